Background: an optimization exercise with open tools, aiming at small area. Do not read the settings as production practice.
RTL that was checked went through simulation tests only; none was proved equivalent to the original.
Runs are listed by start time; runs that overlapped did not see each other's results, and the first one shown may already differ from the original design.
Some runs may be left out. An edit can pass the tests and still lose a function that they never use.
For runs 1 to 3, only the layout was checked, not whether the RTL still works.
The clock cells of runs 5 to 11 come from the design's own scripts or RTL, not from TritonCTS.
The clock input has no modelled driver; a real chip could not lean on it and would need a root buffer or a full tree.
Power figures rest on the tool's default switching activity, not on a simulated workload.

==> design/flow/design.v <==
module linebuffer #(
  parameter int DATA_W     = 8,
  parameter int KERNEL_W   = 3,
  parameter int RESOLUTION = 512
) (
  input  logic              clk_i,
  input  logic              arst_n_i,
  input  logic [DATA_W-1:0] data_i,
  input  logic              wr_valid_i,
  output logic [KERNEL_W-1:0][DATA_W-1:0] data_o,
  input  logic              rd_valid_i
);
  localparam int PTR_W = $clog2(RESOLUTION);
  localparam int IDX_W = PTR_W + 1;
  localparam logic [PTR_W-1:0] LAST_ADDR = PTR_W'(RESOLUTION - 1);
  localparam logic [IDX_W-1:0] DEPTH     = IDX_W'(RESOLUTION);
  logic [DATA_W-1:0] mem [RESOLUTION];
  logic [PTR_W-1:0]  wr_ptr;
  logic [PTR_W-1:0]  rd_ptr;
  logic [IDX_W-1:0]  win_idx;
  always_ff @(posedge clk_i or negedge arst_n_i) begin
    if (!arst_n_i) begin
      wr_ptr <= '0;
      for (int i = 0; i < RESOLUTION; i++) begin
        mem[i] <= '0;
      end
    end else if (wr_valid_i) begin
      mem[wr_ptr] <= data_i;
      wr_ptr      <= (wr_ptr == LAST_ADDR) ? '0 : wr_ptr + 1'b1;
    end
  end
  always_ff @(posedge clk_i or negedge arst_n_i) begin
    if (!arst_n_i) begin
      rd_ptr <= '0;
    end else if (rd_valid_i) begin
      rd_ptr <= (rd_ptr == LAST_ADDR) ? '0 : rd_ptr + 1'b1;
    end
  end
  always_comb begin
    win_idx = '0;
    for (int k = 0; k < KERNEL_W; k++) begin
      win_idx = {1'b0, rd_ptr} + IDX_W'(k);
      if (win_idx >= DEPTH) begin
        win_idx = win_idx - DEPTH;
      end
      data_o[k] = mem[win_idx[PTR_W-1:0]];
    end
  end
endmodule
module linebuffer_top (
  input  logic        clk_i,
  input  logic        arst_n_i,
  input  logic [7:0]  data_i,
  input  logic        wr_valid_i,
  input  logic        rd_valid_i,
  output logic [23:0] data_o
);
  logic [2:0][7:0] win;
  linebuffer #(
    .DATA_W    (8),
    .KERNEL_W  (3),
    .RESOLUTION(64)
  ) u_lb (
    .clk_i     (clk_i),
    .arst_n_i  (arst_n_i),
    .data_i    (data_i),
    .wr_valid_i(wr_valid_i),
    .data_o    (win),
    .rd_valid_i(rd_valid_i)
  );
  assign data_o = win;
endmodule
==> design/flow/run.sh <==
#!/bin/bash
# synth_recipe.tcl (not shown) runs the flow's synth.tcl, then flattens the netlist and writes it again
# the make line also repeats each setting of config.mk as NAME=value (left out here)
make -C /OpenROAD-flow-scripts/flow DESIGN_CONFIG=/design/flow/config.mk WORK_HOME=/design/flow/orfs CLKGATE_MAP_FILE= SYNTH_SCRIPT=/design/flow/synth_recipe.tcl finish
==> design/flow/config.mk <==
export PLATFORM = sky130hd
export DESIGN_NAME = linebuffer_top
export DESIGN_NICKNAME = linebuffer_top
export VERILOG_FILES = /design/flow/design.v
export SDC_FILE = /design/flow/constraint.sdc
export NUM_CORES = 8
export LEC_CHECK = 0
export CAP_MARGIN = 20
export CORE_MARGIN = 2
export CORE_UTILIZATION = 22
export SLEW_MARGIN = 20
==> design/flow/constraint.sdc <==
create_clock -name core_clock -period 10.0 [get_ports {clk_i}]
set_input_delay 2.0000 -clock core_clock [delete_from_list [all_inputs] [get_ports {clk_i}]]
set_output_delay 2.0000 -clock core_clock [all_outputs]
set_load 0.01 [all_outputs]
==> results of run 1 <==
[worst max-delay path, stage by stage (launching register included)]
cell and delay (ns):
sky130_fd_sc_hd__dfrtp_1 0.55, sky130_fd_sc_hd__inv_1 0.22, sky130_fd_sc_hd__ha_2 0.50, sky130_fd_sc_hd__clkinv_1 0.59
sky130_fd_sc_hd__nor4_2 1.18, sky130_fd_sc_hd__buf_4 0.44, sky130_fd_sc_hd__nor3_1 0.09, sky130_fd_sc_hd__a311oi_1 0.47
sky130_fd_sc_hd__a2111oi_4 0.08, sky130_fd_sc_hd__nand4_4 0.48, sky130_fd_sc_hd__mux2i_1 0.41, sky130_fd_sc_hd__clkdlybuf4s50_1 0.63
[state kept, by name, summed over array words and instances, names as in the netlist]
signal and flops:
u_lb.rd_ptr 6, u_lb.wr_ptr 6, u_lb.mem 512
[cell families after synthesis]
| logic type | count (synthesis) | share of synthesized area [%] |
|---|---|---|
| AND/OR/NAND/NOR | 761 | 11.70 |
| buffers and inverters | 281 | 3.749 |
| multiplexers | 562 | 19.79 |
| adder cells (fa/ha/maj) | 9 | 0.3540 |
| flip-flops | 524 | 41.22 |
| XOR/XNOR | 20 | 0.7041 |
| AO/OA/AOI/OAI | 950 | 22.47 |
[power groups by stage]
stage               Sequential [mW]  Combinational, mW  Clock, mW
floorplan                      3.23               2.95          0
global placement               3.99               5.87          0
detailed placement             3.96               5.83          0
CTS                            3.93               5.85       2.63
global route                   3.99               6.17       2.71
finish                         4.07               6.27       2.63
[layout by cell type, fill, tap and decap left out, drive strengths merged, types with 29 or more instances in the layout]
| cell | count |
|---|---|
| clkbuf | 88 |
| a211oi | 29 |
| o21ai | 82 |
| a222oi | 56 |
| dfrtp | 524 |
| diode | 59 |
| nor4 | 29 |
| mux2 | 526 |
| nor2 | 158 |
| buf | 216 |
| a31oi | 40 |
| nor3 | 33 |
| a221oi | 86 |
| and3 | 45 |
| a21oi | 99 |
| nand2 | 218 |
| nand4 | 66 |
| a22o | 59 |
| a22oi | 329 |
| mux2i | 35 |
| nand3 | 146 |
[worst paths after layout]
kind	endpoint	slack (ns)	cells past startpoint
worst max-delay path	data_o[9]	1.63	11
worst min-delay path	u_lb.mem[0][6]	0.54	1
worst max register to register	u_lb.rd_ptr[5]	6.73	5
worst min register to register	u_lb.mem[0][6]	0.54	1
max in group asynchronous	u_lb.mem[1][7]	6.63	3
min in group asynchronous	u_lb.mem[43][4]	1.28	1
[area by class of cell]
| type | instances | area [sq um] |
|---|---|---|
| repair buffers | 242 | 1987 |
| well taps | 1903 | 2381 |
| inverters | 22 | 82.58 |
| fillers | 15160 | 105300 |
| flip-flops and latches | 524 | 13120 |
| diodes | 59 | 147.6 |
| clock buffers | 88 | 1876 |
| multi-input cells | 2302 | 18210 |
| clock inverters | 30 | 406.6 |
[metal layers]
layer  share of wire, %  wire (um)  up-vias
met5              0.048        134        -
met2                 37     102900     4167
met1                 37     101800    18650
met3                 15      40690     1377
li1                   -          -    12460
met4                 11      31470        8
[stage by stage]
step	utilization (%)	hold slack, ns
after floorplan	-	0.4981
after global placement	24.90	0.5158
after detailed placement	24.90	0.5338
after CTS	26.49	0.5462
after global routing	26.53	0.5657
final	26.63	0.5433
==> notes.md, run 1 <==
| Parameter | Value |
|---|---|
| Power spent charging and discharging nets | 6.838 mW |
| Pre-CTS setup slack | 2.738 ns |
| Number of vias per cell after detailed routing | 7.090 |
| Beginning of the worst hold path | u_lb.mem[0][6] |
| Pins over their slew limit | 0 |
| Yosys warnings | 2 |
| Total number of vias | 36.66k |
| Number of global-route vias before repair | 32.75k |
| Most area-consuming cells after synthesis | sky130_fd_sc_hd__dfrtp_1 41%, sky130_fd_sc_hd__mux2_2 19%, sky130_fd_sc_hd__a22oi_1 7.8% |
| Met3 Use GR | 20.17% |
| First element of the critical path | u_lb.rd_ptr[0] |
| Root Buffer | sky130_fd_sc_hd__clkbuf_16 |
| Clk latency of the worst-skew pair | 0.71 ns |
| Clock network fraction of total power | 20.3% |
| Post-synthesis instance total | 3107 |
| Final-report hold violation count | 0 |
| Startpoint Class | flip-flop |
| Mapped Nets | 3128 |
| Sequential share of power | 31.3% |
| Number of I/O pins | 36 |
| Combinational group share of total power | 48.4% |
| Die height | 384.2 um |
| Average footprint of a synthesized cell | 10.24 sq um |
| Routability cong. | 1.105 |
| Number of antenna violations at the first check in global routing | 37 |
| Synth top area share | 41.22% |
| Dpl cells | 4992 |
| WP data arrival | 6.37 ns |
| Area of the core | 143500 sq um |
| Register bit count reported by yosys | 524 |
| Clock tree from TritonCTS | built |
| Clock skew after layout | 0.03951 ns |
| Die footprint | 147600 sq um |
| Internal power summed over all cells | 6.130 mW |
| Initial core utilization | 22.17% |
| Category of the critical setup timing path | reg2out |
| Status | finished clean |
| Pin slew with the least headroom to its limit | 1.304 ns |
| PnR worst setup slack | 1.628 ns |
| Buffer levels on the longest clock path | 3 |
| Floorplan row count | 139 |
| Met2 usage | 46.33% |
| Most frequent cells after synthesis | 524 x sky130_fd_sc_hd__dfrtp_1, 524 x sky130_fd_sc_hd__mux2_2, 329 x sky130_fd_sc_hd__a22oi_1 |
| Peak clock frequency supported by timing | 119.4 MHz |
| Count of buffers inserted at the top-level ports | 35 |
| DP HPWL | 182.0 mm |
| Global route overflow | 0 |
| Cts bufs inserted | 67 |
| Maximum VDD drop | 280.2 uV |
| Switching share of power | 52.73% |
| Pin count of the biggest net entering global routing | 131 |
| Setup repair after global routing missed its margin | no |
| Global-route usage over all layers | 36.57% |
| Most Crowded Layer GR | met2 |
| Sequential area share after synthesis | 41.22% |
| Fraction of layout cells with a size suffix above 1 | 30.86% |
| Wire length of the first global-routing pass | 354.0 mm |
| Leading area contributor after synthesis | sky130_fd_sc_hd__dfrtp_1 |
| Number of failing setup endpoints in the final timing report | 0 |
| Total chip power | 12.97 mW |
| Crit end category | output port |
| Area of the mapped netlist | 31810 sq um |
| Number of buffers inserted for hold repair after clock tree synthesis | 0 |
| Growth of design area from synthesis to finish | 20.12% |
| Number of different library cells in the post-synthesis netlist | 81 |
| Power per unit of standard cell area | 339.4 nW/um^2 |
| Wire length per cell after detailed routing | 53.58 um |
| Iteration-0 DRC Markers | 7664 |
| DRT antenna net count | 0 |
| Quantity of gates resized following cts | 0 |
| Final total negative setup slack | 0 ns |
| Number of enable-type register cells in the synthesized netlist | 0 |
| CP Data Required Time | 8.00 ns |
| Clock-pin slew reported for the worst setup and hold paths after clock tree synthesis | 0.06 ns |
| Total Nets Final | 3180 |
| Instance area after placement | 35730 sq um |
| Clock sink total | 524 |
| Min-delay worst type | reg2reg |
| Number of standard cells in the final layout excluding fillers | 5170 |
| Maximum level of the CTS H-tree | 3 |
| Post-CTS Setup Inserts | 0 |
| Total iterations of the first detailed-routing run | 9 |
| Top FF cell, synth | sky130_fd_sc_hd__dfrtp_1 |
| # DRC | 0 |
| Slew margin rel. | 12.39% |
| Source of the worst register-to-register timing path | u_lb.rd_ptr[2] |
| Post-layout instance area | 38210 sq um |
| Met1 Track Usage GR | 43.11% |
| Async SR Flop Fraction | 100.0% |
| MaxCap Viol Count | 0 |
| Period Utilization, post-route | 83.72% |
| DIE WIDTH | 384.2 um |
| Clock period minus worst slack | 8.372 ns |
| Leakage Power | 15.28 nW |
| Largest fanout on the critical path | 14 |
| Total detailed-routing wirelength | 277.0 mm |
==> run 2, diff against run 1 <==
==> design/flow/design.v (replaced) <==
module linebuffer #(
  parameter int DATA_W     = 8,
  parameter int KERNEL_W   = 3,
  parameter int RESOLUTION = 64
) (
  input  logic              clk_i,
  input  logic              arst_n_i,
  input  logic [DATA_W-1:0] data_i,
  input  logic              wr_valid_i,
  output logic [KERNEL_W-1:0][DATA_W-1:0] data_o,
  input  logic              rd_valid_i
);
  localparam int PTR_W = $clog2(RESOLUTION);
  localparam logic [PTR_W-1:0] LAST_ADDR = PTR_W'(RESOLUTION - 1);
  logic [DATA_W-1:0] mem [RESOLUTION];
  logic [PTR_W-1:0]  wr_ptr;
  logic [PTR_W-1:0]  ahead_ptr;    
  logic              wrapped;      
  logic [KERNEL_W-1:0][DATA_W-1:0] win;
  logic [PTR_W-1:0]  wr_nxt;
  logic [PTR_W-1:0]  ahead_nxt;
  logic [PTR_W-1:0]  wr_dist;         
  logic [KERNEL_W:0] hit;          
  logic              ahead_valid;
  logic [DATA_W-1:0] ahead_data;
  assign wr_nxt    = (wr_ptr == LAST_ADDR) ? '0 : wr_ptr + 1'b1;
  assign ahead_nxt = (ahead_ptr == LAST_ADDR) ? '0 : ahead_ptr + 1'b1;
  always_ff @(posedge clk_i) begin
    if (wr_valid_i) begin
      mem[wr_ptr] <= data_i;
    end
  end
  always_ff @(posedge clk_i or negedge arst_n_i) begin
    if (!arst_n_i) begin
      wr_ptr  <= '0;
      wrapped <= 1'b0;
    end else if (wr_valid_i) begin
      wr_ptr <= wr_nxt;
      if (wr_ptr == LAST_ADDR) begin
        wrapped <= 1'b1;
      end
    end
  end
  always_ff @(posedge clk_i or negedge arst_n_i) begin
    if (!arst_n_i) begin
      ahead_ptr <= PTR_W'(KERNEL_W);
    end else if (rd_valid_i) begin
      ahead_ptr <= ahead_nxt;
    end
  end
  assign wr_dist = wr_ptr - ahead_ptr;
  always_comb begin
    for (int k = 0; k <= KERNEL_W; k++) begin
      hit[k] = wr_valid_i && (wr_dist == PTR_W'(k - KERNEL_W));
    end
  end
  assign ahead_valid = wrapped || (ahead_ptr < wr_ptr);
  logic [7:0] sel_lo, sel_hi;
  always_comb begin
    for (int i = 0; i < 8; i++) begin
      sel_lo[i] = (ahead_ptr[2:0] == 3'(i));
      sel_hi[i] = (ahead_ptr[5:3] == 3'(i)) && ahead_valid;
    end
  end
  for (genvar b = 0; b < DATA_W; b++) begin : g_rd
    logic [7:0] grp;
    for (genvar h = 0; h < 8; h++) begin : g_grp
      logic [7:0] col;
      for (genvar l = 0; l < 8; l++) begin : g_col
        assign col[l] = mem[h*8+l][b];
      end
      lb_sel8 u_lo (.d_i(col), .s_i(sel_lo), .y_o(grp[h]));
    end
    lb_sel8 u_hi (.d_i(grp), .s_i(sel_hi), .y_o(ahead_data[b]));
  end
  always_ff @(posedge clk_i or negedge arst_n_i) begin
    if (!arst_n_i) begin
      win <= '0;
    end else begin
      for (int k = 0; k < KERNEL_W; k++) begin
        if (rd_valid_i) begin
          if (hit[k+1]) begin
            win[k] <= data_i;
          end else if (k == KERNEL_W - 1) begin
            win[k] <= ahead_data;
          end else begin
            win[k] <= win[k+1];
          end
        end else if (hit[k]) begin
          win[k] <= data_i;
        end
      end
    end
  end
  assign data_o = win;
endmodule
module lb_sel8 (
  input  logic [7:0] d_i,
  input  logic [7:0] s_i,
  output logic       y_o
);
  logic [2:0] n;
  lb_aoi222 u_a (.a_i(d_i[2:0]), .b_i(s_i[2:0]), .y_o(n[0]));
  lb_aoi222 u_b (.a_i(d_i[5:3]), .b_i(s_i[5:3]), .y_o(n[1]));
  lb_aoi22  u_c (.a_i(d_i[7:6]), .b_i(s_i[7:6]), .y_o(n[2]));
  assign y_o = ~&n;
endmodule
module lb_aoi222 (
  input  logic [2:0] a_i,
  input  logic [2:0] b_i,
  output logic       y_o
);
  assign y_o = ~|(a_i & b_i);
endmodule
module lb_aoi22 (
  input  logic [1:0] a_i,
  input  logic [1:0] b_i,
  output logic       y_o
);
  assign y_o = ~|(a_i & b_i);
endmodule
module linebuffer_top (
  input  logic        clk_i,
  input  logic        arst_n_i,
  input  logic [7:0]  data_i,
  input  logic        wr_valid_i,
  input  logic        rd_valid_i,
  output logic [23:0] data_o
);
  logic [2:0][7:0] win;
  linebuffer #(
    .DATA_W    (8),
    .KERNEL_W  (3),
    .RESOLUTION(64)
  ) u_lb (
    .clk_i     (clk_i),
    .arst_n_i  (arst_n_i),
    .data_i    (data_i),
    .wr_valid_i(wr_valid_i),
    .data_o    (win),
    .rd_valid_i(rd_valid_i)
  );
  assign data_o = win;
endmodule
--- a/design/flow/config.mk
+++ b/design/flow/config.mk
@@ -9,3 +9,4 @@
 export CORE_MARGIN = 2
-export CORE_UTILIZATION = 22
+export CORE_UTILIZATION = 60
 export SLEW_MARGIN = 20
+export SYNTH_HIERARCHICAL = 1
==> run 2 against run 1 <==
  * Area after synthesis down 34%
  * Die area down 75%
  * Wire length down 82%
  * First-iteration DRC count down 75%
  * Core utilization up 42 points
  * Critical path depth up 4
  * Final cell count down 67%
  * Sequential share of layout area up 35 points
  * Cell area down 38%
  * Highest routed layer is now met4
==> notes.md, run 2 <==
| Parameter | Value |
|---|---|
| Pin count of the biggest net entering global routing | 70 |
| Most repeated cell in the gate-level netlist after synthesis | sky130_fd_sc_hd__edfxtp_1 |
| Wire length per cell after detailed routing | 29.03 um |
| Number of antenna violations at the first check in global routing | 0 |
| Number of buffers inserted for hold repair after clock tree synthesis | 0 |
| Combinational group share of total power | 25.0% |
| Routability cong. | 0.8610 |
| Total number of vias | 11.74k |
| Register bit count reported by yosys | 549 |
| Maximum level of the CTS H-tree | 2 |
| Number of different library cells in the post-synthesis netlist | 48 |
| Number of antenna diodes | 0 |
| Leakage Power | 7.579 nW |
| Post-synthesis instance total | 1136 |
| Final total negative setup slack | 0 ns |
| Total iterations of the first detailed-routing run | 10 |
| Total chip power | 6.197 mW |
| Slowest stage delay, CP | 0.72 ns |
| Largest fanout on the critical path | 20 |
| Clock network fraction of total power | 30.7% |
| Leading area contributor after synthesis | sky130_fd_sc_hd__edfxtp_1 |
| Startpoint Class | flip-flop |
| Pin slew with the least headroom to its limit | 1.030 ns |
| Fillcell total | 2295 |
| Clock-pin slew reported for the worst setup and hold paths after clock tree synthesis | 0.06 ns |
| Growth of design area from synthesis to finish | 12.69% |
| Power per unit of standard cell area | 263.2 nW/um^2 |
| Standard cell with the maximum stage delay on the critical path | sky130_fd_sc_hd__dfrtp_1 |
| Instance area after placement | 21870 sq um |
| Area of the mapped netlist | 20900 sq um |
| Yosys warnings | 7 |
| WP data arrival | 5.15 ns |
| Period Utilization, post-route | 46.81% |
| Post-layout instance area | 23550 sq um |
| Synth top area share | 73.57% |
| Clk latency of the worst-skew pair | 0.60 ns |
| # DRC | 0 |
| Maximum VDD drop | 266.4 uV |
| Clock sink total | 549 |
| Max reg flops | 512 |
| Pins over their slew limit | 0 |
| Peak clock frequency supported by timing | 213.6 MHz |
| Category of the critical setup timing path | reg2reg |
| Cts bufs inserted | 54 |
| Clock skew after layout | 0.01439 ns |
| Quantity of gates resized following cts | 0 |
| DRT antenna net count | 0 |
| Final-report hold violation count | 0 |
| Count of buffers inserted at the top-level ports | 35 |
| Wire length of the first global-routing pass | 73.83 mm |
| Buffering stage count on the worst path with inverters included | 2 |
| Area of the core | 34460 sq um |
| Most frequent cells after synthesis | 512 x sky130_fd_sc_hd__edfxtp_1, 144 x sky130_fd_sc_hd__a222oi_1, 83 x sky130_fd_sc_hd__nand3_1 |
| Sequential area share after synthesis | 78.01% |
| CP Data Required Time | 10.47 ns |
| Global route overflow | 0 |
| Die footprint | 36340 sq um |
| Global-route usage over all layers | 28.18% |
| Iteration-0 DRC Markers | 1891 |
| Worst-path cell chain | inv_1 > ha_1 > inv_1 > fa_1 > a211oi_2 > o21bai_1 > a21oi_1 > o21bai_1 > nand2_1 > nor2_1 > a222oi_1 > nand3_1 > nand2_1 > mux2i_1 > a311o_1 |
| Root Buffer | sky130_fd_sc_hd__clkbuf_16 |
| Crit end category | flip-flop |
| Async SR Flop Fraction | 6.740% |
| Most frequent cells in the layout | 512 x sky130_fd_sc_hd__edfxtp_1, 144 x sky130_fd_sc_hd__a222oi_1, 83 x sky130_fd_sc_hd__nand3_1, 73 x sky130_fd_sc_hd__nor2_1, 72 x sky130_fd_sc_hd__a22oi_2 |
| Die height | 190.6 um |
| MaxCap Viol Count | 0 |
| Number of I/O pins | 36 |
| CP top delay family | compound AO/OA/AOI/OAI gates |
| Sequential cell area | 16300 sq um |
| Fraction of layout cells with a size suffix above 1 | 15.17% |
| Number of global-route vias before repair | 11.31k |
| Area occupied by multi-input gates | 4549 sq um |
| Number of failing setup endpoints in the final timing report | 0 |
| Largest registers in the final layout | u_lb.mem x512, u_lb.win x24 |
| Floorplan row count | 68 |
| Number of enable-type register cells in the synthesized netlist | 512 |
| Mapped Nets | 1162 |
| Average footprint of a synthesized cell | 18.40 sq um |
| Minimum setup slack among reg-to-reg paths | 5.32 ns |
| Sequential share of power | 44.3% |
| Number of vias per cell after detailed routing | 6.820 |
| DP HPWL | 30.12 mm |
| Switching share of power | 31.56% |
| Min-delay worst type | reg2reg |
| Most area-consuming cells after synthesis | sky130_fd_sc_hd__edfxtp_1 74%, sky130_fd_sc_hd__a222oi_1 6.9%, sky130_fd_sc_hd__a22oi_2 4.3% |
| Post-CTS Setup Inserts | 0 |
| Internal power summed over all cells | 4.242 mW |
| Total Nets Final | 1252 |
| Setup repair after global routing missed its margin | no |
| Initial core utilization | 60.65% |
| Commonest non-fill, non-tap cell in the layout | sky130_fd_sc_hd__edfxtp_1 |
| Clock tree from TritonCTS | built |
| Register ranked first by flip-flop count | u_lb.mem |
| DIE WIDTH | 190.6 um |
| Slew margin rel. | 30.79% |
| Total detailed-routing wirelength | 49.97 mm |
| Buffer levels on the longest clock path | 3 |
| Top FF cell, synth | sky130_fd_sc_hd__edfxtp_1 |
| Share of the core filled with cells | 68.34% |
| Power spent charging and discharging nets | 1.956 mW |
| Status | finished clean |
| Clock period minus worst slack | 4.681 ns |
==> run 2: area by class of cell <==
class	instances	area share (%)
multi-input combinational	555	19.32
inverter	14	0.2232
sequential	549	69.23
clock inverter	23	0.9511
tap	455	2.418
timing repair buffer	52	1.817
clock buffer	73	6.041
==> run 2: Yosys stat by module, one instance, submodules excluded, a selection <==
| module | cells | flip-flops and latches | cell area (sq um) | copies in the design |
|---|---|---|---|---|
| lb_aoi22 | 1 | 0 | 12.51 | 72 |
| lb_aoi222 | 1 | 0 | 10.01 | 144 |
| lb_sel8 | 1 | 0 | 5.005 | 72 |
==> run 2: stage by stage <==
stage | instances | hold WS (ns) | setup slack (ns)
after floorplan | 1136 | 0.4372 | 6.262
after global placement | 1625 | 0.4833 | 5.185
after detailed placement | 1625 | 0.4794 | 5.146
after CTS | 1721 | 0.4976 | 5.546
after global routing | 1721 | 0.5186 | 5.153
final | 1721 | 0.4947 | 5.319
==> run 2: layer usage <==
layer | global-route usage [%] | vias to the layer above | part of all wire [%]
li1 | - | 5113 | -
met1 | 43.58 | 5988 | 43
met2 | 41.83 | 564 | 46
met3 | 4.711 | 73 | 8.8
met4 | 8.318 | 0 | 2.2
met5 | 0 | - | 0
==> run 2: power groups by stage <==
| stage | clock network (mW) | registers [mW] | logic (mW) |
|---|---|---|---|
| after floorplan | 0 | 2.74 | 0.932 |
| after global placement | 0 | 2.78 | 1.52 |
| after detailed placement | 0 | 2.79 | 1.52 |
| after CTS | 1.93 | 2.74 | 1.53 |
| after global routing | 2.02 | 2.75 | 1.65 |
| final | 1.90 | 2.74 | 1.55 |
==> run 2: worst reg2reg max path, cell delays in order (launching register included) <==
cell and delay [ns]:
sky130_fd_sc_hd__dfrtp_1 0.72, sky130_fd_sc_hd__inv_1 0.33, sky130_fd_sc_hd__ha_1 0.22, sky130_fd_sc_hd__inv_1 0.05, sky130_fd_sc_hd__fa_1 0.42, sky130_fd_sc_hd__a211oi_2 0.44, sky130_fd_sc_hd__o21bai_1 0.15, sky130_fd_sc_hd__a21oi_1 0.20
sky130_fd_sc_hd__o21bai_1 0.11, sky130_fd_sc_hd__nand2_1 0.14, sky130_fd_sc_hd__nor2_1 0.18, sky130_fd_sc_hd__a222oi_1 0.68, sky130_fd_sc_hd__nand3_1 0.28, sky130_fd_sc_hd__nand2_1 0.19, sky130_fd_sc_hd__mux2i_1 0.10, sky130_fd_sc_hd__a311o_1 0.34
==> run 2: kinds of logic after synthesis <==
family | after synthesis | synth area share, %
multiplexers | 54 | 2.593
buffers and inverters | 32 | 0.5807
XOR/XNOR | 5 | 0.2095
flip-flops | 549 | 78.01
AO/OA/AOI/OAI | 256 | 12.67
AND/OR/NAND/NOR | 226 | 5.059
adder cells (fa/ha/maj) | 14 | 0.8742
==> run 2: final timing paths <==
path | from | end | cells past startpoint
min in group asynchronous | arst_n_i | u_lb.win[12] | 1
max in group asynchronous | arst_n_i | u_lb.win[22] | 1
worst min register to register | u_lb.wrapped | u_lb.wrapped | 1
worst max register to register | u_lb.wr_ptr[0] | u_lb.win[22] | 15
worst min-delay path | u_lb.wrapped | u_lb.wrapped | 1
worst max-delay path | u_lb.wr_ptr[0] | u_lb.win[22] | 15
==> run 3, diff against run 2 <==
--- a/design/flow/config.mk
+++ b/design/flow/config.mk
@@ -10,2 +10,3 @@
 export CORE_UTILIZATION = 60
+export CTS_BUF_LIST = sky130_fd_sc_hd__clkbuf_4 sky130_fd_sc_hd__clkbuf_8
 export SLEW_MARGIN = 20
==> run 3 against run 2 <==
  * First-iteration DRC count decreased by 4.3%
  * Via count increased by 1.9%
  * Cell area increased by 0.45%
  * Setup slack improved by 0.011 ns
  * Core utilization increased by 0.31 points
  * Global-route usage increased by 0.23 points
  * Sequential power about the same
  * Wire length increased by 0.73%
  * Clock skew increased by 0.014 ns
  * Register-to-register slack about the same
  * Maximum frequency increased by 0.24%
  * Critical endpoint unchanged
  * Highest routed layer unchanged
==> notes.md, run 3 <==
| Parameter | Value |
|---|---|
| Max reg flops | 512 |
| Wire length per cell after detailed routing | 28.29 um |
| Sequential cell area | 16300 sq um |
| Cts bufs inserted | 85 |
| Number of antenna violations at the first check in global routing | 0 |
| Initial core utilization | 60.65% |
| Buffer levels on the longest clock path | 3 |
| Post-CTS Setup Inserts | 0 |
| Final-report hold violation count | 0 |
| Setup repair after global routing missed its margin | no |
| Synth top area share | 73.57% |
| DP HPWL | 30.12 mm |
| # DRC | 0 |
| Clock-pin slew reported for the worst setup and hold paths after clock tree synthesis | 0.07 ns |
| Die height | 190.6 um |
| Slew margin rel. | 26.30% |
| Number of I/O pins | 36 |
| Power per unit of standard cell area | 262.9 nW/um^2 |
| Mapped Nets | 1162 |
| Startpoint Class | flip-flop |
| Total chip power | 6.218 mW |
| Number of vias per cell after detailed routing | 6.724 |
| Peak clock frequency supported by timing | 214.1 MHz |
| Maximum level of the CTS H-tree | 3 |
| Most frequent cells in the layout | 512 x sky130_fd_sc_hd__edfxtp_1, 144 x sky130_fd_sc_hd__a222oi_1, 88 x sky130_fd_sc_hd__clkbuf_8, 83 x sky130_fd_sc_hd__nand3_1, 73 x sky130_fd_sc_hd__nor2_1 |
| Clock sink total | 549 |
| Top FF cell, synth | sky130_fd_sc_hd__edfxtp_1 |
| Global route overflow | 0 |
| Clock skew after layout | 0.02794 ns |
| Count of buffers inserted at the top-level ports | 35 |
| Area occupied by multi-input gates | 4549 sq um |
| Largest registers in the final layout | u_lb.mem x512, u_lb.win x24 |
| Slowest stage delay, CP | 0.72 ns |
| Number of global-route vias before repair | 11.62k |
| Total iterations of the first detailed-routing run | 10 |
| Category of the critical setup timing path | reg2reg |
| Root Buffer | sky130_fd_sc_hd__clkbuf_8 |
| Number of buffers inserted for hold repair after clock tree synthesis | 0 |
| Fillcell total | 2309 |
| Commonest non-fill, non-tap cell in the layout | sky130_fd_sc_hd__edfxtp_1 |
| Fraction of layout cells with a size suffix above 1 | 19.79% |
| Sequential area share after synthesis | 78.01% |
| Number of antenna diodes | 0 |
| Average footprint of a synthesized cell | 18.40 sq um |
| Maximum VDD drop | 263.7 uV |
| WP data arrival | 5.18 ns |
| Floorplan row count | 68 |
| Routability cong. | 0.8610 |
| Global-route usage over all layers | 28.40% |
| Final total negative setup slack | 0 ns |
| Pins over their slew limit | 0 |
| Clk latency of the worst-skew pair | 0.64 ns |
| Area of the core | 34460 sq um |
| DRT antenna net count | 0 |
| Period Utilization, post-route | 46.70% |
| Most area-consuming cells after synthesis | sky130_fd_sc_hd__edfxtp_1 74%, sky130_fd_sc_hd__a222oi_1 6.9%, sky130_fd_sc_hd__a22oi_2 4.3% |
| Leading area contributor after synthesis | sky130_fd_sc_hd__edfxtp_1 |
| Pin slew with the least headroom to its limit | 1.097 ns |
| Largest fanout on the critical path | 20 |
| Pin count of the biggest net entering global routing | 70 |
| Register bit count reported by yosys | 549 |
| Most repeated cell in the gate-level netlist after synthesis | sky130_fd_sc_hd__edfxtp_1 |
| Status | finished clean |
| Number of different library cells in the post-synthesis netlist | 48 |
| Async SR Flop Fraction | 6.740% |
| Min-delay worst type | reg2reg |
| Total number of vias | 11.96k |
| Total detailed-routing wirelength | 50.33 mm |
| CP Data Required Time | 10.51 ns |
| Clock tree from TritonCTS | built |
| Growth of design area from synthesis to finish | 13.20% |
| Number of failing setup endpoints in the final timing report | 0 |
| MaxCap Viol Count | 0 |
| DIE WIDTH | 190.6 um |
| Post-synthesis instance total | 1136 |
| Iteration-0 DRC Markers | 1809 |
| Clock period minus worst slack | 4.670 ns |
| Quantity of gates resized following cts | 0 |
| Register ranked first by flip-flop count | u_lb.mem |
| Wire length of the first global-routing pass | 74.34 mm |
| Standard cell with the maximum stage delay on the critical path | sky130_fd_sc_hd__dfrtp_1 |
| Most frequent cells after synthesis | 512 x sky130_fd_sc_hd__edfxtp_1, 144 x sky130_fd_sc_hd__a222oi_1, 83 x sky130_fd_sc_hd__nand3_1 |
| Worst-path cell chain | inv_1 > ha_1 > inv_1 > fa_1 > a211oi_2 > o21bai_1 > a21oi_1 > o21bai_1 > nand2_1 > nor2_1 > a222oi_1 > nand3_1 > nand2_1 > mux2i_1 > a311o_1 |
| Area of the mapped netlist | 20900 sq um |
| Yosys warnings | 7 |
| Number of enable-type register cells in the synthesized netlist | 512 |
| Die footprint | 36340 sq um |
| Total Nets Final | 1283 |
| Crit end category | flip-flop |
| Leakage Power | 7.702 nW |
run 3: logic make-up after synthesis:
family,share of synthesized area (%)
flops,78.01
compound gates,12.67
simple gates,5.059
mux,2.593
buf+inv,0.5807
fa+ha+maj,0.8742
xor+xnor,0.2095
run 3: worst paths after layout:
kind / startpoint / end / slack [ns] / cells after the start
max reg2reg: u_lb.wr_ptr[0] / u_lb.win[22] / 5.33 / 15
max in group asynchronous: arst_n_i / u_lb.win[8] / 7.94 / 1
min: u_lb.wrapped / u_lb.wrapped / 0.50 / 1
min reg2reg: u_lb.wrapped / u_lb.wrapped / 0.50 / 1
min in group asynchronous: arst_n_i / u_lb.wr_ptr[0] / 1.49 / 1
max: u_lb.wr_ptr[0] / u_lb.win[22] / 5.33 / 15
run 3: worst max-delay path, delay by kind of cell, from the launching register on:
| kind | cells | cell delay (ns) |
|---|---|---|
| adder cells (fa/ha/maj) | 2 | 0.64 |
| AO/OA/AOI/OAI | 6 | 1.90 |
| multiplexers | 1 | 0.10 |
| AND/OR/NAND/NOR | 4 | 0.78 |
| flip-flops | 1 | 0.72 |
| buffers and inverters | 2 | 0.39 |
run 3: per-layer routing:
metal / part of all wire, % / vias up / GRT usage, % / wire length, um
li1: - / 5188 / - / -
met1: 42 / 6102 / 43.14 / 21180
met2: 46 / 590 / 42.03 / 23280
met3: 9.4 / 82 / 5.539 / 4729
met4: 2.3 / 0 / 9.213 / 1147
met5: 0 / - / 0 / 0
run 3: area by class of cell:
cell class                      count  area share (%)
Sequential cell                   549           68.92
Clock inverter                     49           1.751
Clock buffer                      105           5.660
Timing Repair Buffer               52           1.809
Multi-Input combinational cell    555           19.23
Tap cell                          455           2.407
Inverter                           14          0.2222
run 3: metrics by stage:
stage,util (%),cells,hold slack [ns],area (sq um),setup WS (ns)
2_1_floorplan,-,1136,0.4372,20900,6.262
3_3_place_gp,63.46,1625,0.4833,21870,5.185
3_5_place_dp,63.46,1625,0.4794,21870,5.146
4_1_cts,68.55,1779,0.4984,23620,5.543
5_1_grt,68.65,1779,0.5199,23660,5.153
6_report,68.65,1779,0.5008,23660,5.330
run 3: where the power goes:
group          switching [mW]  leakage (nW)  internal [mW]  total [mW]
Clock                   0.856         0.914           1.07        1.92
Sequential              0.104          5.09           2.64        2.74
Combinational            1.04          1.70          0.509        1.55
Total                    2.01          7.70           4.21        6.22
run 3: Yosys stat by module (local to each module, per instance), excerpt:
module | area [sq um] | flops+latches
lb_aoi22 | 12.51 | 0
lb_aoi222 | 10.01 | 0
lb_sel8 | 5.005 | 0
==> run 4, diff against run 3 <==
==> design/flow/design.v (replaced) <==
module linebuffer #(
  parameter int DATA_W     = 8,
  parameter int KERNEL_W   = 3,
  parameter int RESOLUTION = 64
) (
  input  logic              clk_i,
  input  logic              arst_n_i,
  input  logic [DATA_W-1:0] data_i,
  input  logic              wr_valid_i,
  output logic [KERNEL_W-1:0][DATA_W-1:0] data_o,
  input  logic              rd_valid_i
);
  localparam int PTR_W = $clog2(RESOLUTION);
  localparam int NGRP  = (RESOLUTION + 2) / 3;    
  logic [DATA_W-1:0] mem [RESOLUTION];
  logic [PTR_W-1:0]  wr_ptr;
  logic [PTR_W-1:0]  ahead_ptr;    
  logic              wrapped;      
  logic [KERNEL_W-1:0][DATA_W-1:0] win;
  logic [KERNEL_W-1:0][DATA_W-1:0] win_nxt;
  always_ff @(posedge clk_i) begin
    if (wr_valid_i) begin
      mem[wr_ptr] <= data_i;
    end
  end
  always_ff @(posedge clk_i or negedge arst_n_i) begin
    if (!arst_n_i) begin
      wr_ptr  <= '0;
      wrapped <= 1'b0;
    end else if (wr_valid_i) begin
      wr_ptr <= wr_ptr + 1'b1;
      if (&wr_ptr) begin
        wrapped <= 1'b1;
      end
    end
  end
  always_ff @(posedge clk_i or negedge arst_n_i) begin
    if (!arst_n_i) begin
      ahead_ptr <= PTR_W'(KERNEL_W);
    end else if (rd_valid_i) begin
      ahead_ptr <= ahead_ptr + 1'b1;
    end
  end
  logic [PTR_W-1:0] wr_dist;       
  logic [KERNEL_W:0] hit;          
  logic              ahead_valid;
  assign wr_dist = wr_ptr - ahead_ptr;
  always_comb begin
    for (int k = 0; k <= KERNEL_W; k++) begin
      hit[k] = wr_valid_i && (wr_dist == PTR_W'(k - KERNEL_W));
    end
  end
  assign ahead_valid = wrapped || (ahead_ptr < wr_ptr);
  logic [KERNEL_W-1:0] sel_hold, sel_shift, sel_load;
  always_comb begin
    for (int k = 0; k < KERNEL_W; k++) begin
      sel_hold[k]  = !rd_valid_i && !hit[k];
      sel_shift[k] = rd_valid_i && !hit[k+1];
      sel_load[k]  = rd_valid_i ? hit[k+1] : hit[k];
    end
  end
  logic [RESOLUTION-1:0] rd_sel;
  always_comb begin
    for (int i = 0; i < RESOLUTION; i++) begin
      rd_sel[i] = (ahead_ptr == PTR_W'(i)) && ahead_valid && sel_shift[KERNEL_W-1];
    end
  end
  for (genvar b = 0; b < DATA_W; b++) begin : g_bit
    for (genvar k = 0; k < KERNEL_W - 1; k++) begin : g_win
      logic n;
      lb_aoi222 u_aoi (
        .a_i({win[k][b], win[k+1][b], data_i[b]}),
        .b_i({sel_hold[k], sel_shift[k], sel_load[k]}),
        .y_o(n)
      );
      assign win_nxt[k][b] = ~n;
    end
    logic [3*NGRP-1:0] cand, csel;
    logic [NGRP-1:0]   n;
    for (genvar i = 0; i < RESOLUTION; i++) begin : g_cand
      assign cand[i] = mem[i][b];
      assign csel[i] = rd_sel[i];
    end
    assign cand[RESOLUTION]     = win[KERNEL_W-1][b];
    assign csel[RESOLUTION]     = sel_hold[KERNEL_W-1];
    assign cand[RESOLUTION + 1] = data_i[b];
    assign csel[RESOLUTION + 1] = sel_load[KERNEL_W-1];
    for (genvar i = RESOLUTION + 2; i < 3*NGRP; i++) begin : g_pad
      assign cand[i] = 1'b0;
      assign csel[i] = 1'b0;
    end
    for (genvar g = 0; g < NGRP; g++) begin : g_grp
      lb_aoi222 u_aoi (.a_i(cand[3*g +: 3]), .b_i(csel[3*g +: 3]), .y_o(n[g]));
    end
    assign win_nxt[KERNEL_W-1][b] = ~&n;
  end
  always_ff @(posedge clk_i or negedge arst_n_i) begin
    if (!arst_n_i) begin
      win <= '0;
    end else begin
      win <= win_nxt;
    end
  end
  assign data_o = win;
endmodule
module lb_aoi222 (
  input  logic [2:0] a_i,
  input  logic [2:0] b_i,
  output logic       y_o
);
  assign y_o = ~|(a_i & b_i);
endmodule
module linebuffer_top (
  input  logic        clk_i,
  input  logic        arst_n_i,
  input  logic [7:0]  data_i,
  input  logic        wr_valid_i,
  input  logic        rd_valid_i,
  output logic [23:0] data_o
);
  logic [2:0][7:0] win;
  linebuffer #(
    .DATA_W    (8),
    .KERNEL_W  (3),
    .RESOLUTION(64)
  ) u_lb (
    .clk_i     (clk_i),
    .arst_n_i  (arst_n_i),
    .data_i    (data_i),
    .wr_valid_i(wr_valid_i),
    .data_o    (win),
    .rd_valid_i(rd_valid_i)
  );
  assign data_o = win;
endmodule
--- a/design/flow/config.mk
+++ b/design/flow/config.mk
@@ -9,4 +9,3 @@
 export CORE_MARGIN = 2
-export CORE_UTILIZATION = 60
-export CTS_BUF_LIST = sky130_fd_sc_hd__clkbuf_4 sky130_fd_sc_hd__clkbuf_8
+export CORE_UTILIZATION = 65
 export SLEW_MARGIN = 20
==> run 4 against run 3 <==
  * First-iteration DRC count up 28%
  * Clock power down 5%
  * Critical path depth down 6
  * Register-to-register slack worse by 0.51 ns
  * Final cell count down 5.3%
  * Still clean on timing, DRC and antenna
  * Maximum frequency down 16%
  * Area after synthesis down 1.7%
  * Combinational power down 31%
  * Largest cell class unchanged
  * Largest power group unchanged
  * Global-route usage up 4.6 points
  * Via count up 4.6%
  * Count of clock-buffer cells in the layout down 26
  * Synthesized cell count up 3.2%
==> notes.md, run 4 <==
| Parameter | Value |
|---|---|
| Maximum VDD drop | 174.2 uV |
| Number of antenna diodes | 0 |
| Min-delay worst type | reg2reg |
| Slowest stage delay, CP | 0.81 ns |
| Buffering stage count on the worst path with inverters included | 2 |
| Average footprint of a synthesized cell | 17.53 sq um |
| Wire length of the first global-routing pass | 78.66 mm |
| Clock tree from TritonCTS | built |
| Die height | 181.8 um |
| Number of enable-type register cells in the synthesized netlist | 512 |
| Post-synthesis instance total | 1172 |
| Cts bufs inserted | 53 |
| Number of failing setup endpoints in the final timing report | 0 |
| Yosys warnings | 7 |
| Period Utilization, post-route | 55.28% |
| Setup repair after global routing missed its margin | no |
| Total detailed-routing wirelength | 54.18 mm |
| Destination of the worst register-to-register timing path | u_lb.win[22] |
| Growth of design area from synthesis to finish | 11.37% |
| Largest fanout on the critical path | 65 |
| Minimum setup slack among reg-to-reg paths | 4.82 ns |
| DP HPWL | 34.37 mm |
| Number of vias per cell after detailed routing | 7.431 |
| Buffer levels on the longest clock path | 3 |
| Number of I/O pins | 36 |
| Combinational group share of total power | 18.9% |
| Most used cell, CP | sky130_fd_sc_hd__nand4_1 |
| Total Nets Final | 1266 |
| Number of buffers inserted for hold repair after clock tree synthesis | 0 |
| Category of the critical setup timing path | in2reg |
| Number of different library cells in the post-synthesis netlist | 43 |
| Quantity of gates resized following cts | 0 |
| Die footprint | 33050 sq um |
| Total chip power | 5.676 mW |
| Sequential share of power | 49.2% |
| Most repeated cell in the gate-level netlist after synthesis | sky130_fd_sc_hd__edfxtp_1 |
| CP Data Required Time | 10.43 ns |
| Leading area contributor after synthesis | sky130_fd_sc_hd__edfxtp_1 |
| Register ranked first by flip-flop count | u_lb.mem |
| Count of buffers inserted at the top-level ports | 35 |
| Total number of vias | 12.51k |
| Source of the worst register-to-register timing path | u_lb.ahead_ptr[5] |
| Clock network fraction of total power | 32.0% |
| Switching share of power | 29.65% |
| Area occupied by multi-input gates | 3975 sq um |
| Wire length per cell after detailed routing | 32.17 um |
| Clock skew after layout | 0.01964 ns |
| Initial core utilization | 65.61% |
| Beginning of the worst hold path | u_lb.mem[25][7] |
| Power per unit of standard cell area | 248.1 nW/um^2 |
| Pre-CTS setup slack | 4.104 ns |
| Area of the mapped netlist | 20540 sq um |
| Number of global-route vias before repair | 11.87k |
| Clock-pin slew reported for the worst setup and hold paths after clock tree synthesis | 0.07 ns |
| Final-report hold violation count | 0 |
| Global route overflow | 0 |
| Top FF cell, synth | sky130_fd_sc_hd__edfxtp_1 |
| CP top delay family | simple AND/OR/NAND/NOR gates |
| Global-route usage over all layers | 32.99% |
| MaxCap Viol Count | 0 |
| Maximum level of the CTS H-tree | 2 |
| Slew margin rel. | 24.31% |
| Largest registers in the final layout | u_lb.mem x512, u_lb.win x24 |
| Worst hold path depth | 2 |
| Depth of the worst register-to-register path | 10 |
| Pin slew with the least headroom to its limit | 1.127 ns |
| DRT antenna net count | 0 |
| Leakage Power | 7.277 nW |
| Floorplan row count | 65 |
| Post-CTS Setup Inserts | 0 |
| Routability cong. | 0.9731 |
| Power spent charging and discharging nets | 1.683 mW |
| Most frequent cells after synthesis | 512 x sky130_fd_sc_hd__edfxtp_1, 192 x sky130_fd_sc_hd__a222oi_1, 77 x sky130_fd_sc_hd__nor2_1 |
| Number of antenna violations at the first check in global routing | 0 |
| Detail Route met2 WL | 24.43 mm |
| Tightest hold margin | 0.4908 ns |
| DIE WIDTH | 181.8 um |
| Crit end category | flip-flop |
| Clock sink total | 549 |
| Startpoint Class | primary input |
| Commonest non-fill, non-tap cell in the layout | sky130_fd_sc_hd__edfxtp_1 |
| Root Buffer | sky130_fd_sc_hd__clkbuf_16 |
| Max reg flops | 512 |
| Clk latency of the worst-skew pair | 0.58 ns |
| Register bit count reported by yosys | 549 |
| Sequential area share after synthesis | 79.35% |
| Highest routing layer actually used | met4 |
| Iteration-0 DRC Markers | 2309 |
| WP data arrival | 5.96 ns |
| Pins over their slew limit | 0 |
| Peak clock frequency supported by timing | 180.9 MHz |
| Status | finished clean |
| Most frequent cells in the layout | 512 x sky130_fd_sc_hd__edfxtp_1, 192 x sky130_fd_sc_hd__a222oi_1, 76 x sky130_fd_sc_hd__nor2_1, 62 x sky130_fd_sc_hd__nor3_1, 59 x sky130_fd_sc_hd__nand2_1 |
| Worst-path cell chain | clkdlybuf4s50_1 > nand4b_1 > a2111oi_4 > buf_4 > nor3_1 > a222oi_1 > nand4_1 > nor4_1 > nand4_1 |
| Standard cell with the maximum stage delay on the critical path | sky130_fd_sc_hd__a222oi_1 |
| Fraction of layout cells with a size suffix above 1 | 7.956% |
| Met1 Routed Length | 21.08 mm |
| # DRC | 0 |
| Synth top area share | 74.84% |
| Routed met3 length | 6.661 mm |
| PnR worst setup slack | 4.472 ns |
| Async SR Flop Fraction | 6.740% |
| Clock period minus worst slack | 5.528 ns |
| Mapped Nets | 1196 |
| Pin count of the biggest net entering global routing | 68 |
| Hold endpoint | u_lb.win[23] |
| Sequential cell area | 16300 sq um |
| Total iterations of the first detailed-routing run | 11 |
| Internal power summed over all cells | 3.993 mW |
| Fillcell total | 1941 |
| Area of the core | 31310 sq um |
| Most area-consuming cells after synthesis | sky130_fd_sc_hd__edfxtp_1 75%, sky130_fd_sc_hd__a222oi_1 9.4%, sky130_fd_sc_hd__dfrtp_1 4.3% |
| Final total negative setup slack | 0 ns |
## run 4: cell type report
cell class,instances,share of cell area [%]
multi-input cells,559,17.37
repair buffers,53,1.892
well taps,402,2.198
clock inverters,16,0.5906
clock buffers,79,6.267
inverters,26,0.4265
flip-flops and latches,549,71.25
## run 4: power groups by stage
stage	logic (mW)	clock network [mW]	registers (mW)
global route	1.13	1.92	2.80
global placement	1.02	0	2.83
CTS	1.04	1.83	2.78
detailed placement	1.04	0	2.83
finish	1.07	1.82	2.79
floorplan	0.667	0	2.77
## run 4: metrics by stage
stage / cell area (sq um) / instances / util (%)
2_1_floorplan: 20540 / 1172 / -
3_3_place_gp: 21270 / 1586 / 67.93
3_5_place_dp: 21290 / 1586 / 67.98
4_1_cts: 22860 / 1681 / 73.00
5_1_grt: 22880 / 1684 / 73.07
6_report: 22880 / 1684 / 73.07
## run 4: layer usage
layer  GRT usage (%)  vias up
met1           49.19     6280
met5               0        -
met4           12.39        0
met2           48.92      879
met3           7.140      119
li1                -     5235
## run 4: cell families (layout without fill, tap and decap cells)
group	count (synthesis)	in the layout	synth area share, %
simple gates	322	322	7.814
buf+inv	64	174	1.522
fa+ha+maj	12	12	0.7674
flops	549	549	79.35
mux	1	1	0.05481
xor+xnor	12	12	0.5116
compound gates	212	212	9.976
## run 4: tightest hold or removal path, cell delays in order, from the launching register on
cell                       delay, ns
sky130_fd_sc_hd__edfxtp_1       0.32
sky130_fd_sc_hd__a222oi_1       0.06
sky130_fd_sc_hd__nand4_1        0.07
## run 4: how the worst max path moves through the flow
stage,start,to,cells past startpoint
after floorplan,wr_valid_i,u_lb.win[16],10
after global placement,wr_valid_i,u_lb.win[22],9
after detailed placement,wr_valid_i,u_lb.win[19],9
after CTS,wr_valid_i,u_lb.win[18],9
after global routing,wr_valid_i,u_lb.win[22],9
final,wr_valid_i,u_lb.win[22],9
==> run 5, diff against run 4 <==
==> design/flow/flow/run.sh (new file) <==
#!/bin/bash
# Own layout flow: the standard ORFS flow (standard.sh), with TritonCTS
# replaced by a hand-built clock tree (pre_cts.tcl, lb_clock_tree.tcl):
# root clkbuf_16 -> mid clkbuf_8 (up to LB_MID_FANOUT leaves each) ->
# leaf clkbuf_8 (about LB_CLUSTER flip-flops each).
# Make's full output goes to flow_make.log; each ORFS step keeps its own log
# under orfs/logs/.
set -euo pipefail
here=$(cd "$(dirname "${BASH_SOURCE[0]}")" && pwd)
export LB_LEAF_CELL=sky130_fd_sc_hd__clkbuf_8
export LB_MID_CELL=sky130_fd_sc_hd__clkbuf_8
export LB_ROOT_CELL=sky130_fd_sc_hd__clkbuf_16
export LB_CLUSTER=16
export LB_MID_FANOUT=4
bash standard.sh PRE_CTS_TCL="$here/pre_cts.tcl" finish > flow_make.log 2>&1
==> design/flow/flow/lb_clock_tree.tcl (new file) <==
# Hand-built clock tree: the clock port drives one root buffer, the root drives
# a level of mid buffers, and each mid buffer drives the leaf buffers of its
# region; each leaf buffer drives one cluster of nearby flip-flops. Clusters
# come from a size-capped k-means on the placed positions.

# points: list of {x y}. Returns {assignment centroids}.
proc lb_kmeans {points nc} {
  set n [llength $points]
  set sorted {}
  set i 0
  foreach p $points { lappend sorted [list $i {*}$p]; incr i }
  set sorted [lsort -real -index 2 $sorted]
  set cent {}
  for {set c 0} {$c < $nc} {incr c} {
    set s [lindex $sorted [expr {int(($c + 0.5) * $n / $nc)}]]
    lappend cent [list [lindex $s 1] [lindex $s 2]]
  }
  set cap [expr {int(ceil(double($n) / $nc * 1.15))}]
  for {set iter 0} {$iter < 40} {incr iter} {
    set pairs {}
    set i 0
    foreach p $points {
      set c 0
      foreach ct $cent {
        lappend pairs [list [expr {abs([lindex $p 0] - [lindex $ct 0]) + abs([lindex $p 1] - [lindex $ct 1])}] $i $c]
        incr c
      }
      incr i
    }
    set pairs [lsort -real -index 0 $pairs]
    set asg [lrepeat $n -1]
    set cnt [lrepeat $nc 0]
    set done 0
    foreach pr $pairs {
      lassign $pr d i c
      if {[lindex $asg $i] >= 0 || [lindex $cnt $c] >= $cap} continue
      lset asg $i $c
      lset cnt $c [expr {[lindex $cnt $c] + 1}]
      if {[incr done] == $n} break
    }
    set sx [lrepeat $nc 0.0]
    set sy [lrepeat $nc 0.0]
    set i 0
    foreach p $points {
      set c [lindex $asg $i]
      lset sx $c [expr {[lindex $sx $c] + [lindex $p 0]}]
      lset sy $c [expr {[lindex $sy $c] + [lindex $p 1]}]
      incr i
    }
    set cent {}
    for {set c 0} {$c < $nc} {incr c} {
      set k [lindex $cnt $c]
      if {$k > 0} {
        lappend cent [list [expr {[lindex $sx $c] / $k}] [expr {[lindex $sy $c] / $k}]]
      } else {
        lappend cent [list 0.0 0.0]
      }
    }
  }
  return [list $asg $cent $cnt]
}

proc lb_make_buf {master name x y innet} {
  set block [ord::get_db_block]
  set inst [odb::dbInst_create $block $master $name]
  $inst setLocation [expr {int($x)}] [expr {int($y)}]
  $inst setPlacementStatus PLACED
  set net [odb::dbNet_create $block ${name}_net]
  $net setSigType CLOCK
  [$inst findITerm X] connect $net
  [$inst findITerm A] connect $innet
  return [list $inst $net]
}

proc lb_build_clock_tree {args} {
  set db [ord::get_db]
  set block [ord::get_db_block]
  set leaf_master [$db findMaster $::env(LB_LEAF_CELL)]
  set mid_master  [$db findMaster $::env(LB_MID_CELL)]
  set root_master [$db findMaster $::env(LB_ROOT_CELL)]
  set clk [$block findNet clk_i]
  set sinks {}
  set pts {}
  foreach it [$clk getITerms] {
    set b [[$it getInst] getBBox]
    lappend sinks $it
    lappend pts [list [expr {([$b xMin] + [$b xMax]) / 2.0}] [expr {([$b yMin] + [$b yMax]) / 2.0}]]
  }
  set n [llength $sinks]
  set nleaf [expr {int(ceil(double($n) / $::env(LB_CLUSTER)))}]
  lassign [lb_kmeans $pts $nleaf] lasg lcent lcnt
  set nmid [expr {int(ceil(double($nleaf) / $::env(LB_MID_FANOUT)))}]
  lassign [lb_kmeans $lcent $nmid] masg mcent mcnt
  # root at the centre of the mid buffers
  set rx 0.0; set ry 0.0
  foreach ct $mcent { set rx [expr {$rx + [lindex $ct 0]}]; set ry [expr {$ry + [lindex $ct 1]}] }
  lassign [lb_make_buf $root_master clkbuf_root [expr {$rx / $nmid}] [expr {$ry / $nmid}] $clk] rinst rnet
  for {set m 0} {$m < $nmid} {incr m} {
    lassign [lb_make_buf $mid_master clkbuf_mid_$m {*}[lindex $mcent $m] $rnet] minst mnet($m)
  }
  for {set c 0} {$c < $nleaf} {incr c} {
    lassign [lb_make_buf $leaf_master clkbuf_leaf_$c {*}[lindex $lcent $c] $mnet([lindex $masg $c])] linst lnet($c)
  }
  # move the sinks last, so the root buffer's input stays on clk_i
  set i 0
  foreach it $sinks {
    $it disconnect
    $it connect $lnet([lindex $lasg $i])
    incr i
  }
  set_propagated_clock [all_clocks]
  puts "lb_tree: $n sinks, $nleaf leaf buffers (sizes [lsort -integer $lcnt]), $nmid mid buffers"
}
==> design/flow/flow/pre_cts.tcl (new file) <==
# Sourced by ORFS's cts.tcl before clock tree synthesis (PRE_CTS_TCL): replace
# TritonCTS by the hand-built tree of lb_clock_tree.tcl. The rest of the CTS
# step (legalisation, timing repair) runs as usual.
source [file join [file dirname [info script]] lb_clock_tree.tcl]
proc clock_tree_synthesis {args} {
  lb_build_clock_tree
}
==> design/flow/standard.sh (new file) <==
#!/bin/bash
# synth_recipe.tcl (not shown) runs the flow's synth.tcl, then flattens the netlist and writes it again
# the make line also repeats each setting of config.mk as NAME=value (left out here)
make -C /OpenROAD-flow-scripts/flow DESIGN_CONFIG=/design/flow/config.mk WORK_HOME=/design/flow/orfs CLKGATE_MAP_FILE= SYNTH_SCRIPT=/design/flow/synth_recipe.tcl "${@:-finish}"
removed: design/flow/run.sh
==> run 5 against run 4 <==
  * Synthesized cell count unchanged
  * Critical path type unchanged
  * Total power down 13%
  * Via count down 0.68%
  * First-iteration DRC count increased by 3.8%
  * Largest power group unchanged
  * Largest cell class unchanged
  * Still clean on timing, DRC and antenna
  * Sequential cell count did not move
  * Global-route usage decreased by 0.69 points
  * Sequential power about the same
==> notes.md, run 5 <==
| Parameter | Value |
|---|---|
| Count of buffers inserted at the top-level ports | 35 |
| Yosys warnings | 7 |
| PnR worst setup slack | 4.360 ns |
| Number of standard cells in the final layout excluding fillers | 1632 |
| Number of antenna diodes | 0 |
| Total iterations of the first detailed-routing run | 12 |
| Most frequent cells after synthesis | 512 x sky130_fd_sc_hd__edfxtp_1, 192 x sky130_fd_sc_hd__a222oi_1, 77 x sky130_fd_sc_hd__nor2_1 |
| Most area-consuming cells after synthesis | sky130_fd_sc_hd__edfxtp_1 75%, sky130_fd_sc_hd__a222oi_1 9.4%, sky130_fd_sc_hd__dfrtp_1 4.3% |
| Number of enable-type register cells in the synthesized netlist | 512 |
| Commonest non-fill, non-tap cell in the layout | sky130_fd_sc_hd__edfxtp_1 |
| Average footprint of a synthesized cell | 17.53 sq um |
| DP HPWL | 34.37 mm |
| Post-layout instance area | 21930 sq um |
| Pin count of the biggest net entering global routing | 68 |
| Period Utilization, post-route | 56.40% |
| Sequential area share after synthesis | 79.35% |
| Iteration-0 DRC Markers | 2396 |
| Area of the core | 31310 sq um |
| Pin slew with the least headroom to its limit | 1.273 ns |
| Clock-pin slew reported for the worst setup and hold paths after clock tree synthesis | 0.10 ns |
| Number of failing setup endpoints in the final timing report | 0 |
| Routability cong. | 0.9731 |
| Die height | 181.8 um |
| Crit end category | flip-flop |
| Largest fanout on the critical path | 65 |
| Instance area after placement | 21290 sq um |
| Standard cell with the maximum stage delay on the critical path | sky130_fd_sc_hd__a222oi_1 |
| Fillcell total | 2040 |
| Min-delay worst type | reg2reg |
| Number of I/O pins | 36 |
| Share of the core filled with cells | 70.05% |
| Power per unit of standard cell area | 224.6 nW/um^2 |
| Most used cell, CP | sky130_fd_sc_hd__nand4_1 |
| Max reg flops | 512 |
| Growth of design area from synthesis to finish | 6.754% |
| # DRC | 0 |
| Most frequent cells in the layout | 512 x sky130_fd_sc_hd__edfxtp_1, 192 x sky130_fd_sc_hd__a222oi_1, 76 x sky130_fd_sc_hd__nor2_1, 62 x sky130_fd_sc_hd__nor3_1, 59 x sky130_fd_sc_hd__nand2_1 |
| Slew margin rel. | 14.46% |
| Leading area contributor after synthesis | sky130_fd_sc_hd__edfxtp_1 |
| Initial core utilization | 65.61% |
| Total detailed-routing wirelength | 53.57 mm |
| Async SR Flop Fraction | 6.740% |
| Slowest stage delay, CP | 0.83 ns |
| Peak clock frequency supported by timing | 177.3 MHz |
| Number of vias per cell after detailed routing | 7.615 |
| Number of different library cells in the post-synthesis netlist | 43 |
| Register bit count reported by yosys | 549 |
| Wire length per cell after detailed routing | 32.82 um |
| Number of buffers inserted for hold repair after clock tree synthesis | 0 |
| Post-synthesis instance total | 1172 |
| Die footprint | 33050 sq um |
| Post-CTS Setup Inserts | 0 |
| Startpoint Class | primary input |
| Setup repair after global routing missed its margin | no |
| Leakage Power | 6.840 nW |
| Number of antenna violations at the first check in global routing | 0 |
| Synth top area share | 74.84% |
| Top FF cell, synth | sky130_fd_sc_hd__edfxtp_1 |
| Depth of the worst register-to-register path | 10 |
| MaxCap Viol Count | 0 |
| DRT antenna net count | 0 |
| Pre-CTS setup slack | 4.104 ns |
| Quantity of gates resized following cts | 0 |
| Total Nets Final | 1256 |
| Status | finished clean |
| DIE WIDTH | 181.8 um |
| Maximum VDD drop | 200.2 uV |
| Register ranked first by flip-flop count | u_lb.mem |
| Largest registers in the final layout | u_lb.mem x512, u_lb.win x24 |
| CP Data Required Time | 10.43 ns |
| WP data arrival | 6.07 ns |
| Pins over their slew limit | 0 |
| Mapped Nets | 1196 |
| Most repeated cell in the gate-level netlist after synthesis | sky130_fd_sc_hd__edfxtp_1 |
| Worst-path cell chain | clkdlybuf4s50_1 > nand4b_1 > a2111oi_4 > buf_4 > nor3_1 > a222oi_1 > nand4_1 > nor4_1 > nand4_1 |
| Clock skew after layout | 0.06042 ns |
| Final-report hold violation count | 0 |
| Clk latency of the worst-skew pair | 0.58 ns |
| Final total negative setup slack | 0 ns |
| Dpl cells | 1586 |
| Global-route usage over all layers | 32.30% |
| Floorplan row count | 65 |
| Global route overflow | 0 |
| Number of global-route vias before repair | 11.70k |
| Category of the critical setup timing path | in2reg |
| Fraction of layout cells with a size suffix above 1 | 6.748% |
| Area of the mapped netlist | 20540 sq um |
| Worst hold path depth | 2 |
| Total number of vias | 12.43k |
| Wire length of the first global-routing pass | 77.71 mm |
| Clock period minus worst slack | 5.640 ns |
## run 5: path summary, 6_finish.rpt
kind / from / end / slack, ns
worst max-delay path: wr_valid_i / u_lb.win[22] / 4.36
worst min-delay path: u_lb.mem[25][5] / u_lb.win[21] / 0.51
worst max register to register: u_lb.ahead_ptr[5] / u_lb.win[22] / 4.70
worst min register to register: u_lb.mem[25][5] / u_lb.win[21] / 0.51
max in group asynchronous: arst_n_i / u_lb.win[5] / 7.82
min in group asynchronous: arst_n_i / u_lb.win[19] / 1.56
## run 5: final cells by class
cell class / instances / area (sq um) / area share, %
Sequential cell: 549 / 16300 / 74.33
Multi-Input combinational cell: 559 / 3975 / 18.12
Buffer: 45 / 630.6 / 2.875
Tap cell: 402 / 503.0 / 2.293
Timing Repair Buffer: 51 / 422.9 / 1.928
Inverter: 26 / 97.59 / 0.4450
## run 5: cells by family after synthesis
family                   count (synthesis)  synth area share, %
AO/OA/AOI/OAI                          212                9.976
buffers and inverters                   64                1.522
flip-flops                             549                79.35
multiplexers                             1              0.05481
XOR/XNOR                                12               0.5116
AND/OR/NAND/NOR                        322                7.814
adder cells (fa/ha/maj)                 12               0.7674
## run 5: metrics by stage
step / hold slack (ns) / power, mW
final: 0.5094 / 4.925
after global routing: 0.5143 / 5.093
after CTS: 0.4969 / 4.906
after detailed placement: 0.4694 / 3.873
after global placement: 0.4754 / 3.847
after floorplan: 0.4403 / 3.436
## run 5: routing by layer
metal  wire length [um]  vias to the layer above  global-route usage (%)
li1                   -                     5157                       -
met1              20550                     6278                   48.85
met2              23890                      867                   47.71
met3               6583                      126                   6.217
met4               2540                        0                   12.26
met5                  0                        -                       0
## run 5: worst max-delay path, delay by kind of cell
kind,cells,cell delay [ns]
and+or+nand+nor,5,1.62
buffers and inverters,2,1.38
AOI/OAI and AO/OA,2,1.06
## run 5: report_power, final
group / internal, mW / total (mW) / leakage [nW] / switching (mW)
logic: 0.321 / 1.07 / 1.43 / 0.747
registers: 2.65 / 2.78 / 5.08 / 0.134
clock network: 0.417 / 1.07 / 0.329 / 0.657
==> run 6, diff against run 5 <==
==> design/flow/flow/run.sh (replaced) <==
#!/bin/bash
# Own layout flow: the standard ORFS flow (standard.sh) with three changes:
#  - TritonCTS is replaced by a hand-built clock tree (pre_cts.tcl,
#    lb_clock_tree.tcl): root clkbuf_8 -> mid clkbuf_4 (up to 6 leaves each)
#    -> leaf clkbuf_8 (about 16 flip-flops each);
#  - the port buffers are buf_1 (BUFFER_PORTS_ARGS);
#  - after global routing, non-critical cells are downsized (RECOVER_POWER).
# Make's full output goes to flow_make.log; each ORFS step keeps its own log
# under orfs/logs/.
set -euo pipefail
here=$(cd "$(dirname "${BASH_SOURCE[0]}")" && pwd)
export LB_LEAF_CELL=sky130_fd_sc_hd__clkbuf_8
export LB_MID_CELL=sky130_fd_sc_hd__clkbuf_4
export LB_ROOT_CELL=sky130_fd_sc_hd__clkbuf_8
export LB_CLUSTER=16
export LB_MID_FANOUT=6
bash standard.sh \
  PRE_CTS_TCL="$here/pre_cts.tcl" \
  BUFFER_PORTS_ARGS="-buffer_cell sky130_fd_sc_hd__buf_1" \
  RECOVER_POWER=100 \
  finish > flow_make.log 2>&1
==> design/flow/flow/lb_clock_tree.tcl (replaced) <==
# Hand-built clock tree, used in place of TritonCTS: the clock port drives one
# root buffer, the root drives a level of mid buffers, each mid buffer drives
# the leaf buffers of its region, and each leaf buffer drives one cluster of
# nearby flip-flops. Clusters come from recursive bisection of the placed
# positions, so each is a compact group of about LB_CLUSTER flip-flops.
# Settings (environment): LB_LEAF_CELL, LB_MID_CELL, LB_ROOT_CELL,
# LB_CLUSTER (flip-flops per leaf buffer), LB_MID_FANOUT (leaves per mid).

# Recursive bisection: split the points along the longer side of their
# bounding box, in proportion to the number of clusters on each side, until
# each part is one cluster. Returns {assignment centroids counts}.
proc lb_bisect_rec {points idxs nc first} {
  upvar asg asg
  if {$nc <= 1} {
    foreach i $idxs { lset asg $i $first }
    return
  }
  set xs {}; set ys {}
  foreach i $idxs { lappend xs [lindex $points $i 0]; lappend ys [lindex $points $i 1] }
  set xs [lsort -real $xs]; set ys [lsort -real $ys]
  set dx [expr {[lindex $xs end] - [lindex $xs 0]}]
  set dy [expr {[lindex $ys end] - [lindex $ys 0]}]
  set axis [expr {$dx >= $dy ? 0 : 1}]
  set items {}
  foreach i $idxs { lappend items [list $i [lindex $points $i $axis]] }
  set items [lsort -real -index 1 $items]
  set na [expr {$nc / 2}]
  set cut [expr {int(round(double([llength $idxs]) * $na / $nc))}]
  set a {}; set b {}
  set k 0
  foreach it $items {
    if {$k < $cut} { lappend a [lindex $it 0] } else { lappend b [lindex $it 0] }
    incr k
  }
  lb_bisect_rec $points $a $na $first
  lb_bisect_rec $points $b [expr {$nc - $na}] [expr {$first + $na}]
}

proc lb_bisect {points nc} {
  set n [llength $points]
  set asg [lrepeat $n 0]
  set idxs {}
  for {set i 0} {$i < $n} {incr i} { lappend idxs $i }
  lb_bisect_rec $points $idxs $nc 0
  set sx [lrepeat $nc 0.0]; set sy [lrepeat $nc 0.0]; set cnt [lrepeat $nc 0]
  set i 0
  foreach p $points {
    set c [lindex $asg $i]
    lset sx $c [expr {[lindex $sx $c] + [lindex $p 0]}]
    lset sy $c [expr {[lindex $sy $c] + [lindex $p 1]}]
    lset cnt $c [expr {[lindex $cnt $c] + 1}]
    incr i
  }
  set cent {}
  for {set c 0} {$c < $nc} {incr c} {
    set k [lindex $cnt $c]
    lappend cent [list [expr {[lindex $sx $c] / $k}] [expr {[lindex $sy $c] / $k}]]
  }
  return [list $asg $cent $cnt]
}

proc lb_make_buf {master name x y innet} {
  set block [ord::get_db_block]
  set inst [odb::dbInst_create $block $master $name]
  $inst setLocation [expr {int($x)}] [expr {int($y)}]
  $inst setPlacementStatus PLACED
  set net [odb::dbNet_create $block ${name}_net]
  $net setSigType CLOCK
  [$inst findITerm X] connect $net
  [$inst findITerm A] connect $innet
  return [list $inst $net]
}

proc lb_build_clock_tree {args} {
  set db [ord::get_db]
  set block [ord::get_db_block]
  set leaf_master [$db findMaster $::env(LB_LEAF_CELL)]
  set mid_master  [$db findMaster $::env(LB_MID_CELL)]
  set root_master [$db findMaster $::env(LB_ROOT_CELL)]
  set clk [$block findNet clk_i]
  set sinks {}
  set pts {}
  foreach it [$clk getITerms] {
    set b [[$it getInst] getBBox]
    lappend sinks $it
    lappend pts [list [expr {([$b xMin] + [$b xMax]) / 2.0}] [expr {([$b yMin] + [$b yMax]) / 2.0}]]
  }
  set n [llength $sinks]
  set nleaf [expr {int(ceil(double($n) / $::env(LB_CLUSTER)))}]
  lassign [lb_bisect $pts $nleaf] lasg lcent lcnt
  set nmid [expr {int(ceil(double($nleaf) / $::env(LB_MID_FANOUT)))}]
  lassign [lb_bisect $lcent $nmid] masg mcent mcnt
  # root at the centre of the mid buffers
  set rx 0.0; set ry 0.0
  foreach ct $mcent { set rx [expr {$rx + [lindex $ct 0]}]; set ry [expr {$ry + [lindex $ct 1]}] }
  lassign [lb_make_buf $root_master clkbuf_root [expr {$rx / $nmid}] [expr {$ry / $nmid}] $clk] rinst rnet
  for {set m 0} {$m < $nmid} {incr m} {
    lassign [lb_make_buf $mid_master clkbuf_mid_$m {*}[lindex $mcent $m] $rnet] minst mnet($m)
  }
  for {set c 0} {$c < $nleaf} {incr c} {
    lassign [lb_make_buf $leaf_master clkbuf_leaf_$c {*}[lindex $lcent $c] $mnet([lindex $masg $c])] linst lnet($c)
  }
  # move the sinks last, so the root buffer's input stays on clk_i
  set i 0
  foreach it $sinks {
    $it disconnect
    $it connect $lnet([lindex $lasg $i])
    incr i
  }
  set_propagated_clock [all_clocks]
  puts "lb_tree: $n sinks, $nleaf leaf buffers (sizes [lsort -integer $lcnt]), $nmid mid buffers"
}
==> run 6 against run 5 <==
  * Setup slack better by 0.54 ns
  * Sequential power hardly changed
  * Largest power group unchanged
  * Now fails the layout checks on max-capacitance violations, max-slew violations
  * Maximum frequency rose by 11%
  * Largest cell class unchanged
  * Area after synthesis is the same
  * Global-route usage increased by 0.34 points
  * Final cell count is 0.37% higher
  * Sequential share of layout area grew 0.77 points
  * First-iteration DRC count grew 19%
==> notes.md, run 6 <==
| Parameter | Value |
|---|---|
| Status | failed layout checks |
| Set of violated layout checks | max-capacitance violations, max-slew violations |
| Number of buffers inserted for hold repair after clock tree synthesis | 0 |
| Pins over their slew limit | 532 |
| DP HPWL | 34.60 mm |
| Register ranked first by flip-flop count | u_lb.mem |
| Number of failing setup endpoints in the final timing report | 0 |
| DRT antenna net count | 0 |
| Xor/xnor cell area share of the yosys netlist | 0.5116% |
| Min-delay worst type | reg2reg |
| Total Nets Final | 1262 |
| Share of synthesized cell area in and, or, nand and nor gates | 7.814% |
| Async SR Flop Fraction | 6.740% |
| Routability cong. | 0.9314 |
| Average footprint of a synthesized cell | 17.53 sq um |
| Met3 Use GR | 6.278% |
| DIE WIDTH | 181.8 um |
| Total detailed-routing wirelength | 54.40 mm |
| Wire length per cell after detailed routing | 33.21 um |
| Category of the critical setup timing path | in2reg |
| Pin slew with the least headroom to its limit | 3.687 ns |
| Area of the core | 31310 sq um |
| Share of the core filled with cells | 69.33% |
| Number of antenna diodes | 0 |
| Area fraction in compound gates after synthesis | 9.976% |
| Mapped Nets | 1196 |
| Number of global-route vias before repair | 11.58k |
| CP Data Required Time | 10.58 ns |
| # DRC | 0 |
| Synth top area share | 74.84% |
| Pin count of the biggest net entering global routing | 68 |
| Sequential area share after synthesis | 79.35% |
| Slew margin rel. | -145.8% |
| Most Crowded Layer GR | met1 |
| Count of buffers inserted at the top-level ports | 35 |
| Max reg flops | 512 |
| Post-synthesis instance total | 1172 |
| Largest registers in the final layout | u_lb.mem x512, u_lb.win x24 |
| Total iterations of the first detailed-routing run | 11 |
| Die footprint | 33050 sq um |
| Iteration-0 DRC Markers | 2845 |
| Most frequent cells after synthesis | 512 x sky130_fd_sc_hd__edfxtp_1, 192 x sky130_fd_sc_hd__a222oi_1, 77 x sky130_fd_sc_hd__nor2_1 |
| Leakage Power | 6.734 nW |
| Depth of the worst register-to-register path | 14 |
| Period Utilization, post-route | 50.96% |
| Most frequent cells in the layout | 512 x sky130_fd_sc_hd__edfxtp_1, 192 x sky130_fd_sc_hd__a222oi_1, 76 x sky130_fd_sc_hd__nor2_1, 60 x sky130_fd_sc_hd__nor3_1, 59 x sky130_fd_sc_hd__nand2_1 |
| Total chip power | 4.831 mW |
| Growth of design area from synthesis to finish | 5.658% |
| WP data arrival | 5.67 ns |
| Startpoint Class | primary input |
| Final total negative setup slack | 0 ns |
| Post-CTS Setup Inserts | 0 |
| Largest family of logic cells by synthesized area | compound AO/OA/AOI/OAI gates |
| Fraction of the mapped netlist area in adder cells | 0.7674% |
| Area of the mapped netlist | 20540 sq um |
| Crit end category | flip-flop |
| Fraction of layout cells with a size suffix above 1 | 6.068% |
| Wire length of the first global-routing pass | 78.32 mm |
| Power per unit of standard cell area | 222.6 nW/um^2 |
| Global-route usage over all layers | 32.64% |
| Number of standard cells in the final layout excluding fillers | 1638 |
| Clock skew after layout | 0.07582 ns |
| Dpl cells | 1595 |
| Final-report hold violation count | 0 |
| Die height | 181.8 um |
| Clock-pin slew reported for the worst setup and hold paths after clock tree synthesis | 0.10 ns |
| Worst hold path depth | 2 |
| Peak clock frequency supported by timing | 196.2 MHz |
| Maximum VDD drop | 157.9 uV |
| Number of I/O pins | 36 |
| Met2 usage | 48.44% |
| Most repeated cell in the gate-level netlist after synthesis | sky130_fd_sc_hd__edfxtp_1 |
| Initial core utilization | 65.61% |
| Portion of netlist area occupied by mux cells | 0.05481% |
| Quantity of gates resized following cts | 0 |
| Top FF cell, synth | sky130_fd_sc_hd__edfxtp_1 |
| Floorplan row count | 65 |
| Register bit count reported by yosys | 549 |
| Number of vias per cell after detailed routing | 7.653 |
| MaxCap Viol Count | 10 |
| Commonest non-fill, non-tap cell in the layout | sky130_fd_sc_hd__edfxtp_1 |
| Number of antenna violations at the first check in global routing | 1 |
| Clk latency of the worst-skew pair | 0.70 ns |
| Largest fanout on the critical path | 66 |
| Clock period minus worst slack | 5.096 ns |
| Global route overflow | 0 |
| Leading area contributor after synthesis | sky130_fd_sc_hd__edfxtp_1 |
| Number of different library cells in the post-synthesis netlist | 43 |
| Number of enable-type register cells in the synthesized netlist | 512 |
| Total number of vias | 12.54k |
| Most area-consuming cells after synthesis | sky130_fd_sc_hd__edfxtp_1 75%, sky130_fd_sc_hd__a222oi_1 9.4%, sky130_fd_sc_hd__dfrtp_1 4.3% |
| Setup repair after global routing missed its margin | no |
| Yosys warnings | 7 |
| Met1 Track Usage GR | 50.18% |
## run 6: cell counts after synthesis
No cell type changed its count.
## run 6: routing by layer
| layer | vias to the layer above | wire [um] |
|---|---|---|
| li1 | 5173 | - |
| met4 | 12 | 2296 |
| met3 | 155 | 7464 |
| met2 | 964 | 23780 |
| met5 | - | 80 |
| met1 | 6232 | 20780 |
## run 6: cell families (layout without fill, tap and decap cells)
group | count (synthesis) | after routing
xor gates and xnor gates | 12 | 12
DFF | 549 | 549
adders and majority gates | 12 | 12
buffers and inverters | 64 | 128
AOI/OAI and AO/OA | 212 | 212
and+or+nand+nor | 322 | 322
muxes | 1 | 1
## run 6: where the power goes
group / internal (mW) / total, mW / switching [mW]
Combinational: 0.280 / 1.04 / 0.765
Sequential: 2.66 / 2.78 / 0.123
Clock: 0.351 / 1.01 / 0.657
Total: 3.29 / 4.83 / 1.55
## run 6: area by class of cell
type	instances	area, sq um
Sequential cell	549	16300
Buffer	42	540.5
Inverter	26	97.59
Multi-Input combinational cell	559	3985
Timing Repair Buffer	60	277.8
Tap cell	402	503.0
Fill cell	2097	9604
## run 6: worst paths after layout
check	startpoint	to	slack (ns)
worst max-delay path	data_i[4]	u_lb.win[12]	4.90
worst min-delay path	u_lb.mem[34][4]	u_lb.win[20]	0.48
worst max register to register	u_lb.ahead_ptr[0]	u_lb.win[17]	5.13
worst min register to register	u_lb.mem[34][4]	u_lb.win[20]	0.48
max in group asynchronous	arst_n_i	u_lb.win[1]	6.88
min in group asynchronous	arst_n_i	u_lb.win[21]	1.89
## run 6: stage by stage
stage	area, sq um	worst slack (ns)	hold WS, ns
CTS	21740	5.229	0.4732
global route	21710	4.746	0.5140
floorplan	20540	5.932	0.4403
global placement	21180	4.671	0.4889
detailed placement	21200	4.581	0.4913
finish	21710	4.904	0.4764
## run 6: worst max-delay path, cell delays in order
cell and delay [ns]:
sky130_fd_sc_hd__clkbuf_1 0.31, sky130_fd_sc_hd__clkbuf_1 2.64, sky130_fd_sc_hd__a222oi_1 0.56, sky130_fd_sc_hd__inv_1 0.14
==> run 7, diff against run 6 <==
--- a/design/flow/flow/run.sh
+++ b/design/flow/flow/run.sh
@@ -1,3 +1,3 @@
 #!/bin/bash
-# Own layout flow: the standard ORFS flow (standard.sh) with three changes:
+# Own layout flow: the standard ORFS flow (standard.sh) with two changes:
 #  - TritonCTS is replaced by a hand-built clock tree (pre_cts.tcl,
@@ -5,4 +5,3 @@
 #    -> leaf clkbuf_8 (about 16 flip-flops each);
-#  - the port buffers are buf_1 (BUFFER_PORTS_ARGS);
-#  - after global routing, non-critical cells are downsized (RECOVER_POWER).
+#  - the port buffers are buf_1 (BUFFER_PORTS_ARGS).
 # Make's full output goes to flow_make.log; each ORFS step keeps its own log
@@ -19,3 +18,2 @@
   BUFFER_PORTS_ARGS="-buffer_cell sky130_fd_sc_hd__buf_1" \
-  RECOVER_POWER=100 \
   finish > flow_make.log 2>&1
==> run 7 against run 6 <==
  * Combinational power barely moved
  * The run now finishes clean
  * Area after synthesis is the same
  * Synthesized cell count unchanged
==> notes.md, run 7 <==
| Parameter | Value |
|---|---|
| CP top delay family | simple AND/OR/NAND/NOR gates |
| Slew margin rel. | 24.45% |
| Number of enable-type register cells in the synthesized netlist | 512 |
| Minimum setup slack among reg-to-reg paths | 5.12 ns |
| Worst-path cell chain | ha_1 > inv_1 > fa_1 > and3_1 > o21ai_0 > a21oi_1 > nor2_4 > buf_4 > nor3_1 > buf_4 > a222oi_1 > nand4_1 > nor4_1 > nand4_1 |
| Top FF cell, synth | sky130_fd_sc_hd__edfxtp_1 |
| Async SR Flop Fraction | 6.740% |
| Die footprint | 33050 sq um |
| Wire length of the first global-routing pass | 78.32 mm |
| Growth of design area from synthesis to finish | 5.901% |
| Destination of the worst register-to-register timing path | u_lb.win[17] |
| Total number of vias | 12.46k |
| Max reg flops | 512 |
| Count of buffers inserted at the top-level ports | 35 |
| Pin slew with the least headroom to its limit | 1.125 ns |
| Yosys warnings | 7 |
| Source of the worst register-to-register timing path | u_lb.ahead_ptr[0] |
| Final total negative setup slack | 0 ns |
| MaxCap Viol Count | 0 |
| DIE WIDTH | 181.8 um |
| Pins over their slew limit | 0 |
| Clock period minus worst slack | 4.882 ns |
| Crit path to | u_lb.win[17] |
| Average footprint of a synthesized cell | 17.53 sq um |
| Clk latency of the worst-skew pair | 0.69 ns |
| Category of the critical setup timing path | reg2reg |
| Setup repair after global routing missed its margin | no |
| WP data arrival | 5.42 ns |
| Depth of the worst register-to-register path | 14 |
| Total iterations of the first detailed-routing run | 12 |
| Number of vias per cell after detailed routing | 7.606 |
| Register ranked first by flip-flop count | u_lb.mem |
| Global-route usage over all layers | 32.64% |
| Leakage Power | 6.789 nW |
| Routability cong. | 0.9314 |
| Number of antenna diodes | 0 |
| Initial core utilization | 65.61% |
| # DRC | 0 |
| Number of failing setup endpoints in the final timing report | 0 |
| Clock-pin slew reported for the worst setup and hold paths after clock tree synthesis | 0.11 ns |
| Most repeated cell in the gate-level netlist after synthesis | sky130_fd_sc_hd__edfxtp_1 |
| Register bit count reported by yosys | 549 |
| Number of I/O pins | 36 |
| DP HPWL | 34.60 mm |
| Post-CTS Setup Inserts | 0 |
| Iteration-0 DRC Markers | 2885 |
| Commonest non-fill, non-tap cell in the layout | sky130_fd_sc_hd__edfxtp_1 |
| Most area-consuming cells after synthesis | sky130_fd_sc_hd__edfxtp_1 75%, sky130_fd_sc_hd__a222oi_1 9.4%, sky130_fd_sc_hd__dfrtp_1 4.3% |
| Area of the mapped netlist | 20540 sq um |
| Total Nets Final | 1262 |
| Fillcell total | 2081 |
| Fraction of layout cells with a size suffix above 1 | 7.362% |
| Largest registers in the final layout | u_lb.mem x512, u_lb.win x24 |
| Number of antenna violations at the first check in global routing | 1 |
| Synth top area share | 74.84% |
| Slowest stage delay, CP | 0.64 ns |
| Floorplan row count | 65 |
| Number of different library cells in the post-synthesis netlist | 43 |
| Number of global-route vias before repair | 11.58k |
| Share of the core filled with cells | 69.49% |
| Global route overflow | 0 |
| Crit path depth | 14 |
| Mapped Nets | 1196 |
| Pin count of the biggest net entering global routing | 68 |
| Area of the core | 31310 sq um |
| Startpoint Class | flip-flop |
| Power per unit of standard cell area | 221.9 nW/um^2 |
| Number of buffers inserted for hold repair after clock tree synthesis | 0 |
| Buffering stage count on the worst path with inverters included | 3 |
| Most frequent cells after synthesis | 512 x sky130_fd_sc_hd__edfxtp_1, 192 x sky130_fd_sc_hd__a222oi_1, 77 x sky130_fd_sc_hd__nor2_1 |
| First element of the critical path | u_lb.ahead_ptr[0] |
| Leading area contributor after synthesis | sky130_fd_sc_hd__edfxtp_1 |
| Period Utilization, post-route | 48.82% |
| Post-synthesis instance total | 1172 |
| Clock skew after layout | 0.06535 ns |
| Peak clock frequency supported by timing | 204.8 MHz |
| Total detailed-routing wirelength | 54.04 mm |
| Crit end category | flip-flop |
| Final-report hold violation count | 0 |
| Wire length per cell after detailed routing | 32.99 um |
| Standard cell with the maximum stage delay on the critical path | sky130_fd_sc_hd__dfstp_2 |
| Largest fanout on the critical path | 34 |
| Sequential area share after synthesis | 79.35% |
| Min-delay worst type | reg2reg |
| Quantity of gates resized following cts | 0 |
| Die height | 181.8 um |
| DRT antenna net count | 0 |
| CP Data Required Time | 10.53 ns |
| Tightest hold margin | 0.4747 ns |
| Most frequent cells in the layout | 512 x sky130_fd_sc_hd__edfxtp_1, 192 x sky130_fd_sc_hd__a222oi_1, 76 x sky130_fd_sc_hd__nor2_1, 60 x sky130_fd_sc_hd__nor3_1, 59 x sky130_fd_sc_hd__nand2_1 |
| Status | finished clean |
| Maximum VDD drop | 160.6 uV |
-- run 7: cell counts after synthesis --
No cell type changed its count.
-- run 7: cell type report --
class                           count  area (sq um)  share of cell area [%]
Tap cell                          402         503.0                   2.312
Multi-Input combinational cell    559          3985                   18.32
Inverter                           26         97.59                  0.4486
Timing Repair Buffer               60         327.8                   1.507
Buffer                             42         540.5                   2.484
Sequential cell                   549         16300                   74.93
-- run 7: worst min-delay path, cell delays in order, from the launching register on --
cell and delay (ns):
sky130_fd_sc_hd__edfxtp_1 0.33, sky130_fd_sc_hd__a222oi_1 0.06, sky130_fd_sc_hd__nand4_1 0.09
-- run 7: metal layers --
layer  track usage [%]  routed length, um  vias up
met5                 0                 81        -
met4             10.08               2046       12
met3             6.278               6855      131
met2             48.44              23910      929
met1             50.18              21150     6220
li1                  -                  -     5166
-- run 7: kinds of logic (layout without fill, tap and decap cells) --
group | after synthesis | count (layout) | share of synthesized area (%)
buffers and inverters | 64 | 128 | 1.522
multiplexers | 1 | 1 | 0.05481
AND/OR/NAND/NOR | 322 | 322 | 7.814
XOR/XNOR | 12 | 12 | 0.5116
flip-flops | 549 | 549 | 79.35
adder cells (fa/ha/maj) | 12 | 12 | 0.7674
AO/OA/AOI/OAI | 212 | 212 | 9.976
-- run 7: per-stage QoR --
stage	setup slack [ns]	area [sq um]	total power, mW	cells
after floorplan	5.932	20540	3.436	1172
after global placement	4.671	21180	3.810	1595
after detailed placement	4.581	21200	3.836	1595
after CTS	5.229	21740	4.804	1637
after global routing	4.999	21760	4.988	1638
final	5.118	21760	4.828	1638
-- run 7: power by group --
group	internal, mW	switching [mW]	total [mW]
logic	0.282	0.763	1.04
registers	2.65	0.124	2.77
clock network	0.351	0.659	1.01
-- run 7: worst min path at each step --
stage                     from           end  slack, ns  cells past startpoint
3_5_place_dp   u_lb.mem[34][4]  u_lb.win[20]       0.49                      2
5_1_grt        u_lb.mem[34][4]  u_lb.win[20]       0.51                      2
3_3_place_gp       u_lb.win[5]   u_lb.win[5]       0.49                      2
2_1_floorplan     u_lb.wrapped  u_lb.wrapped       0.44                      1
6_report       u_lb.mem[34][4]  u_lb.win[20]       0.47                      2
4_1_cts        u_lb.mem[34][4]  u_lb.win[20]       0.47                      2
==> run 8, diff against run 7 <==
--- a/design/flow/design.v
+++ b/design/flow/design.v
@@ -20,5 +20,13 @@
   logic [KERNEL_W-1:0][DATA_W-1:0] win_nxt;
+  logic [RESOLUTION-1:0] wr_sel;
+  lb_dec64 u_wr_dec (
+    .en_i (wr_valid_i),
+    .a_i  (wr_ptr),
+    .y_o  (wr_sel)
+  );
   always_ff @(posedge clk_i) begin
-    if (wr_valid_i) begin
-      mem[wr_ptr] <= data_i;
+    for (int i = 0; i < RESOLUTION; i++) begin
+      if (wr_sel[i]) begin
+        mem[i] <= data_i;
+      end
     end
@@ -62,7 +70,7 @@
   logic [RESOLUTION-1:0] rd_sel;
-  always_comb begin
-    for (int i = 0; i < RESOLUTION; i++) begin
-      rd_sel[i] = (ahead_ptr == PTR_W'(i)) && ahead_valid && sel_shift[KERNEL_W-1];
-    end
-  end
+  lb_dec64 u_rd_dec (
+    .en_i (ahead_valid && sel_shift[KERNEL_W-1]),
+    .a_i  (ahead_ptr),
+    .y_o  (rd_sel)
+  );
   for (genvar b = 0; b < DATA_W; b++) begin : g_bit
@@ -94,3 +102,3 @@
     end
-    assign win_nxt[KERNEL_W-1][b] = ~&n;
+    lb_nand22 u_nand (.a_i(n), .y_o(win_nxt[KERNEL_W-1][b]));
   end
@@ -111,2 +119,24 @@
   assign y_o = ~|(a_i & b_i);
+endmodule
+module lb_dec64 (
+  input  logic        en_i,
+  input  logic [5:0]  a_i,
+  output logic [63:0] y_o
+);
+  logic [7:0] lo, hi;
+  always_comb begin
+    for (int i = 0; i < 8; i++) begin
+      lo[i] = (a_i[2:0] == 3'(i));
+      hi[i] = (a_i[5:3] == 3'(i)) && en_i;
+    end
+    for (int i = 0; i < 64; i++) begin
+      y_o[i] = hi[i / 8] && lo[i % 8];
+    end
+  end
+endmodule
+module lb_nand22 (
+  input  logic [21:0] a_i,
+  output logic        y_o
+);
+  assign y_o = ~&a_i;
 endmodule
--- a/design/flow/config.mk
+++ b/design/flow/config.mk
@@ -7,6 +7,6 @@
 export LEC_CHECK = 0
-export CAP_MARGIN = 20
+export CAP_MARGIN = 0
 export CORE_MARGIN = 2
 export CORE_UTILIZATION = 65
-export SLEW_MARGIN = 20
+export SLEW_MARGIN = 0
 export SYNTH_HIERARCHICAL = 1
==> run 8 against run 7 <==
  * Still clean on timing, DRC and antenna
  * Global-route usage decreased by 1.9 points
  * Clock power about the same
  * Die area fell by 1.3%
  * Core utilization is essentially flat
  * First-iteration DRC count fell by 7.3%
  * Sequential power about the same
  * Worst hold slack better by 0.027 ns
  * Sequential cell count stayed put
  * Largest power group unchanged
==> notes.md, run 8 <==
| Parameter | Value |
|---|---|
| Status | finished clean |
| Post-synthesis instance total | 1100 |
| Most area-consuming cells after synthesis | sky130_fd_sc_hd__edfxtp_1 76%, sky130_fd_sc_hd__a222oi_1 9.5%, sky130_fd_sc_hd__dfrtp_1 4.3% |
| Pin count of the biggest net entering global routing | 68 |
| Clock skew after layout | 0.05153 ns |
| Fraction of layout cells with a size suffix above 1 | 6.108% |
| Mapped Nets | 1121 |
| Number of global-route vias before repair | 11.20k |
| Largest fanout on the critical path | 17 |
| Synth top area share | 75.83% |
| Worst hold path depth | 1 |
| Top FF cell, synth | sky130_fd_sc_hd__edfxtp_1 |
| Number of failing setup endpoints in the final timing report | 0 |
| Total Nets Final | 1169 |
| Setup repair after global routing missed its margin | no |
| Power per unit of standard cell area | 212.2 nW/um^2 |
| Quantity of gates resized following cts | 0 |
| Floorplan row count | 64 |
| Final-report hold violation count | 0 |
| Destination of the worst register-to-register timing path | u_lb.win[20] |
| Yosys warnings | 9 |
| Global route overflow | 0 |
| Area of the mapped netlist | 20270 sq um |
| Pin slew with the least headroom to its limit | 1.000 ns |
| Average footprint of a synthesized cell | 18.43 sq um |
| Total iterations of the first detailed-routing run | 10 |
| Xor/xnor cell area share of the yosys netlist | 0.6048% |
| Crit end category | flip-flop |
| Growth of design area from synthesis to finish | 5.091% |
| Post-layout instance area | 21310 sq um |
| Largest family of logic cells by synthesized area | compound AO/OA/AOI/OAI gates |
| Largest registers in the final layout | u_lb.mem x512, u_lb.win x24 |
| WP data arrival | 6.14 ns |
| Iteration-0 DRC Markers | 2675 |
| Die footprint | 32620 sq um |
| Sequential area share after synthesis | 80.41% |
| Clk latency of the worst-skew pair | 0.67 ns |
| Initial core utilization | 66.11% |
| Portion of netlist area occupied by mux cells | 0.1049% |
| Clock-pin slew reported for the worst setup and hold paths after clock tree synthesis | 0.10 ns |
| Register ranked first by flip-flop count | u_lb.mem |
| Count of buffers inserted at the top-level ports | 35 |
| Clock period minus worst slack | 5.625 ns |
| Area of the core | 30670 sq um |
| Die height | 180.6 um |
| Startpoint Class | primary input |
| Most repeated cell in the gate-level netlist after synthesis | sky130_fd_sc_hd__edfxtp_1 |
| Number of I/O pins | 36 |
| Most frequent cells in the layout | 512 x sky130_fd_sc_hd__edfxtp_1, 192 x sky130_fd_sc_hd__a222oi_1, 129 x sky130_fd_sc_hd__nor2_1, 48 x sky130_fd_sc_hd__nand4_1, 36 x sky130_fd_sc_hd__clkbuf_8 |
| Global-route usage over all layers | 30.77% |
| Number of vias per cell after detailed routing | 7.591 |
| Number of antenna violations at the first check in global routing | 1 |
| Category of the critical setup timing path | in2reg |
| Async SR Flop Fraction | 6.740% |
| Total number of vias | 11.73k |
| Register bit count reported by yosys | 549 |
| Leading area contributor after synthesis | sky130_fd_sc_hd__edfxtp_1 |
| Source of the worst register-to-register timing path | u_lb.wr_ptr[0] |
| Pins over their slew limit | 0 |
| Number of different library cells in the post-synthesis netlist | 49 |
| Most frequent cells after synthesis | 512 x sky130_fd_sc_hd__edfxtp_1, 192 x sky130_fd_sc_hd__a222oi_1, 129 x sky130_fd_sc_hd__nor2_1 |
| Leakage Power | 6.634 nW |
| Max reg flops | 512 |
| Tightest hold margin | 0.5013 ns |
| Share of synthesized cell area in and, or, nand and nor gates | 6.535% |
| Final total negative setup slack | 0 ns |
| Total chip power | 4.522 mW |
| MaxCap Viol Count | 0 |
| Post-CTS Setup Inserts | 0 |
| # DRC | 0 |
| DIE WIDTH | 180.6 um |
| Number of buffers inserted for hold repair after clock tree synthesis | 0 |
| Area fraction in compound gates after synthesis | 10.12% |
| Depth of the worst register-to-register path | 14 |
| Wire length of the first global-routing pass | 74.09 mm |
| DP HPWL | 31.97 mm |
| Instance area after placement | 20760 sq um |
| Slew margin rel. | 33.31% |
| Minimum setup slack among reg-to-reg paths | 4.75 ns |
| Fraction of the mapped netlist area in adder cells | 0.5924% |
| Beginning of the worst hold path | u_lb.wrapped |
| Maximum VDD drop | 137.3 uV |
| Routability cong. | 0.9068 |
| Number of enable-type register cells in the synthesized netlist | 512 |
| Min-delay worst type | reg2reg |
| Wire length per cell after detailed routing | 32.73 um |
| Commonest non-fill, non-tap cell in the layout | sky130_fd_sc_hd__edfxtp_1 |
| Peak clock frequency supported by timing | 177.8 MHz |
| Period Utilization, post-route | 56.25% |
| CP Data Required Time | 10.52 ns |
| Total detailed-routing wirelength | 50.57 mm |
| DRT antenna net count | 0 |
| Hold endpoint | u_lb.wrapped |
run 8: cell types whose count changed after synthesis, moves of 5 or more:
cell,before,now
sky130_fd_sc_hd__nand2_1,59,4
sky130_fd_sc_hd__nand3_1,25,7
sky130_fd_sc_hd__nand4bb_1,1,6
sky130_fd_sc_hd__nor2b_1,8,2
sky130_fd_sc_hd__nor3_1,66,2
sky130_fd_sc_hd__buf_2,1,11
sky130_fd_sc_hd__nand4b_1,1,7
sky130_fd_sc_hd__or3b_1,0,7
sky130_fd_sc_hd__nor2_1,77,129
sky130_fd_sc_hd__clkbuf_1,22,17
sky130_fd_sc_hd__and3_1,9,0
run 8: logic make-up after synthesis:
family,after synthesis
compound gates,211
xor+xnor,14
fa+ha+maj,9
buf+inv,67
flops,549
mux,2
simple gates,248
run 8: stage by stage:
step / util, % / worst slack (ns) / std cells
after floorplan: - / 5.328 / 1100
after global placement: 67.69 / 3.943 / 1500
after detailed placement: 67.69 / 3.835 / 1500
after CTS: 69.45 / 4.529 / 1542
after global routing: 69.45 / 4.171 / 1542
final: 69.47 / 4.375 / 1545
run 8: cell type report:
class	count	area (sq um)
timing repair buffer	46	225.2
multi-input combinational	484	3641
inverter	25	93.84
tap	396	495.5
buffer	42	540.5
fill	1982	9363
sequential	549	16300
antenna	3	7.507
run 8: worst max path at each step:
stage                          start           end
after CTS                 wr_valid_i  u_lb.win[20]
after floorplan           wr_valid_i  u_lb.win[16]
after global placement    wr_valid_i  u_lb.win[20]
after global routing      wr_valid_i  u_lb.win[20]
final                     wr_valid_i  u_lb.win[20]
after detailed placement  wr_valid_i  u_lb.win[20]
run 8: critical path, cell delays in order:
cell and delay, ns:
sky130_fd_sc_hd__buf_1 0.54, sky130_fd_sc_hd__and2b_1 0.25, sky130_fd_sc_hd__or3b_1 0.38, sky130_fd_sc_hd__or3_1 0.32, sky130_fd_sc_hd__o221a_1 0.35, sky130_fd_sc_hd__nand4b_1 0.39
sky130_fd_sc_hd__nor2_1 0.27, sky130_fd_sc_hd__a222oi_1 0.68, sky130_fd_sc_hd__nand4_1 0.38, sky130_fd_sc_hd__nor4_1 0.44, sky130_fd_sc_hd__nand4_1 0.13
run 8: metal layers:
metal	vias to the layer above	GRT usage, %	share of wire, %
met5	-	0	0
li1	4870	-	-
met1	5924	46.04	38
met4	0	11.77	4.6
met2	810	45.86	46
met3	124	5.942	12
run 8: report_power, final:
group          total [mW]  internal [mW]  switching, mW
registers            2.77           2.64          0.122
clock network       0.996          0.351          0.645
logic               0.759          0.229          0.530
run 8: modules after synthesis, one instance, submodules excluded, a selection:
module	cells	copies in the design	flops+latches
lb_aoi222	1	192	0
lb_dec64	95	2	0
lb_nand22	7	8	0
==> run 9, diff against run 8 <==
--- a/design/flow/flow/run.sh
+++ b/design/flow/flow/run.sh
@@ -4,3 +4,3 @@
 #    lb_clock_tree.tcl): root clkbuf_8 -> mid clkbuf_4 (up to 6 leaves each)
-#    -> leaf clkbuf_8 (about 16 flip-flops each);
+#    -> leaf clkbuf_8 (about 18 flip-flops each);
 #  - the port buffers are buf_1 (BUFFER_PORTS_ARGS).
@@ -13,3 +13,3 @@
 export LB_ROOT_CELL=sky130_fd_sc_hd__clkbuf_8
-export LB_CLUSTER=16
+export LB_CLUSTER=18
 export LB_MID_FANOUT=6
==> run 9 against run 8 <==
  * Sequential share of layout area rose by 0.23 points
  * Area after synthesis unchanged
  * Combinational power about the same
  * Synthesized cell count is the same
  * Cell area shrank 0.29%
  * Critical endpoint is now u_lb.win[18]
  * Largest cell class unchanged
==> notes.md, run 9 <==
| Parameter | Value |
|---|---|
| Pin slew with the least headroom to its limit | 0.9941 ns |
| Fillcell total | 1982 |
| Pin count of the biggest net entering global routing | 68 |
| Dpl cells | 1500 |
| Area of the mapped netlist | 20270 sq um |
| DIE WIDTH | 180.6 um |
| MaxCap Viol Count | 0 |
| Most area-consuming cells after synthesis | sky130_fd_sc_hd__edfxtp_1 76%, sky130_fd_sc_hd__a222oi_1 9.5%, sky130_fd_sc_hd__dfrtp_1 4.3% |
| Number of antenna violations at the first check in global routing | 0 |
| Number of antenna diodes | 0 |
| Clock period minus worst slack | 5.587 ns |
| Clock-pin slew reported for the worst setup and hold paths after clock tree synthesis | 0.12 ns |
| CP Data Required Time | 10.48 ns |
| Quantity of gates resized following cts | 0 |
| Number of vias per cell after detailed routing | 7.603 |
| DP HPWL | 31.97 mm |
| Fraction of layout cells with a size suffix above 1 | 5.779% |
| Pre-CTS setup slack | 3.835 ns |
| Category of the critical setup timing path | in2reg |
| Die footprint | 32620 sq um |
| Area fraction in compound gates after synthesis | 10.12% |
| Leakage Power | 6.605 nW |
| Register bit count reported by yosys | 549 |
| Total detailed-routing wirelength | 50.63 mm |
| Number of buffers inserted for hold repair after clock tree synthesis | 0 |
| Largest registers in the final layout | u_lb.mem x512, u_lb.win x24 |
| Mapped Nets | 1121 |
| Iteration-0 DRC Markers | 2590 |
| Number of I/O pins | 36 |
| Most repeated cell in the gate-level netlist after synthesis | sky130_fd_sc_hd__edfxtp_1 |
| Number of global-route vias before repair | 11.18k |
| Largest family of logic cells by synthesized area | compound AO/OA/AOI/OAI gates |
| Peak clock frequency supported by timing | 179.0 MHz |
| Wire length of the first global-routing pass | 73.79 mm |
| Portion of netlist area occupied by mux cells | 0.1049% |
| Setup repair after global routing missed its margin | no |
| Min-delay worst type | reg2reg |
| WP data arrival | 6.07 ns |
| Number of failing setup endpoints in the final timing report | 0 |
| Number of enable-type register cells in the synthesized netlist | 512 |
| Total chip power | 4.476 mW |
| Clk latency of the worst-skew pair | 0.66 ns |
| Slew margin rel. | 33.73% |
| Growth of design area from synthesis to finish | 4.783% |
| Post-synthesis instance total | 1100 |
| Async SR Flop Fraction | 6.740% |
| Floorplan row count | 64 |
| Routability cong. | 0.9068 |
| Final-report hold violation count | 0 |
| Share of the core filled with cells | 69.27% |
| Status | finished clean |
| Average footprint of a synthesized cell | 18.43 sq um |
| Period Utilization, post-route | 55.87% |
| Xor/xnor cell area share of the yosys netlist | 0.6048% |
| Most frequent cells in the layout | 512 x sky130_fd_sc_hd__edfxtp_1, 192 x sky130_fd_sc_hd__a222oi_1, 129 x sky130_fd_sc_hd__nor2_1, 48 x sky130_fd_sc_hd__nand4_1, 35 x sky130_fd_sc_hd__dfrtp_1 |
| Number of standard cells in the final layout excluding fillers | 1538 |
| Leading area contributor after synthesis | sky130_fd_sc_hd__edfxtp_1 |
| Total iterations of the first detailed-routing run | 14 |
| Global-route usage over all layers | 30.66% |
| Sequential area share after synthesis | 80.41% |
| Crit end category | flip-flop |
| Total number of vias | 11.69k |
| Maximum VDD drop | 107.3 uV |
| Top FF cell, synth | sky130_fd_sc_hd__edfxtp_1 |
| Die height | 180.6 um |
| Number of different library cells in the post-synthesis netlist | 49 |
| Clock skew after layout | 0.02666 ns |
| # DRC | 0 |
| Largest fanout on the critical path | 17 |
| Register ranked first by flip-flop count | u_lb.mem |
| PnR worst setup slack | 4.413 ns |
| Total Nets Final | 1165 |
| Global route overflow | 0 |
| Share of synthesized cell area in and, or, nand and nor gates | 6.535% |
| Post-CTS Setup Inserts | 0 |
| Synth top area share | 75.83% |
| Final total negative setup slack | 0 ns |
| Most frequent cells after synthesis | 512 x sky130_fd_sc_hd__edfxtp_1, 192 x sky130_fd_sc_hd__a222oi_1, 129 x sky130_fd_sc_hd__nor2_1 |
| Fraction of the mapped netlist area in adder cells | 0.5924% |
| Tightest hold margin | 0.4933 ns |
| Instance area after placement | 20760 sq um |
| Power per unit of standard cell area | 210.7 nW/um^2 |
| Max reg flops | 512 |
| Post-layout instance area | 21240 sq um |
| Area of the core | 30670 sq um |
| Wire length per cell after detailed routing | 32.92 um |
| Count of buffers inserted at the top-level ports | 35 |
| Initial core utilization | 66.11% |
| Yosys warnings | 9 |
| DRT antenna net count | 0 |
| Startpoint Class | primary input |
| Pins over their slew limit | 0 |
| Commonest non-fill, non-tap cell in the layout | sky130_fd_sc_hd__edfxtp_1 |
==> run 9: Yosys stat by module (local to each module, per instance), excerpt <==
module	cell area, sq um	flip-flops and latches
lb_dec64	460.4	0
lb_nand22	46.29	0
lb_aoi222	10.01	0
==> run 9: cell type report <==
class,count,area (sq um),area share (%)
repair buffers,46,225.2,1.060
inverters,25,93.84,0.4417
plain buffers,38,485.5,2.285
well taps,396,495.5,2.332
multi-input cells,484,3641,17.14
flip-flops and latches,549,16300,76.74
==> run 9: metal layers <==
metal  GRT usage (%)  vias up  share of wire, %
li1                -     4850                 -
met1           46.01     5915                39
met2           46.60      808                46
met3           5.053      121                11
met4           10.94        0               4.4
met5               0        -                 0
==> run 9: logic make-up (layout without fill, tap and decap cells) <==
group                    count (synthesis)  in the layout
flip-flops                             549            549
AND/OR/NAND/NOR                        248            248
AO/OA/AOI/OAI                          211            211
buffers and inverters                   67            109
XOR/XNOR                                14             14
adder cells (fa/ha/maj)                  9              9
multiplexers                             2              2
==> run 9: power breakdown <==
part / internal (mW) / switching (mW)
registers: 2.64 / 0.123
logic: 0.229 / 0.529
clock network: 0.317 / 0.632
==> run 9: path summary, 6_finish.rpt <==
kind | start | slack (ns) | cells past startpoint | end
max | wr_valid_i | 4.41 | 11 | u_lb.win[18]
min | u_lb.wrapped | 0.49 | 1 | u_lb.wrapped
max reg2reg | u_lb.ahead_ptr[0] | 4.83 | 13 | u_lb.win[18]
min in group asynchronous | arst_n_i | 1.50 | 1 | u_lb.ahead_ptr[2]
max in group asynchronous | arst_n_i | 7.88 | 1 | u_lb.win[1]
min reg2reg | u_lb.wrapped | 0.49 | 1 | u_lb.wrapped
==> run 9: critical path: stages <==
cell and delay, ns:
sky130_fd_sc_hd__buf_1 0.54, sky130_fd_sc_hd__and2b_1 0.25, sky130_fd_sc_hd__or3b_1 0.38, sky130_fd_sc_hd__or3_1 0.31
sky130_fd_sc_hd__o221a_1 0.34, sky130_fd_sc_hd__nand4b_1 0.38, sky130_fd_sc_hd__nor2_1 0.28, sky130_fd_sc_hd__a222oi_1 0.64
sky130_fd_sc_hd__nand4_1 0.39, sky130_fd_sc_hd__nor4_1 0.41, sky130_fd_sc_hd__nand4_1 0.13
==> run 10, diff against run 9 <==
--- a/design/flow/design.v
+++ b/design/flow/design.v
@@ -125,11 +125,9 @@
 );
-  logic [7:0] lo, hi;
-  always_comb begin
-    for (int i = 0; i < 8; i++) begin
-      lo[i] = (a_i[2:0] == 3'(i));
-      hi[i] = (a_i[5:3] == 3'(i)) && en_i;
-    end
-    for (int i = 0; i < 64; i++) begin
-      y_o[i] = hi[i / 8] && lo[i % 8];
-    end
+  logic [7:0] lo_n, hi_n;
+  for (genvar i = 0; i < 8; i++) begin : g_pre
+    lb_nand3 u_lo (.a_i(a_i[2:0] ~^ 3'(7 - i) ^ 3'b111), .y_o(lo_n[i]));
+    lb_nand4 u_hi (.a_i({en_i, a_i[5:3] ~^ 3'(7 - i) ^ 3'b111}), .y_o(hi_n[i]));
+  end
+  for (genvar i = 0; i < 64; i++) begin : g_out
+    lb_nor2 u_o (.a_i({hi_n[i / 8], lo_n[i % 8]}), .y_o(y_o[i]));
   end
@@ -140,3 +138,24 @@
 );
+  logic [5:0] o;
+  logic [2:0] n;
+  for (genvar i = 0; i < 5; i++) begin : g_l1
+    lb_nand4 u_n (.a_i(a_i[4*i +: 4]), .y_o(o[i]));
+  end
+  lb_nand2 u_n5 (.a_i(a_i[21:20]), .y_o(o[5]));
+  for (genvar i = 0; i < 3; i++) begin : g_l2
+    lb_nor2 u_r (.a_i(o[2*i +: 2]), .y_o(n[i]));
+  end
+  lb_nand3 u_f (.a_i(n), .y_o(y_o));
+endmodule
+module lb_nand2 (input logic [1:0] a_i, output logic y_o);
   assign y_o = ~&a_i;
+endmodule
+module lb_nand3 (input logic [2:0] a_i, output logic y_o);
+  assign y_o = ~&a_i;
+endmodule
+module lb_nand4 (input logic [3:0] a_i, output logic y_o);
+  assign y_o = ~&a_i;
+endmodule
+module lb_nor2 (input logic [1:0] a_i, output logic y_o);
+  assign y_o = ~|a_i;
 endmodule
--- a/design/flow/flow/run.sh
+++ b/design/flow/flow/run.sh
@@ -4,3 +4,3 @@
 #    lb_clock_tree.tcl): root clkbuf_8 -> mid clkbuf_4 (up to 6 leaves each)
-#    -> leaf clkbuf_8 (about 18 flip-flops each);
+#    -> leaf clkbuf_8 (about 16 flip-flops each);
 #  - the port buffers are buf_1 (BUFFER_PORTS_ARGS).
@@ -13,3 +13,3 @@
 export LB_ROOT_CELL=sky130_fd_sc_hd__clkbuf_8
-export LB_CLUSTER=18
+export LB_CLUSTER=16
 export LB_MID_FANOUT=6
==> run 10 against run 9 <==
  * Final cell count up 2.9%
  * Total power up 1.4%
  * Maximum frequency rose by 3.5%
  * Core utilization rose by 0.48 points
  * Clock skew is 0.049 ns higher
  * Sequential share of layout area is 0.13 points lower
  * Register-to-register slack improved by 0.26 ns
==> notes.md, run 10 <==
| Parameter | Value |
|---|---|
| First element of the critical path | wr_valid_i |
| Crit end category | flip-flop |
| Number of buffers inserted for hold repair after clock tree synthesis | 0 |
| Crit path to | u_lb.win[17] |
| Largest registers in the final layout | u_lb.mem x512, u_lb.win x24 |
| MaxCap Viol Count | 0 |
| Min-delay worst type | reg2reg |
| Pins over their slew limit | 0 |
| Setup repair after global routing missed its margin | no |
| Fraction of layout cells with a size suffix above 1 | 5.424% |
| CP Data Required Time | 10.51 ns |
| Buffering stage count on the worst path with inverters included | 1 |
| Clk latency of the worst-skew pair | 0.69 ns |
| Number of standard cells in the final layout excluding fillers | 1582 |
| Die height | 179.8 um |
| Most area-consuming cells after synthesis | sky130_fd_sc_hd__edfxtp_1 76%, sky130_fd_sc_hd__a222oi_1 9.6%, sky130_fd_sc_hd__dfrtp_1 4.4% |
| Share of the core filled with cells | 69.75% |
| WP data arrival | 5.90 ns |
| Total number of vias | 11.73k |
| Most repeated cell in the gate-level netlist after synthesis | sky130_fd_sc_hd__edfxtp_1 |
| DRT antenna net count | 0 |
| Global-route usage over all layers | 29.89% |
| Clock-pin slew reported for the worst setup and hold paths after clock tree synthesis | 0.10 ns |
| Post-synthesis instance total | 1106 |
| Global route overflow | 0 |
| Wire length of the first global-routing pass | 72.51 mm |
| Number of antenna violations at the first check in global routing | 2 |
| Growth of design area from synthesis to finish | 5.870% |
| Instance area after placement | 20720 sq um |
| Post-layout instance area | 21280 sq um |
| Worst-path cell chain | buf_1 > and2b_1 > or3b_1 > or3_1 > o221a_1 > nand4_1 > nor2_1 > a222oi_1 > nand4_1 > nor2_1 > nand3_1 |
| Async SR Flop Fraction | 6.740% |
| Post-CTS Setup Inserts | 0 |
| Area of the core | 30510 sq um |
| Number of I/O pins | 36 |
| Startpoint Class | primary input |
| # DRC | 0 |
| Average footprint of a synthesized cell | 18.17 sq um |
| Sequential area share after synthesis | 81.11% |
| Crit path depth | 11 |
| Peak clock frequency supported by timing | 185.3 MHz |
| Number of different library cells in the post-synthesis netlist | 43 |
| DP HPWL | 30.55 mm |
| Die footprint | 32340 sq um |
| Top FF cell, synth | sky130_fd_sc_hd__edfxtp_1 |
| Destination of the worst register-to-register timing path | u_lb.win[17] |
| Depth of the worst register-to-register path | 13 |
| Leading area contributor after synthesis | sky130_fd_sc_hd__edfxtp_1 |
| Clock skew after layout | 0.07546 ns |
| Quantity of gates resized following cts | 0 |
| Routability cong. | 0.8629 |
| Wire length per cell after detailed routing | 30.96 um |
| DIE WIDTH | 179.8 um |
| Total Nets Final | 1203 |
| Number of vias per cell after detailed routing | 7.417 |
| Final-report hold violation count | 0 |
| Maximum VDD drop | 117.8 uV |
| Mapped Nets | 1127 |
| Total detailed-routing wirelength | 48.98 mm |
| Pin slew with the least headroom to its limit | 1.136 ns |
| Area of the mapped netlist | 20100 sq um |
| Commonest non-fill, non-tap cell in the layout | sky130_fd_sc_hd__edfxtp_1 |
| Synth top area share | 76.49% |
| Standard cell with the maximum stage delay on the critical path | sky130_fd_sc_hd__a222oi_1 |
| Most frequent cells in the layout | 512 x sky130_fd_sc_hd__edfxtp_1, 192 x sky130_fd_sc_hd__a222oi_1, 155 x sky130_fd_sc_hd__nor2_1, 62 x sky130_fd_sc_hd__nand4_1, 37 x sky130_fd_sc_hd__inv_1 |
| Total iterations of the first detailed-routing run | 14 |
| Minimum setup slack among reg-to-reg paths | 5.09 ns |
| Slowest stage delay, CP | 0.65 ns |
| Final total negative setup slack | 0 ns |
| Dpl cells | 1534 |
| Number of global-route vias before repair | 11.05k |
| Period Utilization, post-route | 53.96% |
| Slew margin rel. | 23.61% |
| Max reg flops | 512 |
| Floorplan row count | 64 |
| Pin count of the biggest net entering global routing | 68 |
| Status | finished clean |
| Iteration-0 DRC Markers | 2440 |
| Clock period minus worst slack | 5.396 ns |
| Source of the worst register-to-register timing path | u_lb.ahead_ptr[0] |
| Total chip power | 4.539 mW |
| Register bit count reported by yosys | 549 |
| Yosys warnings | 8 |
| Number of enable-type register cells in the synthesized netlist | 512 |
| Most frequent cells after synthesis | 512 x sky130_fd_sc_hd__edfxtp_1, 192 x sky130_fd_sc_hd__a222oi_1, 155 x sky130_fd_sc_hd__nor2_1 |
| Number of failing setup endpoints in the final timing report | 0 |
| Power per unit of standard cell area | 213.3 nW/um^2 |
| Leakage Power | 6.749 nW |
| Beginning of the worst hold path | u_lb.win[3] |
| Category of the critical setup timing path | in2reg |
| Initial core utilization | 65.88% |
| Register ranked first by flip-flop count | u_lb.mem |
| CP top delay family | simple AND/OR/NAND/NOR gates |
| Count of buffers inserted at the top-level ports | 35 |
| Largest fanout on the critical path | 17 |
[run 10: changes by cell type in the layout (fill, tap and decap cells not counted), moves of 8 or more]
cell,delta
sky130_fd_sc_hd__nor2_1,+26
sky130_fd_sc_hd__nand3_1,+22
sky130_fd_sc_hd__nand4_1,+14
sky130_fd_sc_hd__inv_1,+12
sky130_fd_sc_hd__and4_1,-8
sky130_fd_sc_hd__nand2_1,+8
sky130_fd_sc_hd__nor4_1,-8
[run 10: kinds of logic (layout without fill, tap and decap cells)]
group / Yosys count / count (layout) / share of synthesized area, %
adder cells (fa/ha/maj): 9 / 9 / 0.5976
other: 0 / 6 / 0
buffers and inverters: 49 / 123 / 1.096
flip-flops: 549 / 549 / 81.11
XOR/XNOR: 14 / 14 / 0.6101
AND/OR/NAND/NOR: 272 / 272 / 6.269
multiplexers: 2 / 2 / 0.1058
AO/OA/AOI/OAI: 211 / 211 / 10.21
[run 10: where the power goes]
part	switching, mW	internal (mW)	total (mW)
combinational	0.573	0.212	0.785
clock	0.641	0.351	0.991
sequential	0.113	2.65	2.76
total	1.33	3.21	4.54
[run 10: worst min path at each step]
stage          slack (ns)  cells after the start            to
3_5_place_dp         0.50                      1  u_lb.wrapped
2_1_floorplan        0.43                      1  u_lb.wrapped
3_3_place_gp         0.49                      2   u_lb.win[5]
5_1_grt              0.53                      1  u_lb.wrapped
4_1_cts              0.52                      2   u_lb.win[3]
6_report             0.52                      2   u_lb.win[3]
[run 10: per-module statistics from Yosys (local to each module, per instance), excerpt]
module / times used / flip-flops and latches / cell area, sq um
lb_nand2: 8 / 0 / 3.754
lb_nand4: 56 / 0 / 6.256
lb_nand3: 24 / 0 / 5.005
lb_dec64: 2 / 0 / 22.52
lb_nor2: 152 / 0 / 3.754
lb_aoi222: 192 / 0 / 10.01
[run 10: per-layer routing]
layer  vias to the layer above  GRT usage [%]  share of wire (%)
li1                       4941              -                  -
met1                      5907          47.54                 41
met2                       779          43.42                 44
met3                       106          5.511                 12
met4                         0          8.325                3.7
met5                         -              0                  0
[run 10: stage by stage]
step | hold WS (ns) | worst slack (ns)
2_1_floorplan | 0.4288 | 5.647
3_3_place_gp | 0.4892 | 4.108
3_5_place_dp | 0.4979 | 4.053
4_1_cts | 0.5217 | 4.734
5_1_grt | 0.5292 | 4.462
6_report | 0.5169 | 4.605
[run 10: cell type report]
type,instances,area [sq um]
antenna,6,15.01
inverter,37,138.9
sequential,549,16300
tap,396,495.5
buffer,42,540.5
multi-input combinational,508,3576
fill,1959,9230
timing repair buffer,44,210.2
[run 10: worst register-to-register path, cell delays in order (launching register included)]
cell and delay [ns]:
sky130_fd_sc_hd__dfstp_2 0.65, sky130_fd_sc_hd__ha_1 0.24, sky130_fd_sc_hd__inv_1 0.06, sky130_fd_sc_hd__fa_1 0.47
sky130_fd_sc_hd__and2b_1 0.24, sky130_fd_sc_hd__or3b_1 0.36, sky130_fd_sc_hd__or3_1 0.32, sky130_fd_sc_hd__o221a_1 0.38
sky130_fd_sc_hd__nand4_1 0.41, sky130_fd_sc_hd__nor2_1 0.25, sky130_fd_sc_hd__a222oi_1 0.65, sky130_fd_sc_hd__nand4_1 0.31
sky130_fd_sc_hd__nor2_1 0.32, sky130_fd_sc_hd__nand3_1 0.11
==> run 11, diff against run 10 <==
--- a/design/flow/flow/run.sh
+++ b/design/flow/flow/run.sh
@@ -4,3 +4,3 @@
 #    lb_clock_tree.tcl): root clkbuf_8 -> mid clkbuf_4 (up to 6 leaves each)
-#    -> leaf clkbuf_8 (about 16 flip-flops each);
+#    -> leaf clkbuf_8 (about 18 flip-flops each);
 #  - the port buffers are buf_1 (BUFFER_PORTS_ARGS).
@@ -13,3 +13,3 @@
 export LB_ROOT_CELL=sky130_fd_sc_hd__clkbuf_8
-export LB_CLUSTER=16
+export LB_CLUSTER=18
 export LB_MID_FANOUT=6
==> run 11 against run 10 <==
  * Clock skew shrank 0.0078 ns
  * Clock power shrank 4.8%
  * Synthesized cell count is the same
  * Highest routed layer is now met5
  * Core utilization shrank 0.22 points
  * Critical path depth is the same
  * Wire length shrank 0.26%
  * Largest cell class unchanged
  * Total power shrank 1.0%
  * Worst hold slack gained 0.0059 ns
  * Still clean on timing, DRC and antenna
  * Setup slack lost 0.055 ns
  * Sequential power is essentially flat
==> notes.md, run 11 <==
| Parameter | Value |
|---|---|
| Status | finished clean |
| Die footprint | 32340 sq um |
| Slew margin rel. | 27.64% |
| Synth top area share | 76.49% |
| Xor/xnor cell area share of the yosys netlist | 0.6101% |
| Global-route usage over all layers | 29.72% |
| Most area-consuming cells after synthesis | sky130_fd_sc_hd__edfxtp_1 76%, sky130_fd_sc_hd__a222oi_1 9.6%, sky130_fd_sc_hd__dfrtp_1 4.4% |
| Fraction of layout cells with a size suffix above 1 | 5.102% |
| Most repeated cell in the gate-level netlist after synthesis | sky130_fd_sc_hd__edfxtp_1 |
| Standard cell with the maximum stage delay on the critical path | sky130_fd_sc_hd__buf_1 |
| Power spent charging and discharging nets | 1.315 mW |
| Clock period minus worst slack | 5.451 ns |
| Register ranked first by flip-flop count | u_lb.mem |
| Total iterations of the first detailed-routing run | 13 |
| Area of the mapped netlist | 20100 sq um |
| DIE WIDTH | 179.8 um |
| Yosys warnings | 8 |
| Depth of the worst register-to-register path | 13 |
| Number of vias per cell after detailed routing | 7.512 |
| WP data arrival | 5.97 ns |
| Worst-path cell chain | buf_1 > and2b_1 > or3b_1 > or3_1 > o221a_1 > nand4_1 > nor2_1 > a222oi_1 > nand4_1 > nor2_1 > nand3_1 |
| Number of buffers inserted for hold repair after clock tree synthesis | 0 |
| Mapped Nets | 1127 |
| Post-synthesis instance total | 1106 |
| Share of the core filled with cells | 69.53% |
| Category of the critical setup timing path | in2reg |
| Most frequent cells in the layout | 512 x sky130_fd_sc_hd__edfxtp_1, 192 x sky130_fd_sc_hd__a222oi_1, 155 x sky130_fd_sc_hd__nor2_1, 62 x sky130_fd_sc_hd__nand4_1, 37 x sky130_fd_sc_hd__inv_1 |
| Top FF cell, synth | sky130_fd_sc_hd__edfxtp_1 |
| Maximum VDD drop | 149.7 uV |
| Commonest non-fill, non-tap cell in the layout | sky130_fd_sc_hd__edfxtp_1 |
| Final-report hold violation count | 0 |
| Largest fanout on the critical path | 17 |
| MaxCap Viol Count | 0 |
| Async SR Flop Fraction | 6.740% |
| DP HPWL | 30.55 mm |
| Clock-pin slew reported for the worst setup and hold paths after clock tree synthesis | 0.10 ns |
| Number of global-route vias before repair | 10.97k |
| PnR worst setup slack | 4.549 ns |
| Share of synthesized cell area in and, or, nand and nor gates | 6.269% |
| Portion of netlist area occupied by mux cells | 0.1058% |
| Post-CTS Setup Inserts | 0 |
| Number of antenna violations at the first check in global routing | 1 |
| Pre-CTS setup slack | 4.053 ns |
| Leakage Power | 6.720 nW |
| Sequential share of power | 61.5% |
| Crit path depth | 11 |
| Wire length of the first global-routing pass | 71.88 mm |
| Pin count of the biggest net entering global routing | 68 |
| Average footprint of a synthesized cell | 18.17 sq um |
| Setup repair after global routing missed its margin | no |
| Period Utilization, post-route | 54.51% |
| Largest registers in the final layout | u_lb.mem x512, u_lb.win x24 |
| Pins over their slew limit | 0 |
| Clk latency of the worst-skew pair | 0.69 ns |
| Area of the core | 30510 sq um |
| Register bit count reported by yosys | 549 |
| Number of enable-type register cells in the synthesized netlist | 512 |
| Startpoint Class | primary input |
| Pin slew with the least headroom to its limit | 1.085 ns |
| Count of buffers inserted at the top-level ports | 35 |
| Tightest hold margin | 0.5228 ns |
| Leading area contributor after synthesis | sky130_fd_sc_hd__edfxtp_1 |
| Clock network fraction of total power | 21.0% |
| Max reg flops | 512 |
| Area fraction in compound gates after synthesis | 10.21% |
| Global route overflow | 0 |
| Growth of design area from synthesis to finish | 5.534% |
| Total number of vias | 11.82k |
| Quantity of gates resized following cts | 0 |
| Number of failing setup endpoints in the final timing report | 0 |
| Switching share of power | 29.28% |
| Number of different library cells in the post-synthesis netlist | 43 |
| Clock skew after layout | 0.06769 ns |
| Wire length per cell after detailed routing | 31.06 um |
| Power per unit of standard cell area | 211.8 nW/um^2 |
| Total detailed-routing wirelength | 48.85 mm |
| CP top delay family | simple AND/OR/NAND/NOR gates |
| Most frequent cells after synthesis | 512 x sky130_fd_sc_hd__edfxtp_1, 192 x sky130_fd_sc_hd__a222oi_1, 155 x sky130_fd_sc_hd__nor2_1 |
| Combinational group share of total power | 17.5% |
| Iteration-0 DRC Markers | 2552 |
| Slowest stage delay, CP | 0.53 ns |
| CP Data Required Time | 10.52 ns |
| Fraction of the mapped netlist area in adder cells | 0.5976% |
| # DRC | 0 |
| Sequential area share after synthesis | 81.11% |
| Internal power summed over all cells | 3.178 mW |
| Floorplan row count | 64 |
| Worst hold path depth | 1 |
| Routability cong. | 0.8629 |
| Final total negative setup slack | 0 ns |
| Peak clock frequency supported by timing | 183.5 MHz |
| Dpl cells | 1534 |
| Crit end category | flip-flop |
| Min-delay worst type | reg2reg |
| Initial core utilization | 65.88% |
| Buffering stage count on the worst path with inverters included | 1 |
| Number of I/O pins | 36 |
| Largest family of logic cells by synthesized area | compound AO/OA/AOI/OAI gates |
| Number of standard cells in the final layout excluding fillers | 1573 |
| DRT antenna net count | 0 |
| Die height | 179.8 um |
| Total Nets Final | 1199 |
-- run 11: metal layers --
metal	wire, um	global-route usage [%]	share of wire, %
met5	10	0	0.020
met3	5985	6.341	12
met1	19500	46.59	40
met4	1874	9.528	3.8
met2	21480	42.65	44
-- run 11: per-module statistics from Yosys, one instance, submodules excluded, a selection --
module | cells | cell area [sq um] | copies in the design
lb_nor2 | 1 | 3.754 | 152
lb_nand3 | 1 | 5.005 | 24
lb_dec64 | 6 | 22.52 | 2
lb_nand4 | 1 | 6.256 | 56
lb_aoi222 | 1 | 10.01 | 192
lb_nand2 | 1 | 3.754 | 8
-- run 11: power groups by stage --
stage	Sequential (mW)	Combinational (mW)	Clock, mW
6_report	2.76	0.787	0.943
5_1_grt	2.78	0.842	1.04
4_1_cts	2.76	0.763	0.965
3_5_place_dp	2.81	0.761	0
3_3_place_gp	2.81	0.751	0
2_1_floorplan	2.79	0.455	0
-- run 11: path summary, 6_finish.rpt --
kind | slack (ns) | start | to
worst min register to register | 0.52 | u_lb.wrapped | u_lb.wrapped
max in group asynchronous | 7.80 | arst_n_i | u_lb.win[21]
worst max-delay path | 4.55 | wr_valid_i | u_lb.win[18]
worst max register to register | 5.02 | u_lb.ahead_ptr[0] | u_lb.win[18]
min in group asynchronous | 1.51 | arst_n_i | u_lb.wr_ptr[5]
worst min-delay path | 0.52 | u_lb.wrapped | u_lb.wrapped
-- run 11: layout make-up --
cell class / instances / area (sq um)
Timing Repair Buffer: 44 / 210.2
Buffer: 38 / 485.5
Antenna cell: 1 / 2.502
Tap cell: 396 / 495.5
Multi-Input combinational cell: 508 / 3576
Inverter: 37 / 138.9
Fill cell: 1955 / 9298
Sequential cell: 549 / 16300
-- run 11: per-stage QoR --
step                total power [mW]  instance area (sq um)
floorplan                      3.240                  20100
global placement               3.559                  20720
detailed placement             3.572                  20720
CTS                            4.486                  21210
global route                   4.655                  21210
finish                         4.493                  21210
-- run 11: cell families (layout without fill, tap and decap cells) --
family | after synthesis | after routing
AOI/OAI and AO/OA | 211 | 211
muxes | 2 | 2
DFF | 549 | 549
buffers and inverters | 49 | 119
xor gates and xnor gates | 14 | 14
adders and majority gates | 9 | 9
and+or+nand+nor | 272 | 272
other | 0 | 1

-- static timing again, ports no longer ideal --
The results above use ideal ports. As a check the final layouts listed here were re-extracted and re-timed, cells and wires unchanged.
Step 1 assumes that a clkbuf_16 drives the clock port and a buf_2 every other input.
Step 2 also shifts input and output timing later by t, the mid clock arrival at the registers, as if the neighbouring blocks saw the same clock.
Three values: no drivers, after step 1, after step 2; two values: the first two.
run	t, ns	setup slack, ns	worst setup path at the end
run 1	0.771	1.628 / 1.552 / 2.323	register to output
run 2	0.640	5.319 / 5.319 / 5.091	input to register
run 3	0.680	5.330 / 5.330 / 5.070	input to register
run 4	0.627	4.472 / 4.502 / 3.875	input to register
run 5	0.601	4.360 / 4.386 / 3.784	input to register
run 6	0.712	4.904 / 4.928 / 4.216	input to register
run 7	0.702	5.118 / 5.118 / 4.513	input to register
run 8	0.696	4.375 / 4.398 / 3.702	input to register
run 9	0.685	4.413 / 4.434 / 3.749	input to register
run 10	0.692	4.604 / 4.599 / 3.907	input to register
run 11	0.709	4.549 / 4.551 / 3.843	input to register
For run 11, which loses most, drivers alone change the setup slack by +0.002 ns; drivers and shift together by -0.706 ns.
